Context: an optimization exercise on an open-source flow, tuned for small area and a short achievable clock period. The choices shown serve that exercise and are no tape-out recipe. Where RTL was checked, it was by simulation tests only, not by an equivalence proof against the original. The runs stand in the order in which they began. Some may have run side by side, so a run need not build on the results above it, and the first need not be the original design. The series may have gaps, and a smaller design here may also do less where the tests do not look. The RTL of runs 1, 2, 4, 5 and 9 was laid out without a check of its function. In runs 5 to 15 the design's own scripts or RTL, not TritonCTS, make the clock network. No driver is modelled on the clock port, so clock power and skew are understated where the tree is cut down; a real chip needs a root buffer or a tree. Power figures rest on the tool's default switching activity, not on a simulated workload.

==> design.v <==
module packet_sfifo_drop #(
  parameter int DATA_WIDTH   = 32,
  parameter int FIFO_DEPTH   = 64,
  parameter int AFULL_THRESH = FIFO_DEPTH - 8,
  localparam int CW          = $clog2(FIFO_DEPTH) + 1
) (
  input  logic                  clk,
  input  logic                  rst,
  input  logic                  wen,
  input  logic [DATA_WIDTH-1:0] wdata,
  input  logic                  wdrop,
  output logic                  afull,
  output logic                  full,
  output logic [CW-1:0]         wrcnt,
  input  logic                  ren,
  output logic [DATA_WIDTH-1:0] rdata,
  output logic                  empty,
  output logic [CW-1:0]         rdcnt,
  output logic [CW-1:0]         pkt_cnt,
  output logic                  overflow,
  output logic                  underflow,
  output logic                  drop
);
  localparam logic [1:0] S_IDLE    = 2'd0;
  localparam logic [1:0] S_PKT     = 2'd1;
  localparam logic [1:0] S_DISCARD = 2'd2;
  logic [DATA_WIDTH-1:0] r_mem [FIFO_DEPTH];
  logic [CW-1:0]         r_wptr, r_cptr, r_rptr, r_pkt_cnt;
  logic [1:0]            r_state, w_state_nxt;
  logic                  r_overflow, r_underflow, r_drop;
  logic                  w_eop, w_open, w_acc, w_commit, w_discard, w_ovf, w_rd, w_rd_eop;
  assign wrcnt   = r_wptr - r_rptr;
  assign rdcnt   = r_cptr - r_rptr;
  assign full    = wrcnt == CW'(FIFO_DEPTH);
  assign afull   = wrcnt >= CW'(AFULL_THRESH);
  assign pkt_cnt = r_pkt_cnt;
  assign empty   = r_pkt_cnt == '0;
  assign rdata   = r_mem[r_rptr[CW-2:0]];
  assign overflow  = r_overflow;
  assign underflow = r_underflow;
  assign drop      = r_drop;
  assign w_eop     = wdata[DATA_WIDTH-1];
  assign w_open    = r_state != S_DISCARD;
  assign w_acc     = wen & ~full & w_open;
  assign w_commit  = w_acc & w_eop & ~wdrop;
  assign w_discard = w_acc & w_eop & wdrop;
  assign w_ovf     = wen & full & w_open;
  assign w_rd      = ren & ~empty;
  assign w_rd_eop  = w_rd & rdata[DATA_WIDTH-1];
  assign w_state_nxt = w_ovf ? (w_eop ? S_IDLE : S_DISCARD) :
                       w_acc ? (w_eop ? S_IDLE : S_PKT) :
                       (!w_open && wen && w_eop) ? S_IDLE : r_state;
  always_ff @(posedge clk)
    if (w_acc) r_mem[r_wptr[CW-2:0]] <= wdata;
  always_ff @(posedge clk or posedge rst)
    if (rst) begin
      r_wptr      <= '0;
      r_cptr      <= '0;
      r_rptr      <= '0;
      r_pkt_cnt   <= '0;
      r_state     <= S_IDLE;
      r_overflow  <= 1'b0;
      r_underflow <= 1'b0;
      r_drop      <= 1'b0;
    end else begin
      r_wptr      <= (w_ovf || w_discard) ? r_cptr : w_acc ? r_wptr + 1'b1 : r_wptr;
      r_cptr      <= w_commit ? r_wptr + 1'b1 : r_cptr;
      r_rptr      <= w_rd ? r_rptr + 1'b1 : r_rptr;
      r_pkt_cnt   <= r_pkt_cnt + CW'(w_commit) - CW'(w_rd_eop);
      r_state     <= w_state_nxt;
      r_overflow  <= w_ovf;
      r_underflow <= ren & empty;
      r_drop      <= w_ovf | w_discard;
    end
endmodule
==> run.sh <==
#!/bin/bash
# synth_recipe.tcl (not shown) runs the flow's synth.tcl, then flattens the netlist and writes it again
# the make line also repeats each setting of config.mk as NAME=value (left out here)
make -C /OpenROAD-flow-scripts/flow DESIGN_CONFIG=/design/flow/config.mk WORK_HOME=/design/flow/orfs CLKGATE_MAP_FILE= SYNTH_SCRIPT=/design/flow/synth_recipe.tcl finish
==> config.mk <==
export PLATFORM = sky130hd
export DESIGN_NAME = packet_sfifo_drop
export DESIGN_NICKNAME = packet_sfifo_drop
export VERILOG_FILES = /design/flow/design.v
export SDC_FILE = /design/flow/constraint.sdc
export NUM_CORES = 4
export LEC_CHECK = 0
export CAP_MARGIN = 20
export CORE_MARGIN = 2
export CORE_UTILIZATION = 40
export SETUP_SLACK_MARGIN = 0.3
export SLEW_MARGIN = 20
==> constraint.sdc <==
create_clock -name core_clock -period 5.0 [get_ports {clk}]
set_input_delay 1.0000 -clock core_clock [delete_from_list [all_inputs] [get_ports {clk}]]
set_output_delay 1.0000 -clock core_clock [all_outputs]
set_load 0.01 [all_outputs]
==> results.ini, run 1 <==
[power]
leakage_uw = 0.03046
power_density_mw_per_mm2 = 576.5
ir_worst_vdd_uv = 557.9

[synthesis]
synth_cells = 3581
syn_nets = 3644
ys.flop_type = edfxtp_1
netlist_area_mm2 = 0.08062
synth_top_area_frac = 0.7629
synth.ff_latch_count = 2081
synthTopCellsByCount = 2048 x edfxtp_1, 566 x mux4_2, 183 x nand2_1
synth_edf_count = 2048
yosys.cell_count.top_type = edfxtp_1
async_flop_share = 0.01586
yosys.area.top_type = edfxtp_1
yosys_warnings = 1
synthTopCellsByArea = edfxtp_1 76%, mux4_2 16%, dfrtp_1 1.0%, nand2_1 0.85%, mux4_1 0.49%
synth_cell_types = 65
yosysSeqAreaShare = 0.7731
syn_area_per_cell_um2 = 22.51

[critical_path]
startpoint_type = flip-flop
path_max_fanout = 7
r2r_slack_ns = 0.45
startpoint = r_rptr[0]
r2r_start = r_rptr[0]
endpoint = rdata[8]
cp-end-kind = output pin
cp.arrival_ns = 3.72
ff2ff_path_depth = 12
criticalPathCategory = flip-flop to output pin
r2r-end = r_mem[63][8]
required_ns = 4.00

[sta]
clock.fmax_mhz = 212.0
skew_ns = 0.03254
layout_setup_ws_ns = 0.2821
setup-tns-final_ns = 0
min_period_ns = 4.718
max_slew_margin = 0.2590
finalSetupViolations = 0
worst_slew_pin_slew_ns = 1.110
drv_slew = 0
finalHoldViolations = 0
rsz0062_at_grt = yes
period_share = 0.9436
whs_ns = 0.5384

[die]
initial_core_util = 0.4030
fp.dieArea_mm2 = 0.2052
fp.coreArea_mm2 = 0.2001
die_y_um = 452.9
rows = 164
ioPinCount = 96
die_w_um = 452.9

[clock_tree]
htreeDepth = 4
clk_pin_slew_worst_paths_ns = 0.06
cts_tree = done
numClockSinks = 2081
numCtsBuffers = 201
cts_root_buf = clkbuf_16
clock_path_buffers = 3
clkLatencyLatePin_ns = 0.86

[layout]
areaGrowthSynthToFinish_pct = 18.79
nets = 4094
fillCellCount = 16090
drive_above_1_share = 0.3397

[global_route]
grt_pass1_vias = 40010
grt_pass1_wl_um = 319600
grtUsageTotal = 0.2237
busiest_layer = met2
grt_overflow = 0
gr-usage-met3 = 0.04665
antenna_found_initial = 13
use_met1 = 0.3128
grt_max_degree = 96
grtUsageMet2 = 0.3591

[placement]
io_buffers = 95
dpl_worst_slack_ns = 0.3203
gp_congestion = 0.7955
dpl.hpwl_um = 121700

[status]
status = finished clean

[drt]
post_drt_wl_per_cell_um = 33.59
routed_wl_um = 230300
first_pass_iters = 6
vias_per_cell = 5.979
drt_iter0_drc = 5411
drc = 0
ant_nets = 0
routed-via-count = 40990

[run]
max_cap_violations = 0

[hold_path]
hold_path.class = flip-flop to flip-flop

worst min path at each step:
| stage | start | end | slack [ns] | cells after the start |
|---|---|---|---|---|
| 6_report | r_state[1] | r_state[1] | 0.54 | 1 |
| 5_1_grt | r_state[1] | r_state[1] | 0.55 | 1 |
| 4_1_cts | rst | r_drop | 0.51 | 3 |
| 3_5_place_dp | r_state[1] | r_state[1] | 0.53 | 1 |
| 3_3_place_gp | r_state[1] | r_state[1] | 0.50 | 1 |
| 2_1_floorplan | r_state[1] | r_state[1] | 0.48 | 1 |
flip-flops by register name (all words and copies together), names as in the netlist:
signal       flops
r_cptr           7
r_drop           1
r_mem         2048
r_overflow       1
r_pkt_cnt        7
r_rptr           7
r_state          2
r_underflow      1
r_wptr           7
placed cells by master (no fill, tap or decap), types with 30 or more instances in the layout:
| cell | n |
|---|---|
| buf_4 | 248 |
| nand2_1 | 180 |
| clkinv_1 | 35 |
| clkbuf_1 | 54 |
| nor2_1 | 40 |
| clkinv_2 | 30 |
| mux4_2 | 569 |
| buf_16 | 46 |
| clkbuf_16 | 207 |
| nand3_1 | 72 |
| buf_12 | 41 |
| edfxtp_1 | 2048 |
| nor2_4 | 51 |
critical path: stages (launching register included):
cell and delay [ns]:
dfrtp_4 0.56, buf_16 0.17, buf_16 0.15, buf_12 0.15
buf_12 0.13, buf_16 0.15, buf_4 0.14, mux4_2 0.41
nand2_1 0.08, a31oi_1 0.16, o21ai_0 0.27, nand3_2 0.15
dlygate4sd2_1 0.31
cell type report:
class,instances,area (um^2),area share
Antenna cell,5,12.51,0.0001307
Clock inverter,105,1002,0.01047
Sequential cell,2081,62340,0.6510
Timing Repair Buffer,442,5226,0.05457
Tap cell,2656,3323,0.03470
Inverter,33,132.6,0.001385
Clock buffer,262,5351,0.05588
Multi-Input combinational cell,1272,18380,0.1919
layer usage:
layer / wire [um] / vias to the layer above / share of wire
met2: 112000 / 2137 / 0.49
met4: 5413 / 8 / 0.024
met1: 91900 / 22490 / 0.40
li1: - / 16060 / -
met5: 42 / - / 0.00018
met3: 20980 / 293 / 0.091
logic make-up (layout without fill, tap and decap cells):
family	count (synthesis)	after routing	synth area share
flops	2081	2081	0.7731
simple gates	430	430	0.02351
xor+xnor	27	27	0.002933
compound gates	174	174	0.01465
mux	615	615	0.1673
buf+inv	228	842	0.01417
other cells	0	5	0
fa+ha+maj	26	26	0.004315
where the power goes:
group          switching [uW]  internal [uW]
sequential                265          19900
clock                    6520           8280
combinational           10700           9540
repair_timing:
action                                  CTS  global route
hold buffers                              0             0
setup buffers                            74            35
pin swaps                                26            30
resized for setup                       244            81
endpoints found under the setup margin   38            37
gates cloned                             33             4
stage by stage:
| stage | power, uW | instance area, um^2 | std cells | utilization |
|---|---|---|---|---|
| 6_report | 55210 | 95760 | 6856 | 0.4787 |
| 5_1_grt | 57130 | 95750 | 6851 | 0.4786 |
| 4_1_cts | 54790 | 94960 | 6809 | 0.4746 |
| 3_5_place_dp | 37280 | 86180 | 6335 | 0.4308 |
| 3_3_place_gp | 37230 | 86130 | 6333 | 0.4305 |
| 2_1_floorplan | 30940 | 80780 | 3581 | - |
==> run 2: changes to the inputs <==
==> design.v (replaced) <==
module packet_sfifo_drop #(
  parameter int DATA_WIDTH   = 32,
  parameter int FIFO_DEPTH   = 64,
  parameter int AFULL_THRESH = FIFO_DEPTH - 8,
  localparam int CW          = $clog2(FIFO_DEPTH) + 1
) (
  input  logic                  clk,
  input  logic                  rst,
  input  logic                  wen,
  input  logic [DATA_WIDTH-1:0] wdata,
  input  logic                  wdrop,
  output logic                  afull,
  output logic                  full,
  output logic [CW-1:0]         wrcnt,
  input  logic                  ren,
  output logic [DATA_WIDTH-1:0] rdata,
  output logic                  empty,
  output logic [CW-1:0]         rdcnt,
  output logic [CW-1:0]         pkt_cnt,
  output logic                  overflow,
  output logic                  underflow,
  output logic                  drop
);
  localparam int AW = CW - 1;
  logic [DATA_WIDTH-1:0] r_mem [FIFO_DEPTH];
  logic [AW-1:0]         r_wptr, r_cptr, r_rptr1;    
  logic [CW-1:0]         r_wrcnt, r_rdcnt, r_pkt_cnt;
  logic                  r_disc, r_full, r_afull, r_empty;
  logic                  r_overflow, r_underflow, r_drop;
  logic [DATA_WIDTH-1:0] r_rdata;                     
  logic          w_eop, w_acc, w_commit, w_discard, w_ovf, w_rb, w_rd, w_rd_eop, w_hit;
  logic [CW-1:0] w_wrcnt_nxt, w_rdcnt_nxt, w_pkt_nxt;
  assign wrcnt     = r_wrcnt;
  assign rdcnt     = r_rdcnt;
  assign full      = r_full;
  assign afull     = r_afull;
  assign pkt_cnt   = r_pkt_cnt;
  assign empty     = r_empty;
  assign rdata     = r_rdata;
  assign overflow  = r_overflow;
  assign underflow = r_underflow;
  assign drop      = r_drop;
  assign w_eop     = wdata[DATA_WIDTH-1];
  assign w_acc     = wen & ~r_full & ~r_disc;
  assign w_commit  = w_acc & w_eop & ~wdrop;
  assign w_discard = w_acc & w_eop & wdrop;
  assign w_ovf     = wen & r_full & ~r_disc;
  assign w_rb      = w_ovf | w_discard;
  assign w_rd      = ren & ~r_empty;
  assign w_rd_eop  = w_rd & r_rdata[DATA_WIDTH-1];
  assign w_hit     = w_acc & (w_rd ? (r_wrcnt == CW'(1)) : (r_wrcnt == '0));
  assign w_wrcnt_nxt = w_rb     ? r_rdcnt - CW'(w_rd) : r_wrcnt + CW'(w_acc) - CW'(w_rd);
  assign w_rdcnt_nxt = w_commit ? r_wrcnt + CW'(1) - CW'(w_rd) : r_rdcnt - CW'(w_rd);
  assign w_pkt_nxt   = r_pkt_cnt + CW'(w_commit) - CW'(w_rd_eop);
  always_ff @(posedge clk)
    if (w_acc) r_mem[r_wptr] <= wdata;
  logic [FIFO_DEPTH-1:0] w_rsel;
  logic [DATA_WIDTH-1:0] w_rnext;
  assign w_rsel = FIFO_DEPTH'(1) << r_rptr1;
  always_comb begin
    w_rnext = '0;
    for (int i = 0; i < FIFO_DEPTH; i++)
      w_rnext = w_rnext | ({DATA_WIDTH{w_rsel[i]}} & r_mem[i]);
  end
  always_ff @(posedge clk)
    if (w_hit)     r_rdata <= wdata;
    else if (w_rd) r_rdata <= w_rnext;
  always_ff @(posedge clk or posedge rst)
    if (rst) begin
      r_wptr      <= '0;
      r_cptr      <= '0;
      r_rptr1     <= AW'(1);
      r_wrcnt     <= '0;
      r_rdcnt     <= '0;
      r_pkt_cnt   <= '0;
      r_disc      <= 1'b0;
      r_full      <= 1'b0;
      r_afull     <= 1'b0;
      r_empty     <= 1'b1;
      r_overflow  <= 1'b0;
      r_underflow <= 1'b0;
      r_drop      <= 1'b0;
    end else begin
      r_wptr      <= w_rb ? r_cptr : r_wptr + AW'(w_acc);
      r_cptr      <= w_commit ? r_wptr + AW'(1) : r_cptr;
      r_rptr1     <= r_rptr1 + AW'(w_rd);
      r_wrcnt     <= w_wrcnt_nxt;
      r_rdcnt     <= w_rdcnt_nxt;
      r_pkt_cnt   <= w_pkt_nxt;
      r_disc      <= r_disc ? ~(wen & w_eop) : (w_ovf & ~w_eop);
      r_full      <= w_wrcnt_nxt == CW'(FIFO_DEPTH);
      r_afull     <= w_wrcnt_nxt >= CW'(AFULL_THRESH);
      r_empty     <= w_pkt_nxt == '0;
      r_overflow  <= w_ovf;
      r_underflow <= ren & r_empty;
      r_drop      <= w_rb;
    end
endmodule
==> results.ini, run 2 <==
[status]
status = finished clean

[drt]
routed-via-count = 53070
routed_wl_um = 340500
post_drt_wl_per_cell_um = 45.23
vias_per_cell = 7.049
drt_iter0_drc = 11710
first_pass_iters = 6
ant_nets = 0
drc = 0

[layout]
largestRegisters = r_mem x2048, r_rdata x32
drive_above_1_share = 0.1614
mostFrequentLayoutCell = edfxtp_1
nets = 4855
instances_no_fill = 7528
largest_reg_flops = 2048
fillCellCount = 16320
areaGrowthSynthToFinish_pct = 17.47
mostFrequentLayoutCells = 2080 x edfxtp_1, 777 x a22oi_1, 276 x buf_4
fin_area_mm2 = 0.09193

[global_route]
antenna_found_initial = 24
grt_max_degree = 68
grt_overflow = 0
grtUsageTotal = 0.3357
grt_pass1_vias = 47700
grt_pass1_wl_um = 442900

[critical_path]
required_ns = 5.59
startpoint = r_rptr1[4]
path_max_fanout = 21
criticalPathCategory = flip-flop to flip-flop
cp.arrival_ns = 5.15
r2r_start = r_rptr1[4]
startpoint_type = flip-flop
cp-end-kind = flip-flop

[sta]
max_slew_margin = 0.1188
clock.fmax_mhz = 219.4
period_share = 0.9118
whs_ns = 0.4808
finalSetupViolations = 0
skew_ns = 0.06526
rsz0062_at_grt = no
drv_slew = 0
setup-tns-final_ns = 0
finalHoldViolations = 0
min_period_ns = 4.559
worst_slew_pin_slew_ns = 1.319

[die]
fp.dieArea_mm2 = 0.1992
initial_core_util = 0.4022
ioPinCount = 96
fp.coreArea_mm2 = 0.1946
rows = 162
die_y_um = 446.3
die_w_um = 446.3

[synthesis]
async_flop_share = 0.02164
syn_nets = 4481
yosys.area.top_type = edfxtp_1
yosys.cell_count.top_type = edfxtp_1
synth_edf_count = 2080
synthTopCellsByCount = 2080 x edfxtp_1, 777 x a22oi_1, 201 x and3_1
synth_cells = 4414
synth_top_area_frac = 0.7981
synthTopCellsByArea = edfxtp_1 80%, a22oi_1 7.5%, and3_1 1.6%, dfrtp_1 1.4%, nand4_1 1.1%
ys.flop_type = edfxtp_1
syn_area_per_cell_um2 = 17.73
yosys_warnings = 1
yosysSeqAreaShare = 0.8129
synth_cell_types = 67
synth.ff_latch_count = 2126
netlist_area_mm2 = 0.07826

[power]
sw_frac_of_total = 0.3021
p_sw_uw = 13640
internal-power_uw = 31510
seqPwrFrac = 0.470
power_density_mw_per_mm2 = 491.0
ir_worst_vdd_uv = 439.0
p_clk_frac = 0.340
leakage_uw = 0.02992
p_comb_frac = 0.190

[clock_tree]
cts_resized = 0
numClockSinks = 2126
numCtsBuffers = 205
clk_pin_slew_worst_paths_ns = 0.07
cts_tree = done
postCtsSetupBuffers = 0
htreeDepth = 4
clkLatencyLatePin_ns = 0.90
hold_buffers = 0
clock_path_buffers = 3
cts_root_buf = clkbuf_16

[hold_path]
hold_path.class = flip-flop to flip-flop
min_from = r_cptr[2]

[placement]
io_buffers = 95
dpl.hpwl_um = 193700
gp_congestion = 0.9195
placed_cell_area_mm2 = 0.08529
dp_cells = 7123

[run]
max_cap_violations = 0

==> run 2: changes by cell type after synthesis, moves of 24 or more <==
cell / change
buf_4: -34
a2111oi_0: +61
nor2_1: +74
edfxtp_1: +32
a22o_1: +39
nor4_1: +47
mux2i_1: -24
nand4_1: +137
and3_1: +192
a22oi_1: +763
nand3_1: +32
mux4_2: -566
clkbuf_1: +88
==> run 2: critical path, cell delays in order (launching register included) <==
cell and delay, ns:
dfrtp_1 0.90, buf_4 0.36, nand4b_1 0.41, nor2_4 0.24
buf_4 0.38, a2111oi_0 0.83, buf_4 0.23, nand4_1 0.11
nor4_1 0.62, a31oi_1 0.16
==> run 2: layout make-up <==
type / instances / area, um^2 / share of cell area
Sequential cell: 2126 / 63610 / 0.6920
Antenna cell: 22 / 55.05 / 0.0005989
Multi-Input combinational cell: 2017 / 14580 / 0.1586
Inverter: 30 / 112.6 / 0.001225
Tap cell: 2542 / 3181 / 0.03460
Clock buffer: 252 / 5349 / 0.05818
Timing Repair Buffer: 408 / 3859 / 0.04197
Clock inverter: 131 / 1184 / 0.01288
==> run 2: per-stage QoR <==
stage                     setup slack, ns  power [uW]    util
after floorplan                     1.388       24980       -
after global placement             0.6084       29680  0.4378
after detailed placement           0.5705       29770  0.4383
after CTS                          0.5750       44730  0.4719
after global routing               0.4894       45880  0.4722
final                              0.4412       45140  0.4724
==> run 2: layer usage <==
metal	GRT usage	wire [um]	vias to the layer above
met4	0.2065	24970	12
li1	-	-	19120
met2	0.4810	144100	5844
met1	0.4367	113700	26870
met3	0.1179	57660	1223
met5	0	78	-
==> run 2: final timing paths <==
path / to / slack (ns) / cells after the start
min in group asynchronous: r_rptr1[3] / 0.66 / 3
max in group asynchronous: r_rdcnt[0] / 3.84 / 3
worst max register to register: r_rdata[10] / 0.44 / 9
worst min register to register: r_cptr[2] / 0.48 / 2
worst min-delay path: r_cptr[2] / 0.48 / 2
worst max-delay path: r_rdata[10] / 0.44 / 9
==> run 2: cells by family (layout without fill, tap and decap cells) <==
group | Yosys count | after routing | share of synthesized area
AO/OA/AOI/OAI | 1001 | 1001 | 0.09797
adder cells (fa/ha/maj) | 30 | 30 | 0.004988
AND/OR/NAND/NOR | 951 | 951 | 0.06525
other | 0 | 22 | 0
buffers and inverters | 271 | 821 | 0.01492
flip-flops | 2126 | 2126 | 0.8129
XOR/XNOR | 30 | 30 | 0.003357
multiplexers | 5 | 5 | 0.0006555
==> run 2: power groups by stage <==
stage,clock network [uW],logic (uW),registers [uW]
6_report,15300,8590,21200
5_1_grt,16000,8640,21300
4_1_cts,15300,8210,21200
3_5_place_dp,0,8180,21600
3_3_place_gp,0,8100,21600
2_1_floorplan,0,3670,21300
==> run 3: changes to the inputs <==
==> design.v (replaced) <==
module packet_sfifo_drop #(
  parameter int DATA_WIDTH   = 32,
  parameter int FIFO_DEPTH   = 64,
  parameter int AFULL_THRESH = FIFO_DEPTH - 8,
  localparam int CW          = $clog2(FIFO_DEPTH) + 1
) (
  input  logic                  clk,
  input  logic                  rst,
  input  logic                  wen,
  input  logic [DATA_WIDTH-1:0] wdata,
  input  logic                  wdrop,
  output logic                  afull,
  output logic                  full,
  output logic [CW-1:0]         wrcnt,
  input  logic                  ren,
  output logic [DATA_WIDTH-1:0] rdata,
  output logic                  empty,
  output logic [CW-1:0]         rdcnt,
  output logic [CW-1:0]         pkt_cnt,
  output logic                  overflow,
  output logic                  underflow,
  output logic                  drop
);
  localparam int AW = CW - 1;
  logic [DATA_WIDTH-1:0] r_mem [FIFO_DEPTH];
  logic [AW-1:0]         r_wptr, r_cptr;              
  logic [FIFO_DEPTH-1:0] r_rsel;                      
  logic [CW-1:0]         r_wrcnt, r_rdcnt, r_pkt_cnt;
  logic                  r_disc, r_full, r_afull, r_nempty;
  logic                  r_overflow, r_underflow, r_drop;
  logic [DATA_WIDTH-1:0] r_rdata;                     
  logic          w_eop, w_acc, w_commit, w_discard, w_ovf, w_rb, w_rd, w_rd_eop, w_hit;
  logic [CW-1:0] w_wrcnt_nxt, w_rdcnt_nxt, w_pkt_nxt;
  logic          w_full_nxt, w_afull_nxt, w_nempty_nxt;
  assign wrcnt     = r_wrcnt;
  assign rdcnt     = r_rdcnt;
  assign full      = r_full;
  assign afull     = r_afull;
  assign pkt_cnt   = r_pkt_cnt;
  assign empty     = ~r_nempty;
  assign rdata     = r_rdata;
  assign overflow  = r_overflow;
  assign underflow = r_underflow;
  assign drop      = r_drop;
  assign w_eop     = wdata[DATA_WIDTH-1];
  assign w_acc     = wen & ~r_full & ~r_disc;
  assign w_commit  = w_acc & w_eop & ~wdrop;
  assign w_discard = w_acc & w_eop & wdrop;
  assign w_ovf     = wen & r_full & ~r_disc;
  assign w_rb      = w_ovf | w_discard;
  assign w_rd      = ren & r_nempty;
  assign w_rd_eop  = w_rd & r_rdata[DATA_WIDTH-1];
  assign w_hit     = w_acc & (w_rd ? (r_wrcnt == CW'(1)) : (r_wrcnt == '0));
  always_comb begin
    if (w_rb) begin
      w_wrcnt_nxt = w_rd ? r_rdcnt - CW'(1) : r_rdcnt;
      w_full_nxt  = ~w_rd & (r_rdcnt == CW'(FIFO_DEPTH));
      w_afull_nxt = w_rd ? (r_rdcnt >= CW'(AFULL_THRESH + 1)) : (r_rdcnt >= CW'(AFULL_THRESH));
    end else if (w_acc & ~w_rd) begin
      w_wrcnt_nxt = r_wrcnt + CW'(1);
      w_full_nxt  = r_wrcnt == CW'(FIFO_DEPTH - 1);
      w_afull_nxt = r_wrcnt >= CW'(AFULL_THRESH - 1);
    end else if (~w_acc & w_rd) begin
      w_wrcnt_nxt = r_wrcnt - CW'(1);
      w_full_nxt  = 1'b0;
      w_afull_nxt = r_wrcnt >= CW'(AFULL_THRESH + 1);
    end else begin
      w_wrcnt_nxt = r_wrcnt;
      w_full_nxt  = r_full;
      w_afull_nxt = r_afull;
    end
    if (w_commit) w_rdcnt_nxt = w_rd ? r_wrcnt : r_wrcnt + CW'(1);
    else          w_rdcnt_nxt = w_rd ? r_rdcnt - CW'(1) : r_rdcnt;
    if (w_commit & ~w_rd_eop) begin
      w_pkt_nxt   = r_pkt_cnt + CW'(1);
      w_nempty_nxt = 1'b1;
    end else if (~w_commit & w_rd_eop) begin
      w_pkt_nxt   = r_pkt_cnt - CW'(1);
      w_nempty_nxt = r_pkt_cnt != CW'(1);
    end else begin
      w_pkt_nxt   = r_pkt_cnt;
      w_nempty_nxt = r_nempty;
    end
  end
  logic [DATA_WIDTH-1:0] w_rnext;
  always_comb begin
    w_rnext = '0;
    for (int i = 0; i < FIFO_DEPTH; i++)
      w_rnext = w_rnext | ({DATA_WIDTH{r_rsel[i]}} & r_mem[i]);
  end
  always_ff @(posedge clk)
    if (!r_full) r_mem[r_wptr] <= wdata;
  always_ff @(posedge clk or posedge rst)
    if (rst)        r_rdata <= '0;
    else if (w_hit) r_rdata <= wdata;
    else if (w_rd)  r_rdata <= w_rnext;
  always_ff @(posedge clk or posedge rst)
    if (rst) begin
      r_wptr      <= '0;
      r_cptr      <= '0;
      r_rsel      <= FIFO_DEPTH'(2);
      r_wrcnt     <= '0;
      r_rdcnt     <= '0;
      r_pkt_cnt   <= '0;
      r_disc      <= 1'b0;
      r_full      <= 1'b0;
      r_afull     <= 1'b0;
      r_nempty    <= 1'b0;
      r_overflow  <= 1'b0;
      r_underflow <= 1'b0;
      r_drop      <= 1'b0;
    end else begin
      r_wptr      <= w_rb ? r_cptr : r_wptr + AW'(w_acc);
      r_cptr      <= w_commit ? r_wptr + AW'(1) : r_cptr;
      r_rsel      <= w_rd ? {r_rsel[FIFO_DEPTH-2:0], r_rsel[FIFO_DEPTH-1]} : r_rsel;
      r_wrcnt     <= w_wrcnt_nxt;
      r_rdcnt     <= w_rdcnt_nxt;
      r_pkt_cnt   <= w_pkt_nxt;
      r_disc      <= r_disc ? ~(wen & w_eop) : (w_ovf & ~w_eop);
      r_full      <= w_full_nxt;
      r_afull     <= w_afull_nxt;
      r_nempty    <= w_nempty_nxt;
      r_overflow  <= w_ovf;
      r_underflow <= ren & ~r_nempty;
      r_drop      <= w_rb;
    end
endmodule
--- a/config.mk
+++ b/config.mk
@@ -6,7 +6,10 @@
 export NUM_CORES = 4
 export LEC_CHECK = 0
+export ABC_CLOCK_PERIOD_IN_PS = 2500
 export CAP_MARGIN = 20
 export CORE_MARGIN = 2
-export CORE_UTILIZATION = 40
-export SETUP_SLACK_MARGIN = 0.3
+export CORE_UTILIZATION = 55
+export CTS_CLUSTER_DIAMETER = 60
+export CTS_CLUSTER_SIZE = 24
+export SETUP_SLACK_MARGIN = 2.45
 export SLEW_MARGIN = 20
==> results.ini, run 3 <==
[status]
status = finished clean

[sta]
finalSetupViolations = 0
drv_slew = 0
worst_slew_pin_slew_ns = 1.165
layout_setup_ws_ns = 2.337
whs_ns = 0.4821
min_period_ns = 2.663
clock.fmax_mhz = 375.5
skew_ns = 0.04234
setup-tns-final_ns = 0
finalHoldViolations = 0
max_slew_margin = 0.2234
period_share = 0.5326
rsz0062_at_grt = yes

[drt]
first_pass_iters = 10
ant_nets = 0
routed-via-count = 52100
drt_iter0_drc = 11650
routed_wl_um = 332700
drc = 0
vias_per_cell = 7.906
post_drt_wl_per_cell_um = 50.48

[die]
die_y_um = 383.2
die_w_um = 383.2
initial_core_util = 0.5525
fp.coreArea_mm2 = 0.1431
ioPinCount = 96
fp.dieArea_mm2 = 0.1468
rows = 139

[synthesis]
synth.ff_latch_count = 2184
yosys.area.top_type = edfxtp_1
synth_edf_count = 2048
synthTopCellsByCount = 2048 x edfxtp_1, 513 x a221oi_1, 512 x a22o_1
synth_top_area_frac = 0.7777
synth_cell_types = 55
yosys_warnings = 1
syn_area_per_cell_um2 = 18.58
async_flop_share = 0.06227
yosys.cell_count.top_type = edfxtp_1
syn_nets = 4306
yosysSeqAreaShare = 0.8207
ys.flop_type = edfxtp_1
netlist_area_mm2 = 0.07908
synthTopCellsByArea = edfxtp_1 78%, a221oi_1 5.7%, a22o_1 5.7%, dfrtp_1 4.3%, nand2_1 1.4%
synth_cells = 4256

[layout]
nets = 4611
areaGrowthSynthToFinish_pct = 14.83
drive_above_1_share = 0.1931
fillCellCount = 9961
mostFrequentLayoutCell = edfxtp_1
largest_reg_flops = 2048
largestRegisters = r_mem x2048, r_rsel x64, r_rdata x32
fin_area_mm2 = 0.09081
mostFrequentLayoutCells = 2048 x edfxtp_1, 512 x a22o_1, 478 x a221oi_1

[global_route]
antenna_found_initial = 25
grt_pass1_wl_um = 432000
grt_overflow = 0
grt_pass1_vias = 46170
grt_max_degree = 71
grtUsageTotal = 0.4496

[clock_tree]
htreeDepth = 4
cts_root_buf = clkbuf_16
clk_pin_slew_worst_paths_ns = 0.08
cts_tree = done
numClockSinks = 2184
numCtsBuffers = 137
clock_path_buffers = 3
hold_buffers = 0
clkLatencyLatePin_ns = 0.83

[critical_path]
startpoint_type = flip-flop
criticalPathCategory = flip-flop to flip-flop
required_ns = 5.68
path_max_fanout = 27
cp.arrival_ns = 3.35
cp-end-kind = flip-flop

[power]
ir_worst_vdd_uv = 320.7
totalPowerFinal_uw = 37560
power_density_mw_per_mm2 = 413.6
leakage_uw = 0.02949

[placement]
dpl_worst_slack_ns = 1.279
io_buffers = 95
placed_cell_area_mm2 = 0.08394
dpl.hpwl_um = 181400
gp_congestion = 0.8801

[hold_path]
hold_path.class = flip-flop to flip-flop

[run]
max_cap_violations = 0

-- run 3: cell count changes in the layout (fill, tap and decap cells not counted), sizes merged, moves of 60 or more --
cell           change
a22oi            -776
a221oi           +491
a22o             +473
and3             -203
nand2            +126
nor2              -99
nand3             -98
clkbuf            -92
dfrtp             +91
a2111oi           -67
buf               +67
clkinv            -61
clkdlybuf4s50     -60
-- run 3: critical path, stage by stage, from the launching register on --
cell,delay [ns]
dfrtp_2,0.58
buf_6,0.36
a22o_1,0.29
a221oi_2,0.36
nand4_1,0.39
nor4_1,0.37
o221ai_1,0.18
-- run 3: worst paths after layout --
| check | from | endpoint | slack (ns) | cells after the start |
|---|---|---|---|---|
| worst max-delay path | r_rsel[25] | r_rdata[11] | 2.34 | 6 |
| worst min-delay path | r_cptr[0] | r_cptr[0] | 0.48 | 2 |
| worst max register to register | r_rsel[25] | r_rdata[11] | 2.34 | 6 |
| worst min register to register | r_cptr[0] | r_cptr[0] | 0.48 | 2 |
| max in group asynchronous | rst | r_rsel[46] | 3.32 | 3 |
| min in group asynchronous | rst | r_rsel[29] | 0.68 | 2 |
-- run 3: per-layer routing --
metal	vias to the layer above	routed length, um	track usage
met5	-	99	0
met4	16	23570	0.2489
met3	1186	55740	0.1395
met2	5630	140600	0.6406
met1	26750	112600	0.6203
li1	18520	-	-
-- run 3: timing repair --
action / 4_1_cts / 5_1_grt
pin swaps: 44 / 25
setup buffers: 111 / 30
cloned: 2 / 1
setup endpoints to repair: 1919 / 448
resized for setup: 277 / 68
-- run 3: cells by family after synthesis --
family / synth area share
flops: 0.8207
compound gates: 0.1203
fa+ha+maj: 0.002057
buf+inv: 0.01619
xor+xnor: 0.003323
mux: 0.001456
simple gates: 0.03595
-- run 3: report_power, final --
group	total (uW)	leakage [uW]	internal, uW	switching, uW
Clock	12300	0.00224	5790	6550
Combinational	3560	0.00713	827	2730
Sequential	21700	0.0201	21200	436
Total	37600	0.0295	27800	9720
-- run 3: cell type report --
cell class	instances	area [um^2]	area share
antenna	17	42.54	0.0004685
clock buffer	155	3676	0.04048
clock inverter	93	902.1	0.009934
inverter	13	57.56	0.0006338
multi-input combinational	1755	14030	0.1545
sequential	2184	65130	0.7173
tap	1903	2381	0.02622
timing repair buffer	470	4584	0.05048
-- run 3: per-stage QoR --
step                      utilization  instances
after floorplan                     -       4256
after global placement         0.5857       6174
after detailed placement       0.5864       6179
after CTS                      0.6298       6540
after global routing           0.6342       6576
final                          0.6344       6590
==> run 4: changes to the inputs <==
--- a/design.v
+++ b/design.v
@@ -28,9 +28,10 @@
   logic [CW-1:0]         r_wrcnt, r_rdcnt, r_pkt_cnt;
   logic                  r_disc, r_full, r_afull, r_nempty;
+  logic                  r_wok, r_wovf, r_wc0, r_wc1;    
   logic                  r_overflow, r_underflow, r_drop;
   logic [DATA_WIDTH-1:0] r_rdata;                     
   logic          w_eop, w_acc, w_commit, w_discard, w_ovf, w_rb, w_rd, w_rd_eop, w_hit;
   logic [CW-1:0] w_wrcnt_nxt, w_rdcnt_nxt, w_pkt_nxt;
-  logic          w_full_nxt, w_afull_nxt, w_nempty_nxt;
+  logic          w_full_nxt, w_afull_nxt, w_nempty_nxt, w_disc_nxt, w_wc0_nxt, w_wc1_nxt;
   assign wrcnt     = r_wrcnt;
   assign rdcnt     = r_rdcnt;
@@ -44,28 +45,37 @@
   assign drop      = r_drop;
   assign w_eop     = wdata[DATA_WIDTH-1];
-  assign w_acc     = wen & ~r_full & ~r_disc;
+  assign w_acc     = wen & r_wok;
   assign w_commit  = w_acc & w_eop & ~wdrop;
   assign w_discard = w_acc & w_eop & wdrop;
-  assign w_ovf     = wen & r_full & ~r_disc;
+  assign w_ovf     = wen & r_wovf;
   assign w_rb      = w_ovf | w_discard;
   assign w_rd      = ren & r_nempty;
   assign w_rd_eop  = w_rd & r_rdata[DATA_WIDTH-1];
-  assign w_hit     = w_acc & (w_rd ? (r_wrcnt == CW'(1)) : (r_wrcnt == '0));
+  assign w_hit     = w_acc & (w_rd ? r_wc1 : r_wc0);
+  assign w_disc_nxt = r_disc ? ~(wen & w_eop) : (w_ovf & ~w_eop);
   always_comb begin
     if (w_rb) begin
       w_wrcnt_nxt = w_rd ? r_rdcnt - CW'(1) : r_rdcnt;
       w_full_nxt  = ~w_rd & (r_rdcnt == CW'(FIFO_DEPTH));
+      w_wc0_nxt   = w_rd ? (r_rdcnt == CW'(1)) : (r_rdcnt == '0);
+      w_wc1_nxt   = w_rd ? (r_rdcnt == CW'(2)) : (r_rdcnt == CW'(1));
       w_afull_nxt = w_rd ? (r_rdcnt >= CW'(AFULL_THRESH + 1)) : (r_rdcnt >= CW'(AFULL_THRESH));
     end else if (w_acc & ~w_rd) begin
       w_wrcnt_nxt = r_wrcnt + CW'(1);
       w_full_nxt  = r_wrcnt == CW'(FIFO_DEPTH - 1);
+      w_wc0_nxt   = 1'b0;
+      w_wc1_nxt   = r_wc0;
       w_afull_nxt = r_wrcnt >= CW'(AFULL_THRESH - 1);
     end else if (~w_acc & w_rd) begin
       w_wrcnt_nxt = r_wrcnt - CW'(1);
       w_full_nxt  = 1'b0;
+      w_wc0_nxt   = r_wc1;
+      w_wc1_nxt   = r_wrcnt == CW'(2);
       w_afull_nxt = r_wrcnt >= CW'(AFULL_THRESH + 1);
     end else begin
       w_wrcnt_nxt = r_wrcnt;
       w_full_nxt  = r_full;
+      w_wc0_nxt   = r_wc0;
+      w_wc1_nxt   = r_wc1;
       w_afull_nxt = r_afull;
     end
@@ -104,4 +114,8 @@
       r_pkt_cnt   <= '0;
       r_disc      <= 1'b0;
+      r_wok       <= 1'b1;
+      r_wovf      <= 1'b0;
+      r_wc0       <= 1'b1;
+      r_wc1       <= 1'b0;
       r_full      <= 1'b0;
       r_afull     <= 1'b0;
@@ -117,5 +131,9 @@
       r_rdcnt     <= w_rdcnt_nxt;
       r_pkt_cnt   <= w_pkt_nxt;
-      r_disc      <= r_disc ? ~(wen & w_eop) : (w_ovf & ~w_eop);
+      r_disc      <= w_disc_nxt;
+      r_wok       <= ~w_full_nxt & ~w_disc_nxt;
+      r_wovf      <= w_full_nxt & ~w_disc_nxt;
+      r_wc0       <= w_wc0_nxt;
+      r_wc1       <= w_wc1_nxt;
       r_full      <= w_full_nxt;
       r_afull     <= w_afull_nxt;
==> results.ini, run 4 <==
[status]
status = finished clean

[global_route]
grt_pass1_vias = 46790
use_met1 = 0.6181
grt_pass1_wl_um = 434300
antenna_found_initial = 12
grtUsageTotal = 0.4505
grtUsageMet2 = 0.6446
grt_max_degree = 74
grt_overflow = 0
gr-usage-met3 = 0.1518
busiest_layer = met2

[synthesis]
synth_top_area_frac = 0.7748
netlist_area_mm2 = 0.07937
ys.flop_type = edfxtp_1
yosys.cell_count.top_type = edfxtp_1
async_flop_share = 0.06399
synth_cells = 4414
syn_nets = 4465
yosys.area.top_type = edfxtp_1
synth_cell_types = 60
synth_edf_count = 2048
synthTopCellsByArea = edfxtp_1 77%, dfrtp_1 4.3%, a22oi_1 3.6%, a221oi_1 3.6%, a22o_1 3.5%
synthTopCellsByCount = 2048 x edfxtp_1, 384 x a22oi_1, 323 x a221oi_1
yosys_warnings = 1
yosysSeqAreaShare = 0.8190
syn_area_per_cell_um2 = 17.98
synth.ff_latch_count = 2188

[sta]
finalSetupViolations = 0
clock.fmax_mhz = 374.7
rsz0062_at_grt = yes
period_share = 0.5338
finalHoldViolations = 0
setup-tns-final_ns = 0
skew_ns = 0.05574
layout_setup_ws_ns = 2.331
worst_slew_pin_slew_ns = 1.263
max_slew_margin = 0.1580
drv_slew = 0
min_period_ns = 2.669

[clock_tree]
hold_buffers = 0
clk_pin_slew_worst_paths_ns = 0.09
numClockSinks = 2188
cts_tree = done
cts_root_buf = clkbuf_16
numCtsBuffers = 140
htreeDepth = 4
clock_path_buffers = 3
clkLatencyLatePin_ns = 0.82

[layout]
mostFrequentLayoutCells = 2048 x edfxtp_1, 384 x a22oi_1, 320 x a22o_1, 320 x a221oi_1, 237 x nand2_1
mostFrequentLayoutCell = edfxtp_1
fin_util = 0.6302
areaGrowthSynthToFinish_pct = 13.92
drive_above_1_share = 0.1685
fillCellCount = 10060
largest_reg_flops = 2048
instances_no_fill = 6672
fin_area_mm2 = 0.09042
nets = 4710
largestRegisters = r_mem x2048, r_rsel x64, r_rdata x32

[critical_path]
r2r_slack_ns = 2.33
required_ns = 5.70
startpoint = r_rsel[50]
cp.arrival_ns = 3.37
cp-end-kind = flip-flop
path_max_fanout = 19
startpoint_type = flip-flop
r2r-end = r_rdata[11]
criticalPathCategory = flip-flop to flip-flop
ff2ff_path_depth = 6
r2r_start = r_rsel[50]
endpoint = r_rdata[11]

[power]
p_sw_uw = 9922
power_density_mw_per_mm2 = 421.9
sw_frac_of_total = 0.2601
ir_worst_vdd_uv = 356.7
seqPwrFrac = 0.569
leakage_uw = 0.02913
p_clk_frac = 0.331
internal-power_uw = 28230
p_comb_frac = 0.100

[drt]
drt_iter0_drc = 11200
ant_nets = 0
post_drt_wl_per_cell_um = 49.77
drc = 0
vias_per_cell = 7.838
routed-via-count = 52300
first_pass_iters = 8
routed_wl_um = 332100

[placement]
dp_cells = 6310
io_buffers = 95
placed_cell_area_mm2 = 0.08416
dpl_worst_slack_ns = 1.469
gp_congestion = 0.8961
dpl.hpwl_um = 176900

[die]
die_w_um = 383.9
die_y_um = 383.9
ioPinCount = 96
fp.coreArea_mm2 = 0.1435
rows = 139
fp.dieArea_mm2 = 0.1474
initial_core_util = 0.5532

[hold_path]
hold_path.class = flip-flop to flip-flop

[run]
max_cap_violations = 0

## run 4: cell count changes after synthesis, moves of 6 or more
| cell | change |
|---|---|
| a22oi_1 | +383 |
| and3_1 | +6 |
| clkbuf_1 | -30 |
| nor2_1 | +69 |
| buf_2 | +48 |
| o221ai_1 | -33 |
| a22o_1 | -192 |
| nor3_1 | +24 |
| buf_1 | -15 |
| nand2_1 | -55 |
| a21oi_1 | +60 |
| nand3_1 | +73 |
| a221oi_1 | -190 |
## run 4: power by group through the flow
stage / logic (uW) / registers, uW / clock network [uW]
CTS: 3630 / 21700 / 12600
detailed placement: 3330 / 22200 / 0
global placement: 3290 / 22200 / 0
finish: 3810 / 21700 / 12600
global route: 3880 / 21800 / 13200
floorplan: 1310 / 22000 / 0
## run 4: worst min path at each step
stage | cells after the start | from | to | slack, ns
3_5_place_dp | 2 | r_cptr[0] | r_wptr[0] | 0.46
4_1_cts | 2 | r_cptr[0] | r_wptr[0] | 0.47
6_report | 2 | r_cptr[0] | r_wptr[0] | 0.47
5_1_grt | 2 | r_cptr[0] | r_wptr[0] | 0.47
2_1_floorplan | 2 | r_cptr[0] | r_wptr[0] | 0.44
3_3_place_gp | 2 | r_cptr[0] | r_wptr[0] | 0.45
## run 4: through the flow
stage | hold WS [ns] | power [uW]
2_1_floorplan | 0.4386 | 23280
3_3_place_gp | 0.4532 | 25460
3_5_place_dp | 0.4638 | 25530
4_1_cts | 0.4667 | 37890
5_1_grt | 0.4746 | 38850
6_report | 0.4695 | 38150
## run 4: critical path, stage by stage (launching register included)
cell and delay (ns):
dfrtp_2 0.83, buf_4 0.41, a22o_1 0.24, a221oi_1 0.48
nand4_1 0.26, nor3_1 0.21, a21oi_1 0.09
## run 4: layout make-up
type	instances	area [um^2]	area share
flip-flops and latches	2188	65160	0.7207
multi-input cells	1907	13760	0.1522
repair buffers	407	4300	0.04756
clock buffers	160	3715	0.04108
well taps	1903	2381	0.02633
clock inverters	88	1026	0.01135
inverters	15	62.56	0.0006919
diodes	4	10.01	0.0001107
## run 4: cell families after synthesis
family                   synth area share
flip-flops                         0.8190
AO/OA/AOI/OAI                      0.1151
AND/OR/NAND/NOR                   0.04266
buffers and inverters             0.01660
XOR/XNOR                         0.003421
adder cells (fa/ha/maj)          0.002207
multiplexers                     0.001040
## run 4: routing by layer
metal / routed length (um) / share of wire / vias up
met3: 58080 / 0.17 / 1120
li1: - / - / 18740
met2: 140700 / 0.42 / 5580
met5: 180 / 0.00054 / -
met1: 110500 / 0.33 / 26850
met4: 22570 / 0.068 / 13
## run 4: timing repair
item                       in CTS  in global routing
setup endpoints to repair    1759                472
resized for setup             196                 40
gates cloned                    1                  0
setup buffers                 100                  7
pin swaps                      37                  4
==> run 5: changes to the inputs <==
==> flow/run.sh (new file) <==
#!/bin/bash
# The standard layout, with the clock tree built by flow/pre_cts.tcl instead of TritonCTS.
# make's output goes to flow_make.log; each ORFS step keeps its own log under orfs/logs/.
set -euo pipefail
here="$(pwd)"
export PRE_CTS_TCL="$here/flow/pre_cts.tcl"
bash standard.sh > "$here/flow_make.log" 2>&1
==> flow/mytree.tcl (new file) <==
# Build a two-level clock tree by hand: leaf clkbuf_16 per cluster of nearby flip-flops,
# and NROOT root clkbuf_16, each driving the leaves of one region, all fed by the clock port.
proc build_clock_tree {clkport nroot_x nroot_y leafsize} {
  set block [ord::get_db_block]
  set bt [$block findBTerm $clkport]
  set cnet [$bt getNet]
  set buf [[ord::get_db] findMaster sky130_fd_sc_hd__clkbuf_16]
  set sinks {}
  foreach it [$cnet getITerms] {
    set inst [$it getInst]
    set loc [$inst getLocation]
    lappend sinks [list $it [lindex $loc 0] [lindex $loc 1]]
  }
  set n [llength $sinks]
  set die [$block getDieArea]
  set W [$die xMax]; set H [$die yMax]
  # leaf clusters: strips in x, chunks in y
  set nclusters [expr {int(ceil(double($n)/$leafsize))}]
  set nstrips [expr {max(1,int(round(sqrt($nclusters * double($W)/$H))))}]
  set sx [lsort -integer -index 1 $sinks]
  set per [expr {int(ceil(double($n)/$nstrips))}]
  set leaves {}
  set li 0
  for {set s 0} {$s < $nstrips} {incr s} {
    set strip [lrange $sx [expr {$s*$per}] [expr {($s+1)*$per-1}]]
    set strip [lsort -integer -index 2 $strip]
    set m [llength $strip]
    set k [expr {int(ceil(double($m)/$leafsize))}]
    set cs [expr {int(ceil(double($m)/$k))}]
    for {set c 0} {$c < $k} {incr c} {
      set grp [lrange $strip [expr {$c*$cs}] [expr {($c+1)*$cs-1}]]
      if {[llength $grp] == 0} continue
      set x 0; set y 0
      foreach g $grp { incr x [lindex $g 1]; incr y [lindex $g 2] }
      set x [expr {$x/[llength $grp]}]; set y [expr {$y/[llength $grp]}]
      set inst [odb::dbInst_create $block $buf "clkleaf_$li"]
      $inst setLocation $x $y
      $inst setPlacementStatus PLACED
      set net [odb::dbNet_create $block "clknet_leaf_$li"]
      $net setSigType CLOCK
      [$inst findITerm X] connect $net
      foreach g $grp { set it [lindex $g 0]; $it disconnect; $it connect $net }
      lappend leaves [list $inst $x $y]
      incr li
    }
  }
  # roots: grid regions
  set roots {}
  for {set rx 0} {$rx < $nroot_x} {incr rx} {
    for {set ry 0} {$ry < $nroot_y} {incr ry} {
      set grp {}
      foreach l $leaves {
        set ix [expr {min($nroot_x-1, int([lindex $l 1] * $nroot_x / $W))}]
        set iy [expr {min($nroot_y-1, int([lindex $l 2] * $nroot_y / $H))}]
        if {$ix == $rx && $iy == $ry} { lappend grp $l }
      }
      if {[llength $grp] == 0} continue
      set x 0; set y 0
      foreach g $grp { incr x [lindex $g 1]; incr y [lindex $g 2] }
      set x [expr {$x/[llength $grp]}]; set y [expr {$y/[llength $grp]}]
      set r [llength $roots]
      set inst [odb::dbInst_create $block $buf "clkroot_$r"]
      $inst setLocation $x $y
      $inst setPlacementStatus PLACED
      set net [odb::dbNet_create $block "clknet_root_$r"]
      $net setSigType CLOCK
      [$inst findITerm X] connect $net
      foreach g $grp { [[lindex $g 0] findITerm A] connect $net }
      [$inst findITerm A] connect $cnet
      lappend roots $inst
    }
  }
  $cnet setSigType CLOCK
  puts "clock tree: $n sinks, [llength $leaves] leaves, [llength $roots] roots"
}
==> flow/pre_cts.tcl (new file) <==
# Run by ORFS's cts step (PRE_CTS_TCL) in place of clock_tree_synthesis: builds a balanced
# two-level clock tree (see mytree.tcl) with less insertion delay than TritonCTS's three levels.
source [file join [file dirname [info script]] mytree.tcl]
build_clock_tree clk 2 2 20
rename clock_tree_synthesis __orig_clock_tree_synthesis
proc clock_tree_synthesis {args} {
  puts "clock_tree_synthesis skipped: the clock tree was built by pre_cts.tcl"
  set_propagated_clock [all_clocks]
}
==> standard.sh (new file) <==
#!/bin/bash
# synth_recipe.tcl (not shown) runs the flow's synth.tcl, then flattens the netlist and writes it again
# the make line also repeats each setting of config.mk as NAME=value (left out here)
make -C /OpenROAD-flow-scripts/flow DESIGN_CONFIG=/design/flow/config.mk WORK_HOME=/design/flow/orfs CLKGATE_MAP_FILE= SYNTH_SCRIPT=/design/flow/synth_recipe.tcl "${@:-finish}"
--- a/config.mk
+++ b/config.mk
@@ -10,6 +10,4 @@
 export CORE_MARGIN = 2
 export CORE_UTILIZATION = 55
-export CTS_CLUSTER_DIAMETER = 60
-export CTS_CLUSTER_SIZE = 24
 export SETUP_SLACK_MARGIN = 2.45
 export SLEW_MARGIN = 20
removed: run.sh
==> results.ini, run 5 <==
[status]
status = finished clean

[sta]
period_share = 0.5262
worst_slew_pin_slew_ns = 1.259
setup-tns-final_ns = 0
finalSetupViolations = 0
drv_slew = 0
whs_ns = 0.4804
rsz0062_at_grt = yes
layout_setup_ws_ns = 2.369
max_slew_margin = 0.1607
finalHoldViolations = 0
skew_ns = 0.02623
min_period_ns = 2.631
clock.fmax_mhz = 380.1

[power]
power_density_mw_per_mm2 = 393.7
ir_worst_vdd_uv = 471.8
p_sw_uw = 8792
seqPwrFrac = 0.621
sw_frac_of_total = 0.2516
internal-power_uw = 26150
p_comb_frac = 0.109
totalPowerFinal_uw = 34940
p_clk_frac = 0.270
leakage_uw = 0.02835

[hold_path]
hold_path.class = flip-flop to flip-flop

[die]
initial_core_util = 0.5532
fp.dieArea_mm2 = 0.1474
rows = 139
die_w_um = 383.9
ioPinCount = 96
die_y_um = 383.9
fp.coreArea_mm2 = 0.1435

[synthesis]
synth_top_area_frac = 0.7748
yosysSeqAreaShare = 0.8190
yosys.area.top_type = edfxtp_1
syn_area_per_cell_um2 = 17.98
ys.flop_type = edfxtp_1
synth_cell_types = 60
synth_edf_count = 2048
synthTopCellsByArea = edfxtp_1 77%, dfrtp_1 4.3%, a22oi_1 3.6%, a221oi_1 3.6%, a22o_1 3.5%
yosys.cell_count.top_type = edfxtp_1
synthTopCellsByCount = 2048 x edfxtp_1, 384 x a22oi_1, 323 x a221oi_1
synth_cells = 4414
syn_nets = 4465
synth.ff_latch_count = 2188
netlist_area_mm2 = 0.07937
async_flop_share = 0.06399
yosys_warnings = 1

[layout]
largestRegisters = r_mem x2048, r_rsel x64, r_rdata x32
drive_above_1_share = 0.1465
largest_reg_flops = 2048
mostFrequentLayoutCell = edfxtp_1
areaGrowthSynthToFinish_pct = 11.81
nets = 4694
mostFrequentLayoutCells = 2048 x edfxtp_1, 384 x a22oi_1, 321 x a221oi_1

[run]
max_cap_violations = 0

[critical_path]
startpoint_type = flip-flop
cp-end-kind = flip-flop
r2r-end = r_mem[6][23]
r2r_start = r_wptr[1]
required_ns = 5.29
r2r_slack_ns = 2.37
cp.arrival_ns = 2.92
startpoint = r_wptr[1]
endpoint = r_mem[6][23]
ff2ff_path_depth = 4
criticalPathCategory = flip-flop to flip-flop
path_max_fanout = 21

[placement]
io_buffers = 95
dpl_worst_slack_ns = 1.469
dpl.hpwl_um = 176900
gp_congestion = 0.8961

[drt]
drc = 0
routed_wl_um = 330700
ant_nets = 0
first_pass_iters = 6
wl_met2_um = 139400
drt_iter0_drc = 11530
wl_met3_um = 56790
routed-via-count = 52240
post_drt_wl_per_cell_um = 50.45
topRoutingLayerUsed = met5
met1_length_um = 111400
vias_per_cell = 7.969

[global_route]
grt_max_degree = 74
grt_pass1_vias = 46390
grt_pass1_wl_um = 430600
antenna_found_initial = 20
grtUsageTotal = 0.4433
grt_overflow = 0

[clock_tree]
clkLatencyLatePin_ns = 0.65
hold_buffers = 0
clk_pin_slew_worst_paths_ns = 0.09

## run 5: cell counts after synthesis
Identical to the previous run, type by type.
## run 5: worst min path at each step
stage	startpoint	endpoint	slack, ns	depth (start not counted)
after global placement	r_cptr[0]	r_wptr[0]	0.45	2
after detailed placement	r_cptr[0]	r_wptr[0]	0.46	2
after floorplan	r_cptr[0]	r_wptr[0]	0.44	2
after global routing	r_cptr[0]	r_wptr[0]	0.49	2
after CTS	r_cptr[0]	r_wptr[0]	0.48	2
final	r_cptr[1]	r_wptr[1]	0.48	2
## run 5: logic make-up after synthesis
logic type | Yosys count | synth area share
AOI/OAI and AO/OA | 1139 | 0.1151
muxes | 7 | 0.001040
DFF | 2188 | 0.8190
xor gates and xnor gates | 31 | 0.003421
adders and majority gates | 14 | 0.002207
and+or+nand+nor | 715 | 0.04266
buffers and inverters | 320 | 0.01660
## run 5: layout make-up
| type | count | area, um^2 |
|---|---|---|
| flip-flops and latches | 2188 | 65170 |
| fillers | 10220 | 54740 |
| multi-input cells | 1907 | 13760 |
| repair buffers | 416 | 4482 |
| plain buffers | 114 | 2853 |
| well taps | 1903 | 2381 |
| inverters | 15 | 66.31 |
| diodes | 11 | 27.53 |
| repair inverters | 1 | 5.005 |
## run 5: routing by layer
metal,track usage,vias up
met5,0,-
met4,0.2295,14
met3,0.1396,1149
met2,0.6329,5694
met1,0.6165,26770
li1,-,18610
## run 5: what timing repair did
| action | in CTS | in global routing |
|---|---|---|
| resized for setup | 132 | 63 |
| setup endpoints to repair | 1834 | 811 |
| gates cloned | 1 | 2 |
| pin swaps | 36 | 4 |
| setup buffers | 99 | 12 |
## run 5: power by group through the flow
stage	sequential, uW	clock, uW	combinational (uW)
2_1_floorplan	22000	0	1310
3_3_place_gp	22200	0	3290
3_5_place_dp	22200	0	3330
4_1_cts	21700	9360	3600
5_1_grt	21800	9950	3870
6_report	21700	9430	3800
## run 5: metrics by stage
stage,instances,cell area (um^2),util
after global routing,6544,88720,0.6183
final,6555,88740,0.6185
after global placement,6304,84000,0.5854
after CTS,6524,88220,0.6149
after floorplan,4414,79590,-
after detailed placement,6310,84160,0.5865
## run 5: worst max-delay path: stages, from the launching register on
cell and delay (ns):
dfrtp_1 0.57, nor2b_1 0.40, nand2_1 0.46, nor2_4 0.37
buf_12 0.29
==> run 6: changes to the inputs <==
--- a/design.v
+++ b/design.v
@@ -25,4 +25,5 @@
   logic [DATA_WIDTH-1:0] r_mem [FIFO_DEPTH];
   logic [AW-1:0]         r_wptr, r_cptr;              
+  logic [7:0]            r_wlo, r_whi;                
   logic [FIFO_DEPTH-1:0] r_rsel;                      
   logic [CW-1:0]         r_wrcnt, r_rdcnt, r_pkt_cnt;
@@ -33,4 +34,5 @@
   logic          w_eop, w_acc, w_commit, w_discard, w_ovf, w_rb, w_rd, w_rd_eop, w_hit;
   logic [CW-1:0] w_wrcnt_nxt, w_rdcnt_nxt, w_pkt_nxt;
+  logic [AW-1:0] w_wptr_nxt;
   logic          w_full_nxt, w_afull_nxt, w_nempty_nxt, w_disc_nxt, w_wc0_nxt, w_wc1_nxt;
   assign wrcnt     = r_wrcnt;
@@ -100,5 +102,7 @@
   end
   always_ff @(posedge clk)
-    if (!r_full) r_mem[r_wptr] <= wdata;
+    for (int i = 0; i < FIFO_DEPTH; i++)
+      if (r_whi[i / 8] & r_wlo[i % 8]) r_mem[i] <= wdata;
+  assign w_wptr_nxt = w_rb ? r_cptr : r_wptr + AW'(w_acc);
   always_ff @(posedge clk or posedge rst)
     if (rst)        r_rdata <= '0;
@@ -108,4 +112,6 @@
     if (rst) begin
       r_wptr      <= '0;
+      r_wlo       <= 8'b0000_0001;
+      r_whi       <= 8'b0000_0001;
       r_cptr      <= '0;
       r_rsel      <= FIFO_DEPTH'(2);
@@ -125,5 +131,7 @@
       r_drop      <= 1'b0;
     end else begin
-      r_wptr      <= w_rb ? r_cptr : r_wptr + AW'(w_acc);
+      r_wptr      <= w_wptr_nxt;
+      r_wlo       <= 8'b1 << w_wptr_nxt[2:0];
+      r_whi       <= w_full_nxt ? 8'b0 : 8'b1 << w_wptr_nxt[5:3];
       r_cptr      <= w_commit ? r_wptr + AW'(1) : r_cptr;
       r_rsel      <= w_rd ? {r_rsel[FIFO_DEPTH-2:0], r_rsel[FIFO_DEPTH-1]} : r_rsel;
--- a/config.mk
+++ b/config.mk
@@ -6,8 +6,8 @@
 export NUM_CORES = 4
 export LEC_CHECK = 0
-export ABC_CLOCK_PERIOD_IN_PS = 2500
+export ABC_CLOCK_PERIOD_IN_PS = 2400
 export CAP_MARGIN = 20
 export CORE_MARGIN = 2
 export CORE_UTILIZATION = 55
-export SETUP_SLACK_MARGIN = 2.45
+export SETUP_SLACK_MARGIN = 2.6
 export SLEW_MARGIN = 20
==> results.ini, run 6 <==
[status]
status = finished clean

[drt]
first_pass_iters = 6
routed_wl_um = 334600
ant_nets = 0
drc = 0
drt_iter0_drc = 11120
routed-via-count = 51410
vias_per_cell = 7.966
post_drt_wl_per_cell_um = 51.86

[clock_tree]
clkLatencyLatePin_ns = 0.70
hold_buffers = 0
clk_pin_slew_worst_paths_ns = 0.08

[synthesis]
async_flop_share = 0.07078
netlist_area_mm2 = 0.07995
yosysSeqAreaShare = 0.8181
synth_edf_count = 2048
synth_cells = 4400
synth_top_area_frac = 0.7692
synthTopCellsByArea = edfxtp_1 77%, dfrtp_1 4.7%, a22oi_1 3.6%, a221oi_1 3.5%, a22o_1 3.5%
syn_area_per_cell_um2 = 18.17
yosys.area.top_type = edfxtp_1
synthTopCellsByCount = 2048 x edfxtp_1, 384 x a22oi_1, 322 x a221oi_1
yosys_warnings = 2
ys.flop_type = edfxtp_1
syn_nets = 4451
yosys.cell_count.top_type = edfxtp_1
synth_cell_types = 68
synth.ff_latch_count = 2204

[global_route]
grt_max_degree = 84
grt_overflow = 0
grt_pass1_vias = 46120
busiest_layer = met2
antenna_found_initial = 30
grtUsageTotal = 0.4446
grtUsageMet2 = 0.6485
use_met1 = 0.6062
grt_pass1_wl_um = 431700
gr-usage-met3 = 0.1282

[sta]
min_period_ns = 2.488
clock.fmax_mhz = 402.0
period_share = 0.4975
whs_ns = 0.5017
finalHoldViolations = 0
max_slew_margin = 0.1610
layout_setup_ws_ns = 2.512
setup-tns-final_ns = 0
worst_slew_pin_slew_ns = 1.258
skew_ns = 0.08516
finalSetupViolations = 0
drv_slew = 0
rsz0062_at_grt = yes

[critical_path]
critPathSlowestCell = and2_2
path_max_fanout = 17
criticalPathCategory = flip-flop to flip-flop
cp.arrival_ns = 2.79
startpoint_type = flip-flop
ff2ff_path_depth = 2
critPathMaxStageDelay_ns = 0.85
worstPathCellList = and2_2, buf_4
cp-end-kind = flip-flop
required_ns = 5.30

[placement]
gp_congestion = 0.8616
io_buffers = 95
dpl.hpwl_um = 173200
dpl_worst_slack_ns = 1.126

[layout]
drive_above_1_share = 0.1338
largest_reg_flops = 2048
fillCellCount = 10510
mostFrequentLayoutCells = 2048 x edfxtp_1, 384 x a22oi_1, 321 x a221oi_1
areaGrowthSynthToFinish_pct = 9.218
largestRegisters = r_mem x2048, r_rsel x64, r_rdata x32
fin_util = 0.6064
nets = 4589
mostFrequentLayoutCell = edfxtp_1

[die]
die_y_um = 385.3
ioPinCount = 96
initial_core_util = 0.5552
fp.dieArea_mm2 = 0.1484
fp.coreArea_mm2 = 0.1440
die_w_um = 385.3
rows = 139

[power]
ir_worst_vdd_uv = 496.9
power_density_mw_per_mm2 = 408.0
leakage_uw = 0.02797

[run]
max_cap_violations = 0

[hold_path]
holdPathStages = 2
hold_path.class = flip-flop to flip-flop

-- run 6: metrics by stage --
step                      total power (uW)  instance area [um^2]  cells
after floorplan                      23660                 80060   4400
after global placement               25790                 83550   6263
after detailed placement             25860                 83550   6263
after CTS                            35320                 86980   6422
after global routing                 36250                 87290   6443
final                                35630                 87320   6453
-- run 6: layer usage --
layer | wire length (um) | vias up | part of all wire
met5 | 69 | - | 0.00021
met4 | 25300 | 10 | 0.076
met3 | 55400 | 1221 | 0.17
met2 | 142100 | 5345 | 0.42
met1 | 111700 | 26480 | 0.33
li1 | - | 18350 | -
-- run 6: cell families (layout without fill, tap and decap cells) --
family / after synthesis / in the layout / synth area share
multiplexers: 12 / 12 / 0.001847
buffers and inverters: 314 / 449 / 0.01642
AO/OA/AOI/OAI: 1141 / 1141 / 0.1151
XOR/XNOR: 33 / 33 / 0.003709
other: 0 / 14 / 0
adder cells (fa/ha/maj): 14 / 14 / 0.002191
flip-flops: 2204 / 2204 / 0.8181
AND/OR/NAND/NOR: 682 / 683 / 0.04260
-- run 6: worst paths after layout --
| check | startpoint | to | slack (ns) |
|---|---|---|---|
| worst max-delay path | r_wlo[3] | r_mem[43][13] | 2.51 |
| worst min-delay path | r_cptr[5] | r_cptr[5] | 0.50 |
| worst max register to register | r_wlo[3] | r_mem[43][13] | 2.51 |
| worst min register to register | r_cptr[5] | r_cptr[5] | 0.50 |
| max in group asynchronous | rst | r_rdata[27] | 3.14 |
| min in group asynchronous | rst | r_rdata[28] | 0.75 |
-- run 6: area by class of cell --
| cell class | count | area [um^2] | share of cell area |
|---|---|---|---|
| Multi-Input combinational cell | 1883 | 13550 | 0.1551 |
| Tap cell | 1903 | 2381 | 0.02727 |
| Inverter | 18 | 83.83 | 0.0009601 |
| Sequential cell | 2204 | 65590 | 0.7512 |
| Buffer | 124 | 3103 | 0.03554 |
| Antenna cell | 14 | 35.03 | 0.0004012 |
| Timing Repair Buffer | 307 | 2579 | 0.02953 |
-- run 6: worst max-delay path: cells and delay by family (launching register included) --
family | cells | cell delay [ns]
buf+inv | 1 | 0.66
simple gates | 1 | 0.85
flops | 1 | 0.58
-- run 6: what timing repair did --
action | CTS | global route
hold endpoints to repair | 0 | 0
gates resized for setup | 199 | 28
setup buffers | 33 | 17
pin swaps | 1 | 4
setup endpoints to repair | 208 | 58
gates cloned | 2 | 0
-- run 6: power by group --
part / switching [uW] / internal, uW / total, uW
clock: 5590 / 4310 / 9900
sequential: 619 / 21400 / 22000
combinational: 2740 / 970 / 3710
==> run 7: changes to the inputs <==
--- a/design.v
+++ b/design.v
@@ -28,4 +28,5 @@
   logic [FIFO_DEPTH-1:0] r_rsel;                      
   logic [CW-1:0]         r_wrcnt, r_rdcnt, r_pkt_cnt;
+  logic [CW-1:0]         r_pkt_inc, r_pkt_dec;        
   logic                  r_disc, r_full, r_afull, r_nempty;
   logic                  r_wok, r_wovf, r_wc0, r_wc1;    
@@ -33,5 +34,5 @@
   logic [DATA_WIDTH-1:0] r_rdata;                     
   logic          w_eop, w_acc, w_commit, w_discard, w_ovf, w_rb, w_rd, w_rd_eop, w_hit;
-  logic [CW-1:0] w_wrcnt_nxt, w_rdcnt_nxt, w_pkt_nxt;
+  logic [CW-1:0] w_wrcnt_nxt, w_rdcnt_nxt, w_pkt_nxt, w_pkt_inc_nxt, w_pkt_dec_nxt;
   logic [AW-1:0] w_wptr_nxt;
   logic          w_full_nxt, w_afull_nxt, w_nempty_nxt, w_disc_nxt, w_wc0_nxt, w_wc1_nxt;
@@ -85,11 +86,17 @@
     else          w_rdcnt_nxt = w_rd ? r_rdcnt - CW'(1) : r_rdcnt;
     if (w_commit & ~w_rd_eop) begin
-      w_pkt_nxt   = r_pkt_cnt + CW'(1);
+      w_pkt_nxt     = r_pkt_inc;
+      w_pkt_inc_nxt = r_pkt_inc + CW'(1);
+      w_pkt_dec_nxt = r_pkt_cnt;
       w_nempty_nxt = 1'b1;
     end else if (~w_commit & w_rd_eop) begin
-      w_pkt_nxt   = r_pkt_cnt - CW'(1);
+      w_pkt_nxt     = r_pkt_dec;
+      w_pkt_inc_nxt = r_pkt_cnt;
+      w_pkt_dec_nxt = r_pkt_dec - CW'(1);
       w_nempty_nxt = r_pkt_cnt != CW'(1);
     end else begin
-      w_pkt_nxt   = r_pkt_cnt;
+      w_pkt_nxt     = r_pkt_cnt;
+      w_pkt_inc_nxt = r_pkt_inc;
+      w_pkt_dec_nxt = r_pkt_dec;
       w_nempty_nxt = r_nempty;
     end
@@ -119,4 +126,6 @@
       r_rdcnt     <= '0;
       r_pkt_cnt   <= '0;
+      r_pkt_inc   <= CW'(1);
+      r_pkt_dec   <= '1;
       r_disc      <= 1'b0;
       r_wok       <= 1'b1;
@@ -139,4 +148,6 @@
       r_rdcnt     <= w_rdcnt_nxt;
       r_pkt_cnt   <= w_pkt_nxt;
+      r_pkt_inc   <= w_pkt_inc_nxt;
+      r_pkt_dec   <= w_pkt_dec_nxt;
       r_disc      <= w_disc_nxt;
       r_wok       <= ~w_full_nxt & ~w_disc_nxt;
==> results.ini, run 7 <==
[global_route]
grt_max_degree = 89
antenna_found_initial = 31
grtUsageMet2 = 0.6293
grt_pass1_wl_um = 431000
gr-usage-met3 = 0.1109
busiest_layer = met2
grt_overflow = 0
grt_pass1_vias = 46770
use_met1 = 0.6058
grtUsageTotal = 0.4335

[synthesis]
yosys.area.top_type = edfxtp_1
syn_area_per_cell_um2 = 17.95
async_flop_share = 0.07665
synth_top_area_frac = 0.7632
synth_cell_types = 63
yosys_warnings = 2
netlist_area_mm2 = 0.08058
yosys.cell_count.top_type = edfxtp_1
syn_nets = 4539
yosysSeqAreaShare = 0.8162
synthTopCellsByArea = edfxtp_1 76%, dfrtp_1 4.9%, a22oi_1 3.6%, a221oi_1 3.5%, a22o_1 3.5%
synth.ff_latch_count = 2218
synth_edf_count = 2048
synth_cells = 4489
ys.flop_type = edfxtp_1
synthTopCellsByCount = 2048 x edfxtp_1, 391 x a22oi_1, 323 x a221oi_1

[placement]
dpl.hpwl_um = 172600
placed_cell_area_mm2 = 0.08414
io_buffers = 95
dpl_worst_slack_ns = 1.183
gp_congestion = 0.8639

[layout]
largestRegisters = r_mem x2048, r_rsel x64, r_rdata x32
largest_reg_flops = 2048
drive_above_1_share = 0.1413
fillCellCount = 10520
mostFrequentLayoutCell = edfxtp_1
nets = 4701
mostFrequentLayoutCells = 2048 x edfxtp_1, 391 x a22oi_1, 321 x a22o_1
areaGrowthSynthToFinish_pct = 9.776
fin_area_mm2 = 0.08846

[die]
die_w_um = 386.8
initial_core_util = 0.5536
fp.dieArea_mm2 = 0.1496
die_y_um = 386.8
ioPinCount = 96
rows = 140
fp.coreArea_mm2 = 0.1456

[sta]
skew_ns = 0.1213
clock.fmax_mhz = 399.5
max_slew_margin = 0.1567
period_share = 0.5006
finalSetupViolations = 0
min_period_ns = 2.503
worst_slew_pin_slew_ns = 1.265
finalHoldViolations = 0
setup-tns-final_ns = 0
drv_slew = 0
rsz0062_at_grt = yes
layout_setup_ws_ns = 2.497

[drt]
ant_nets = 0
drt_iter0_drc = 11300
drc = 0
first_pass_iters = 8
post_drt_wl_per_cell_um = 50.48
routed-via-count = 52110
vias_per_cell = 7.914
routed_wl_um = 332400

[power]
power_density_mw_per_mm2 = 405.3
ir_worst_vdd_uv = 455.3
leakage_uw = 0.02847

[critical_path]
cp.arrival_ns = 2.82
cp-end-kind = flip-flop
criticalPathCategory = flip-flop to flip-flop
r2r_slack_ns = 2.50
required_ns = 5.32
path_max_fanout = 21
startpoint_type = flip-flop

[run]
max_cap_violations = 0

[hold_path]
hold_path.class = flip-flop to flip-flop

[clock_tree]
clk_pin_slew_worst_paths_ns = 0.08
clkLatencyLatePin_ns = 0.73

[status]
status = finished clean

## run 7: final cells by class
type	count	area (um^2)	area share
Antenna cell	18	45.04	0.0005092
Tap cell	1917	2399	0.02711
Buffer	124	3103	0.03508
Multi-Input combinational cell	1946	13880	0.1569
Sequential cell	2218	65970	0.7458
Timing Repair Buffer	338	2960	0.03347
Inverter	23	103.9	0.001174
## run 7: final timing paths
kind	end	from	depth (start not counted)
setup / recovery	r_mem[23][15]	r_wlo[7]	2
hold / removal	r_cptr[5]	r_cptr[5]	2
setup reg to reg	r_mem[23][15]	r_wlo[7]	2
hold reg to reg	r_cptr[5]	r_cptr[5]	2
max in group asynchronous	r_rsel[19]	rst	3
min in group asynchronous	r_rdcnt[4]	rst	3
## run 7: kinds of logic after synthesis
logic type | share of synthesized area
buffers and inverters | 0.01638
flip-flops | 0.8162
AND/OR/NAND/NOR | 0.04321
XOR/XNOR | 0.002826
AO/OA/AOI/OAI | 0.1167
adder cells (fa/ha/maj) | 0.002019
multiplexers | 0.002655
## run 7: per-stage QoR
stage	power (uW)	std cells	hold WS, ns	utilization
6_report	35860	6584	0.4836	0.6077
4_1_cts	35560	6535	0.4884	0.6038
3_3_place_gp	26000	6354	0.4739	0.5780
3_5_place_dp	26060	6354	0.4733	0.5780
2_1_floorplan	23910	4489	0.4492	-
5_1_grt	36490	6569	0.5184	0.6074
## run 7: routing by layer
metal | part of all wire | routed length, um | vias to the layer above
li1 | - | - | 18730
met1 | 0.34 | 112100 | 26730
met2 | 0.43 | 141600 | 5442
met3 | 0.16 | 54390 | 1185
met4 | 0.072 | 24080 | 22
met5 | 0.00064 | 213 | -
## run 7: report_power, final
part	switching [uW]	leakage [uW]	total, uW	internal [uW]
logic	2740	0.00645	3560	821
clock network	5590	0.00153	9900	4310
registers	658	0.0205	22400	21700
## run 7: worst max-delay path, stage by stage (launching register included)
cell     delay [ns]
dfrtp_1        0.54
and2_2         1.03
buf_4          0.51
## run 7: repair_timing
item | 4_1_cts | 5_1_grt
gates cloned | 1 | 0
endpoints found under the setup margin | 233 | 56
gates resized for setup | 219 | 40
pin swaps | 4 | 0
hold buffers | 0 | 0
setup buffers | 56 | 29
==> run 8: changes to the inputs <==
--- a/config.mk
+++ b/config.mk
@@ -6,8 +6,8 @@
 export NUM_CORES = 4
 export LEC_CHECK = 0
-export ABC_CLOCK_PERIOD_IN_PS = 2400
+export ABC_CLOCK_PERIOD_IN_PS = 2200
 export CAP_MARGIN = 20
 export CORE_MARGIN = 2
 export CORE_UTILIZATION = 55
-export SETUP_SLACK_MARGIN = 2.6
+export SETUP_SLACK_MARGIN = 2.8
 export SLEW_MARGIN = 20
==> results.ini, run 8 <==
[critical_path]
worstPathCellList = buf_6
critPathMaxStageDelay_ns = 0.51
cp.arrival_ns = 1.39
required_ns = 4.00
startpoint = r_rdata[30]
path_buf_inv = 1
critPathTopFamily = flip-flops
path_max_fanout = 2
startpoint_type = flip-flop
r2r-end = r_mem[13][31]
critPathSlowestCell = dfrtp_2
r2r_slack_ns = 2.73
r2r_start = r_wlo[5]
criticalPathCategory = flip-flop to output pin
ff2ff_path_depth = 2
cp-end-kind = output pin

[global_route]
gr-usage-met3 = 0.1179
busiest_layer = met2
grtUsageMet2 = 0.6336
grt_pass1_wl_um = 433600
grt_pass1_vias = 46850
use_met1 = 0.6103
grtUsageTotal = 0.4357
grt_max_degree = 78
grt_overflow = 0
antenna_found_initial = 24

[hold_path]
min_from = r_cptr[5]
min_to = r_cptr[5]
hold_path.class = flip-flop to flip-flop
holdPathStages = 2

[sta]
period_share = 0.4782
clock.fmax_mhz = 418.3
layout_setup_ws_ns = 2.609
skew_ns = 0.1057
setup-tns-final_ns = 0
worst_slew_pin_slew_ns = 1.272
rsz0062_at_grt = yes
max_slew_margin = 0.1517
min_period_ns = 2.391
finalHoldViolations = 0
drv_slew = 0
finalSetupViolations = 0

[placement]
io_buffers = 95
gp_congestion = 0.8551
placed_cell_area_mm2 = 0.08435
dpl.hpwl_um = 174500
dpl_worst_slack_ns = 1.312
dp_cells = 6369

[synthesis]
async_flop_share = 0.07665
synthTopCellsByArea = edfxtp_1 76%, dfrtp_1 4.9%, a22oi_1 3.6%, a221oi_1 3.5%, a22o_1 3.5%
yosys_warnings = 2
yosys.cell_count.top_type = edfxtp_1
ys.flop_type = edfxtp_1
synth.ff_latch_count = 2218
synthTopCellsByCount = 2048 x edfxtp_1, 391 x a22oi_1, 323 x a221oi_1
yosys.area.top_type = edfxtp_1
syn_nets = 4539
synth_top_area_frac = 0.7632
netlist_area_mm2 = 0.08058
syn_area_per_cell_um2 = 17.95
synth_edf_count = 2048
yosysSeqAreaShare = 0.8162
synth_cell_types = 63
synth_cells = 4489

[die]
die_w_um = 386.8
fp.coreArea_mm2 = 0.1456
rows = 140
initial_core_util = 0.5536
fp.dieArea_mm2 = 0.1496
ioPinCount = 96
die_y_um = 386.8

[layout]
areaGrowthSynthToFinish_pct = 10.96
largestRegisters = r_mem x2048, r_rsel x64, r_rdata x32
mostFrequentLayoutCells = 2048 x edfxtp_1, 391 x a22oi_1, 321 x a22o_1
drive_above_1_share = 0.1674
ff_latch_area_mm2 = 0.06601
largest_reg_flops = 2048
mostFrequentLayoutCell = edfxtp_1
multi_input_area_mm2 = 0.01413
nets = 4766
fillCellCount = 10420
fin_area_mm2 = 0.08941
instances_no_fill = 6639

[drt]
ant_nets = 0
drt_iter0_drc = 11840
vias_per_cell = 7.912
post_drt_wl_per_cell_um = 50.33
routed-via-count = 52530
drc = 0
routed_wl_um = 334100
first_pass_iters = 8

[clock_tree]
clkLatencyLatePin_ns = 0.72
hold_buffers = 0
clk_pin_slew_worst_paths_ns = 0.09

[power]
power_density_mw_per_mm2 = 403.8
leakage_uw = 0.02898
ir_worst_vdd_uv = 487.7

[run]
max_cap_violations = 0

[status]
status = finished clean

run 8: worst max-delay path by stage:
stage	to	slack, ns	cells after the start
6_report	rdata[30]	2.61	1
3_5_place_dp	r_pkt_dec[5]	1.31	10
2_1_floorplan	r_afull	1.84	1
3_3_place_gp	r_pkt_dec[5]	1.40	10
4_1_cts	rdata[30]	2.63	1
5_1_grt	rdata[26]	2.61	1
run 8: cell type report:
cell class	instances	share of cell area
flip-flops and latches	2218	0.7383
well taps	1917	0.02683
repair buffers	403	0.04083
multi-input cells	1946	0.1580
inverters	23	0.001133
diodes	8	0.0002239
plain buffers	124	0.03470
run 8: power by group:
group          leakage [uW]  switching, uW  internal, uW
combinational       0.00698           2770           947
sequential           0.0205            685         21700
clock               0.00153           5650          4310
run 8: cell families after synthesis:
logic type      after synthesis  share of synthesized area
mux                          19                   0.002655
xor+xnor                     26                   0.002826
compound gates             1182                     0.1167
simple gates                706                    0.04321
flops                      2218                     0.8162
buf+inv                     325                    0.01638
fa+ha+maj                    13                   0.002019
run 8: layer usage:
layer  wire length, um  part of all wire
met1            114100              0.34
met2            142100              0.43
met3             54700              0.16
met4             23140             0.069
met5               142           0.00043
run 8: metrics by stage:
stage | util | total power [uW] | hold WS, ns
after floorplan | - | 23940 | 0.4492
after global placement | 0.5794 | 26040 | 0.4685
after detailed placement | 0.5794 | 26100 | 0.4855
after CTS | 0.6100 | 35770 | 0.4995
after global routing | 0.6141 | 36680 | 0.5151
final | 0.6142 | 36100 | 0.4933
run 8: timing repair:
action / in CTS / in global routing
endpoints found under the setup margin: 641 / 169
cloned: 1 / 1
pin swaps: 6 / 10
gates resized for setup: 452 / 53
setup buffers: 95 / 39
==> run 9: changes to the inputs <==
--- a/design.v
+++ b/design.v
@@ -25,5 +25,5 @@
   logic [DATA_WIDTH-1:0] r_mem [FIFO_DEPTH];
   logic [AW-1:0]         r_wptr, r_cptr;              
-  logic [7:0]            r_wlo, r_whi;                
+  logic [FIFO_DEPTH-1:0] r_we;                        
   logic [FIFO_DEPTH-1:0] r_rsel;                      
   logic [CW-1:0]         r_wrcnt, r_rdcnt, r_pkt_cnt;
@@ -110,5 +110,5 @@
   always_ff @(posedge clk)
     for (int i = 0; i < FIFO_DEPTH; i++)
-      if (r_whi[i / 8] & r_wlo[i % 8]) r_mem[i] <= wdata;
+      if (r_we[i]) r_mem[i] <= wdata;
   assign w_wptr_nxt = w_rb ? r_cptr : r_wptr + AW'(w_acc);
   always_ff @(posedge clk or posedge rst)
@@ -119,6 +119,5 @@
     if (rst) begin
       r_wptr      <= '0;
-      r_wlo       <= 8'b0000_0001;
-      r_whi       <= 8'b0000_0001;
+      r_we        <= FIFO_DEPTH'(1);
       r_cptr      <= '0;
       r_rsel      <= FIFO_DEPTH'(2);
@@ -141,6 +140,5 @@
     end else begin
       r_wptr      <= w_wptr_nxt;
-      r_wlo       <= 8'b1 << w_wptr_nxt[2:0];
-      r_whi       <= w_full_nxt ? 8'b0 : 8'b1 << w_wptr_nxt[5:3];
+      r_we        <= w_full_nxt ? '0 : FIFO_DEPTH'(1) << w_wptr_nxt;
       r_cptr      <= w_commit ? r_wptr + AW'(1) : r_cptr;
       r_rsel      <= w_rd ? {r_rsel[FIFO_DEPTH-2:0], r_rsel[FIFO_DEPTH-1]} : r_rsel;
==> results.ini, run 9 <==
[synthesis]
synth_cell_types = 79
syn_area_per_cell_um2 = 17.86
netlist_area_mm2 = 0.08199
synth_comb_area_leader = compound AO/OA/AOI/OAI gates
yosysSeqAreaShare = 0.8168
synthTopCellsByCount = 2048 x edfxtp_1, 392 x a22oi_1, 322 x a221oi_1
synth.ff_latch_count = 2266
synth_fa_ha_area_frac = 0.001984
synth_xor_area_frac = 0.003189
ys.flop_type = edfxtp_1
yosys.area.top_type = edfxtp_1
yosys_warnings = 2
syn_nets = 4640
synth_cells = 4590
synthTopCellsByArea = edfxtp_1 75%, dfrtp_1 6.3%, a22oi_1 3.6%, a221oi_1 3.4%, a22o_1 3.4%
synth_mux_area_frac = 0.001999
synth_compound_gate_area_share = 0.1183
synth_edf_count = 2048
yosys.cell_count.top_type = edfxtp_1
async_flop_share = 0.09620
synth-simple-area-share = 0.04224
synth_top_area_frac = 0.7501

[critical_path]
cp-end-kind = output pin
r2r_slack_ns = 2.68
critPathMaxStageDelay_ns = 0.52
r2r-end = r_rdata[10]
critPathTopFamily = flip-flops
path_max_fanout = 2
worstPathCellList = buf_6
startpoint_type = flip-flop
crit_cells = 1
critPathSlowestCell = dfrtp_2
path_buf_inv = 1
required_ns = 4.00
cp.arrival_ns = 1.34
criticalPathCategory = flip-flop to output pin
r2r_start = r_rsel[14]
ff2ff_path_depth = 6

[status]
status = finished clean

[layout]
largestRegisters = r_mem x2048, r_rsel x64, r_we x64
drive_above_1_share = 0.1852
mostFrequentLayoutCell = edfxtp_1
fin_area_mm2 = 0.09193
areaGrowthSynthToFinish_pct = 12.13
instances_no_fill = 6815
mostFrequentLayoutCells = 2048 x edfxtp_1, 392 x a22oi_1, 321 x a22o_1
nets = 4916
largest_reg_flops = 2048

[sta]
finalHoldViolations = 0
rsz0062_at_grt = yes
finalSetupViolations = 0
setup-tns-final_ns = 0
clock.fmax_mhz = 426.9
min_period_ns = 2.342
skew_ns = 0.07194
whs_ns = 0.4938
worst_slew_pin_slew_ns = 1.304
max_slew_margin = 0.1306
period_share = 0.4685
drv_slew = 0

[hold_path]
min_to = r_pkt_inc[0]
hold_path.class = flip-flop to flip-flop
min_from = r_pkt_inc[0]
holdPathStages = 2

[global_route]
grt_pass1_wl_um = 451400
grt_max_degree = 103
grt_pass1_vias = 47950
grtUsageTotal = 0.4514
grt_overflow = 0
antenna_found_initial = 30

[run]
max_cap_violations = 0

[drt]
ant_nets = 0
first_pass_iters = 8
post_drt_wl_per_cell_um = 51.24
drc = 0
drt_iter0_drc = 12670
routed_wl_um = 349200
vias_per_cell = 7.979
routed-via-count = 54380

[clock_tree]
clk_pin_slew_worst_paths_ns = 0.08
clkLatencyLatePin_ns = 0.72
hold_buffers = 0

[die]
fp.dieArea_mm2 = 0.1522
die_w_um = 390.1
initial_core_util = 0.5546
fp.coreArea_mm2 = 0.1478
rows = 141
die_y_um = 390.1
ioPinCount = 96

[power]
leakage_uw = 0.02982
power_density_mw_per_mm2 = 417.5
ir_worst_vdd_uv = 526.7

[placement]
dp_cells = 6484
io_buffers = 95
gp_congestion = 0.8675
dpl.hpwl_um = 180500
placed_cell_area_mm2 = 0.08615

==> run 9: changes by cell type in the layout (fill, tap and decap cells not counted), sizes merged, moves of 5 or more <==
cell,change
and2,-64
buf,+49
dfrtp,+49
diode,+13
nand2,+21
nand3,+9
nor2,+53
nor3,-6
o22ai,+5
o32ai,+6
==> run 9: timing repair <==
action                                  4_1_cts  5_1_grt
setup buffers                               135       46
resized for setup                           456       66
endpoints found under the setup margin      207      150
pin swaps                                    18       26
cloned                                        3        0
==> run 9: cells by family after synthesis <==
logic type | count (synthesis)
compound gates | 1212
xor+xnor | 29
fa+ha+maj | 13
buf+inv | 330
flops | 2266
mux | 15
simple gates | 725
==> run 9: report_power, final <==
part	total, uW	internal [uW]	switching [uW]
clock	10100	4350	5730
sequential	24100	22400	1620
combinational	4230	1350	2880
==> run 9: stage by stage <==
step | power [uW] | setup WS [ns] | util
after floorplan | 25260 | 1.170 | -
after global placement | 27750 | 1.127 | 0.5827
after detailed placement | 27830 | 1.054 | 0.5828
after CTS | 37750 | 2.651 | 0.6165
after global routing | 38980 | 2.663 | 0.6216
final | 38380 | 2.658 | 0.6219
==> run 9: tightest hold or removal path, cell delays in order (launching register included) <==
cell and delay, ns:
dfstp_2 0.39, nand2_1 0.06, o21ai_1 0.05
==> run 9: worst max path at each step <==
stage / startpoint / endpoint / slack [ns]
after global routing: r_rdata[11] / rdata[11] / 2.66
final: r_rdata[29] / rdata[29] / 2.66
after global placement: wen / r_pkt_dec[5] / 1.13
after detailed placement: wen / r_pkt_dec[3] / 1.05
after floorplan: rst / r_afull / 1.17
after CTS: r_rdata[17] / rdata[17] / 2.65
==> run 9: area by class of cell <==
cell class | count | area, um^2
diodes | 21 | 52.55
plain buffers | 125 | 3128
multi-input cells | 1994 | 14730
flip-flops and latches | 2266 | 67350
fillers | 10570 | 55900
well taps | 1930 | 2415
repair buffers | 454 | 4134
inverters | 25 | 127.6
==> run 9: routing by layer <==
layer  vias to the layer above  part of all wire  track usage
met5                         -           0.00011     0.002552
met4                         6             0.080       0.2720
met3                      1358              0.17       0.1296
met2                      5653              0.42       0.6419
met1                     28020              0.33       0.6223
li1                      19340                 -            -
==> run 10: changes to the inputs <==
--- a/design.v
+++ b/design.v
@@ -25,5 +25,5 @@
   logic [DATA_WIDTH-1:0] r_mem [FIFO_DEPTH];
   logic [AW-1:0]         r_wptr, r_cptr;              
-  logic [FIFO_DEPTH-1:0] r_we;                        
+  logic [7:0]            r_wlo, r_whi;                
   logic [FIFO_DEPTH-1:0] r_rsel;                      
   logic [CW-1:0]         r_wrcnt, r_rdcnt, r_pkt_cnt;
@@ -110,5 +110,5 @@
   always_ff @(posedge clk)
     for (int i = 0; i < FIFO_DEPTH; i++)
-      if (r_we[i]) r_mem[i] <= wdata;
+      if (r_whi[i / 8] & r_wlo[i % 8]) r_mem[i] <= wdata;
   assign w_wptr_nxt = w_rb ? r_cptr : r_wptr + AW'(w_acc);
   always_ff @(posedge clk or posedge rst)
@@ -119,5 +119,6 @@
     if (rst) begin
       r_wptr      <= '0;
-      r_we        <= FIFO_DEPTH'(1);
+      r_wlo       <= 8'b0000_0001;
+      r_whi       <= 8'b0000_0001;
       r_cptr      <= '0;
       r_rsel      <= FIFO_DEPTH'(2);
@@ -140,5 +141,6 @@
     end else begin
       r_wptr      <= w_wptr_nxt;
-      r_we        <= w_full_nxt ? '0 : FIFO_DEPTH'(1) << w_wptr_nxt;
+      r_wlo       <= 8'b1 << w_wptr_nxt[2:0];
+      r_whi       <= w_full_nxt ? 8'b0 : 8'b1 << w_wptr_nxt[5:3];
       r_cptr      <= w_commit ? r_wptr + AW'(1) : r_cptr;
       r_rsel      <= w_rd ? {r_rsel[FIFO_DEPTH-2:0], r_rsel[FIFO_DEPTH-1]} : r_rsel;
==> flow/mytree.tcl (replaced) <==
# Build a two-level clock tree by hand: a leaf clkbuf_16 for each cluster of about leafsize
# nearby flip-flops, and four root clkbuf_16, each driving a quarter of the leaves (split at
# the median in x, then in y within each half), all fed by the clock port.
proc clock_tree_centroid {grp} {
  set x 0; set y 0
  foreach g $grp { incr x [lindex $g 1]; incr y [lindex $g 2] }
  return [list [expr {$x/[llength $grp]}] [expr {$y/[llength $grp]}]]
}

proc clock_tree_buffer {block master name net_name loc} {
  set inst [odb::dbInst_create $block $master $name]
  $inst setLocation [lindex $loc 0] [lindex $loc 1]
  $inst setPlacementStatus PLACED
  set net [odb::dbNet_create $block $net_name]
  $net setSigType CLOCK
  [$inst findITerm X] connect $net
  return [list $inst $net]
}

proc build_clock_tree {clkport leafsize} {
  set block [ord::get_db_block]
  set cnet [[$block findBTerm $clkport] getNet]
  set buf [[ord::get_db] findMaster sky130_fd_sc_hd__clkbuf_16]
  set sinks {}
  foreach it [$cnet getITerms] {
    set loc [[$it getInst] getLocation]
    lappend sinks [list $it [lindex $loc 0] [lindex $loc 1]]
  }
  set n [llength $sinks]
  set die [$block getDieArea]
  set W [$die xMax]; set H [$die yMax]
  # leaf clusters: vertical strips, cut into chunks along y
  set nclusters [expr {int(ceil(double($n)/$leafsize))}]
  set nstrips [expr {max(1,int(round(sqrt($nclusters * double($W)/$H))))}]
  set sx [lsort -integer -index 1 $sinks]
  set per [expr {int(ceil(double($n)/$nstrips))}]
  set leaves {}
  for {set s 0} {$s < $nstrips} {incr s} {
    set strip [lsort -integer -index 2 [lrange $sx [expr {$s*$per}] [expr {($s+1)*$per-1}]]]
    set m [llength $strip]
    if {$m == 0} continue
    set k [expr {int(ceil(double($m)/$leafsize))}]
    set cs [expr {int(ceil(double($m)/$k))}]
    for {set c 0} {$c < $k} {incr c} {
      set grp [lrange $strip [expr {$c*$cs}] [expr {($c+1)*$cs-1}]]
      if {[llength $grp] == 0} continue
      set loc [clock_tree_centroid $grp]
      set li [llength $leaves]
      lassign [clock_tree_buffer $block $buf "clkleaf_$li" "clknet_leaf_$li" $loc] inst net
      foreach g $grp { set it [lindex $g 0]; $it disconnect; $it connect $net }
      lappend leaves [list $inst {*}$loc]
    }
  }
  # roots: halves by x, then halves by y, each with the same number of leaves
  set lx [lsort -integer -index 1 $leaves]
  set h [expr {([llength $lx] + 1) / 2}]
  set quarters {}
  foreach half [list [lrange $lx 0 [expr {$h-1}]] [lrange $lx $h end]] {
    set hy [lsort -integer -index 2 $half]
    set q [expr {([llength $hy] + 1) / 2}]
    lappend quarters [lrange $hy 0 [expr {$q-1}]] [lrange $hy $q end]
  }
  set r 0
  foreach grp $quarters {
    if {[llength $grp] == 0} continue
    lassign [clock_tree_buffer $block $buf "clkroot_$r" "clknet_root_$r" [clock_tree_centroid $grp]] inst net
    foreach g $grp { [[lindex $g 0] findITerm A] connect $net }
    [$inst findITerm A] connect $cnet
    incr r
  }
  $cnet setSigType CLOCK
  puts "clock tree: $n sinks, [llength $leaves] leaves, $r roots"
}

# Move each output port's buffer next to the cell that drives it, so the long wire to the
# pin is driven by the buffer rather than by a small flip-flop.
proc move_output_buffers {} {
  set block [ord::get_db_block]
  set moved 0
  foreach bt [$block getBTerms] {
    if {[$bt getIoType] ne "OUTPUT"} continue
    set net [$bt getNet]
    foreach it [$net getITerms] {
      if {![$it isOutputSignal]} continue
      set binst [$it getInst]
      foreach in [$binst getITerms] {
        if {![$in isInputSignal]} continue
        set inet [$in getNet]
        if {$inet eq "NULL"} continue
        foreach d [$inet getITerms] {
          if {[$d isOutputSignal]} {
            set loc [[$d getInst] getLocation]
            $binst setLocation [lindex $loc 0] [lindex $loc 1]
            incr moved
          }
        }
      }
    }
  }
  puts "moved $moved output buffers"
}
==> flow/pre_cts.tcl (replaced) <==
# Run by ORFS's cts step (PRE_CTS_TCL) in place of clock_tree_synthesis: moves each output
# port's buffer next to its driver, then builds a balanced two-level clock tree (see
# mytree.tcl) with less insertion delay than TritonCTS's three levels.
source [file join [file dirname [info script]] mytree.tcl]
move_output_buffers
build_clock_tree clk 20
rename clock_tree_synthesis __orig_clock_tree_synthesis
proc clock_tree_synthesis {args} {
  puts "clock_tree_synthesis skipped: the clock tree was built by pre_cts.tcl"
  set_propagated_clock [all_clocks]
}
==> results.ini, run 10 <==
[critical_path]
cp.arrival_ns = 2.56
worstPathCellList = and2_2, buf_4
criticalPathCategory = flip-flop to flip-flop
critPathMaxStageDelay_ns = 0.71
required_ns = 5.29
path_buf_inv = 1
critPathTopFamily = buffers and inverters
r2r_start = r_wlo[1]
startpoint = r_wlo[1]
critPathSlowestCell = buf_4
startpoint_type = flip-flop
path_max_fanout = 23
cp-end-kind = flip-flop

[power]
seqPwrFrac = 0.616
p_sw_uw = 9135
internal-power_uw = 27070
leakage_uw = 0.02912
power_density_mw_per_mm2 = 404.0
sw_frac_of_total = 0.2523
ir_worst_vdd_uv = 508.5
p_comb_frac = 0.109
p_clk_frac = 0.275

[clock_tree]
clkLatencyLatePin_ns = 0.68
clk_pin_slew_worst_paths_ns = 0.09
hold_buffers = 0

[global_route]
grt_overflow = 0
grt_pass1_vias = 46780
grt_max_degree = 78
antenna_found_initial = 22
grtUsageTotal = 0.4366
grt_pass1_wl_um = 434300

[layout]
mostFrequentLayoutCells = 2048 x edfxtp_1, 391 x a22oi_1, 321 x a22o_1
drive_above_1_share = 0.1655
fin_util = 0.6157
largestRegisters = r_mem x2048, r_rsel x64, r_rdata x32
fin_area_mm2 = 0.08962
mostFrequentLayoutCell = edfxtp_1
largest_reg_flops = 2048
areaGrowthSynthToFinish_pct = 11.22
nets = 4776

[synthesis]
synthTopCellsByArea = edfxtp_1 76%, dfrtp_1 4.9%, a22oi_1 3.6%, a221oi_1 3.5%, a22o_1 3.5%
synthTopCellsByCount = 2048 x edfxtp_1, 391 x a22oi_1, 323 x a221oi_1
yosys_warnings = 2
synth_edf_count = 2048
async_flop_share = 0.07665
synth.ff_latch_count = 2218
syn_nets = 4539
ys.flop_type = edfxtp_1
yosys.cell_count.top_type = edfxtp_1
syn_area_per_cell_um2 = 17.95
synth_top_area_frac = 0.7632
synth_cells = 4489
yosysSeqAreaShare = 0.8162
yosys.area.top_type = edfxtp_1
synth_cell_types = 63
netlist_area_mm2 = 0.08058

[placement]
dpl.hpwl_um = 174500
placed_cell_area_mm2 = 0.08435
gp_congestion = 0.8551
io_buffers = 95

[die]
die_y_um = 386.8
fp.dieArea_mm2 = 0.1496
die_w_um = 386.8
rows = 140
fp.coreArea_mm2 = 0.1456
initial_core_util = 0.5536
ioPinCount = 96

[hold_path]
hold_path.class = flip-flop to flip-flop
min_from = r_cptr[5]

[sta]
setup-tns-final_ns = 0
worst_slew_pin_slew_ns = 1.254
clock.fmax_mhz = 439.8
finalHoldViolations = 0
finalSetupViolations = 0
drv_slew = 0
max_slew_margin = 0.1641
skew_ns = 0.03350
rsz0062_at_grt = yes
period_share = 0.4547
min_period_ns = 2.274

[drt]
post_drt_wl_per_cell_um = 50.43
routed-via-count = 52700
routed_wl_um = 335600
vias_per_cell = 7.920
ant_nets = 0
drc = 0
first_pass_iters = 6
drt_iter0_drc = 12060

[run]
max_cap_violations = 0

[status]
status = finished clean

==> run 10: changes by cell type in the layout (fill, tap and decap cells not counted), moves of 10 or more <==
cell / before / now
nor2_1: 141 / 96
nand2_1: 235 / 224
nor3_1: 33 / 46
and2_4: 1 / 57
dfrtp_1: 42 / 74
dfrtp_4: 68 / 42
buf_4: 282 / 247
nand2_2: 11 / 1
dfrtp_2: 96 / 41
==> run 10: cell families after synthesis <==
logic type	count (synthesis)	share of synthesized area
and+or+nand+nor	706	0.04321
buffers and inverters	325	0.01638
AOI/OAI and AO/OA	1182	0.1167
DFF	2218	0.8162
adders and majority gates	13	0.002019
muxes	19	0.002655
xor gates and xnor gates	26	0.002826
==> run 10: worst min-delay path, delay by kind of cell, from the launching register on <==
| kind | cells | cell delay (ns) |
|---|---|---|
| DFF | 1 | 0.35 |
| AOI/OAI and AO/OA | 1 | 0.06 |
| and+or+nand+nor | 1 | 0.05 |
==> run 10: power groups by stage <==
stage | Combinational, uW | Sequential (uW) | Clock, uW
3_5_place_dp | 3220 | 22900 | 0
3_3_place_gp | 3200 | 22800 | 0
4_1_cts | 3750 | 22300 | 9820
2_1_floorplan | 1340 | 22600 | 0
6_report | 3950 | 22300 | 9940
5_1_grt | 3980 | 22400 | 10400
==> run 10: stage by stage <==
stage / setup WS (ns) / power (uW) / std cells / hold slack (ns)
3_3_place_gp: 1.395 / 26040 / 6369 / 0.4685
3_5_place_dp: 1.312 / 26100 / 6369 / 0.4855
5_1_grt: 2.742 / 36790 / 6642 / 0.5150
6_report: 2.726 / 36200 / 6654 / 0.4927
2_1_floorplan: 1.842 / 23940 / 4489 / 0.4492
4_1_cts: 2.757 / 35850 / 6590 / 0.4993
==> run 10: per-layer routing <==
layer / GRT usage / routed length, um / vias up
met1: 0.6142 / 115200 / 27180
met2: 0.6319 / 142200 / 5436
li1: - / - / 18890
met5: 0 / 146 / -
met3: 0.1173 / 54470 / 1176
met4: 0.2252 / 23540 / 20
==> run 10: path summary, 6_finish.rpt <==
check | end | slack, ns | depth (start not counted)
hold / removal | r_cptr[5] | 0.49 | 2
setup / recovery | r_mem[41][3] | 2.73 | 2
hold reg to reg | r_cptr[5] | 0.49 | 2
max in group asynchronous | r_rsel[57] | 2.91 | 3
setup reg to reg | r_mem[41][3] | 2.73 | 2
min in group asynchronous | r_rdata[7] | 0.90 | 2
==> run 10: repair_timing <==
item,CTS,global route
setup endpoints to repair,606,126
setup buffers,95,47
gates cloned,2,1
pin swaps,5,4
resized for setup,510,46
==> run 10: cell type report <==
type | count | area, um^2
Tap cell | 1917 | 2399
Sequential cell | 2218 | 65980
Buffer | 124 | 3103
Fill cell | 10400 | 55940
Multi-Input combinational cell | 1946 | 14150
Timing Repair Buffer | 413 | 3852
Antenna cell | 13 | 32.53
Inverter | 23 | 101.3
==> run 11: changes to the inputs <==
--- a/config.mk
+++ b/config.mk
@@ -9,5 +9,5 @@
 export CAP_MARGIN = 20
 export CORE_MARGIN = 2
-export CORE_UTILIZATION = 55
+export CORE_UTILIZATION = 62
 export SETUP_SLACK_MARGIN = 2.8
 export SLEW_MARGIN = 20
==> results.ini, run 11 <==
[status]
status = finished clean

[synthesis]
ys.flop_type = edfxtp_1
synth-simple-area-share = 0.04321
synth_top_area_frac = 0.7632
synth_edf_count = 2048
synth_fa_ha_area_frac = 0.002019
synth_cell_types = 63
yosys.area.top_type = edfxtp_1
synth.ff_latch_count = 2218
synthTopCellsByCount = 2048 x edfxtp_1, 391 x a22oi_1, 323 x a221oi_1
yosys.cell_count.top_type = edfxtp_1
synth_comb_area_leader = compound AO/OA/AOI/OAI gates
synth_xor_area_frac = 0.002826
synth_cells = 4489
async_flop_share = 0.07665
synth_mux_area_frac = 0.002655
syn_area_per_cell_um2 = 17.95
netlist_area_mm2 = 0.08058
synthTopCellsByArea = edfxtp_1 76%, dfrtp_1 4.9%, a22oi_1 3.6%, a221oi_1 3.5%, a22o_1 3.5%
synth_compound_gate_area_share = 0.1167
yosys_warnings = 2
syn_nets = 4539
yosysSeqAreaShare = 0.8162

[critical_path]
critPathSlowestCell = and2_4
required_ns = 5.31
cp-end-kind = flip-flop
cp.arrival_ns = 2.74
path_max_fanout = 17
startpoint_type = flip-flop
critPathMaxStageDelay_ns = 0.73
worstPathCellList = and2_4, buf_4
criticalPathCategory = flip-flop to flip-flop

[layout]
drive_above_1_share = 0.1657
ff_latch_area_mm2 = 0.06599
areaGrowthSynthToFinish_pct = 10.98
largestRegisters = r_mem x2048, r_rsel x64, r_rdata x32
multi_input_area_mm2 = 0.01414
fin_area_mm2 = 0.08943
largest_reg_flops = 2048
instances_no_fill = 6501
fillCellCount = 8378
mostFrequentLayoutCell = edfxtp_1
mostFrequentLayoutCells = 2048 x edfxtp_1, 389 x a22oi_1, 321 x a22o_1
nets = 4784

[power]
ir_worst_vdd_uv = 513.8
leakage_uw = 0.02908
power_density_mw_per_mm2 = 404.2
totalPowerFinal_uw = 36140

[drt]
routed_wl_um = 331900
post_drt_wl_per_cell_um = 51.06
drt_iter0_drc = 12250
first_pass_iters = 10
drc = 0
ant_nets = 0
routed-via-count = 52770
vias_per_cell = 8.117

[die]
fp.coreArea_mm2 = 0.1293
rows = 132
die_w_um = 364.5
die_y_um = 364.5
ioPinCount = 96
fp.dieArea_mm2 = 0.1329
initial_core_util = 0.6231

[sta]
drv_slew = 0
min_period_ns = 2.430
setup-tns-final_ns = 0
worst_slew_pin_slew_ns = 1.307
finalHoldViolations = 0
finalSetupViolations = 0
max_slew_margin = 0.1288
clock.fmax_mhz = 411.5
rsz0062_at_grt = yes
skew_ns = 0.02568
period_share = 0.4860

[global_route]
antenna_found_initial = 29
grt_pass1_wl_um = 428600
grtUsageTotal = 0.4941
grt_overflow = 0
grt_max_degree = 90
grt_pass1_vias = 47380

[placement]
io_buffers = 95
dp_cells = 6176
placed_cell_area_mm2 = 0.08403
dpl.hpwl_um = 168800
gp_congestion = 0.8783

[run]
max_cap_violations = 0

[clock_tree]
clkLatencyLatePin_ns = 0.67
clk_pin_slew_worst_paths_ns = 0.08

[hold_path]
hold_path.class = flip-flop to flip-flop

## run 11: kinds of logic after synthesis
logic type | count (synthesis)
xor+xnor | 26
buf+inv | 325
mux | 19
flops | 2218
fa+ha+maj | 13
compound gates | 1182
simple gates | 706
## run 11: final timing paths
check                               endpoint  cells after the start         start  slack (ns)
worst max-delay path            r_mem[12][9]                      2      r_whi[1]        2.57
worst min-delay path            r_pkt_inc[0]                      2  r_pkt_inc[0]        0.50
worst max register to register  r_mem[12][9]                      2      r_whi[1]        2.57
worst min register to register  r_pkt_inc[0]                      2  r_pkt_inc[0]        0.50
max in group asynchronous         r_rsel[50]                      3           rst        3.08
min in group asynchronous       r_pkt_cnt[2]                      2           rst        0.77
## run 11: where the power goes
part / switching (uW) / leakage [uW] / internal, uW
clock network: 5590 / 0.00153 / 4310
registers: 587 / 0.0205 / 21700
logic: 2910 / 0.00704 / 1010
## run 11: cell type report
cell class | count | area share
buffer | 124 | 0.03470
sequential | 2218 | 0.7379
inverter | 23 | 0.001231
multi-input combinational | 1948 | 0.1581
antenna | 27 | 0.0007555
tap | 1742 | 0.02437
timing repair buffer | 419 | 0.04299
## run 11: repair_timing
item / 4_1_cts / 5_1_grt
endpoints found under the hold margin: 0 / 0
hold buffers: 0 / 0
endpoints found under the setup margin: 469 / 177
gates cloned: 1 / 1
pin swaps: 4 / 12
setup buffers: 114 / 58
gates resized for setup: 480 / 62
## run 11: worst max-delay path: cells and delay by family, from the launching register on
kind,cells,cell delay (ns)
and+or+nand+nor,1,0.73
DFF,1,0.71
buffers and inverters,1,0.61
## run 11: stage by stage
stage	hold slack, ns	util	setup slack (ns)
floorplan	0.4492	-	1.842
global placement	0.4632	0.6498	1.117
detailed placement	0.4735	0.6498	1.095
CTS	0.4870	0.6853	2.762
global route	0.5083	0.6911	2.697
finish	0.4962	0.6915	2.570
## run 11: per-layer routing
| metal | vias up | track usage | share of wire |
|---|---|---|---|
| li1 | 18920 | - | - |
| met1 | 26520 | 0.6787 | 0.32 |
| met2 | 6029 | 0.7000 | 0.42 |
| met3 | 1279 | 0.1656 | 0.18 |
| met4 | 24 | 0.2802 | 0.072 |
| met5 | - | 0 | 0.00046 |
==> run 12: changes to the inputs <==
--- a/config.mk
+++ b/config.mk
@@ -9,5 +9,6 @@
 export CAP_MARGIN = 20
 export CORE_MARGIN = 2
-export CORE_UTILIZATION = 62
+export CORE_UTILIZATION = 55
+export PLACE_DENSITY = 0.72
 export SETUP_SLACK_MARGIN = 2.8
 export SLEW_MARGIN = 20
==> results.ini, run 12 <==
[status]
status = finished clean

[synthesis]
synthTopCellsByCount = 2048 x edfxtp_1, 391 x a22oi_1, 323 x a221oi_1
yosys.area.top_type = edfxtp_1
syn_area_per_cell_um2 = 17.95
synth_edf_count = 2048
synth.ff_latch_count = 2218
ys.flop_type = edfxtp_1
synthTopCellsByArea = edfxtp_1 76%, dfrtp_1 4.9%, a22oi_1 3.6%, a221oi_1 3.5%, a22o_1 3.5%
yosysSeqAreaShare = 0.8162
netlist_area_mm2 = 0.08058
synth_cell_types = 63
syn_nets = 4539
yosys_warnings = 2
async_flop_share = 0.07665
synth_top_area_frac = 0.7632
synth_cells = 4489
yosys.cell_count.top_type = edfxtp_1

[placement]
io_buffers = 95
dpl.hpwl_um = 169600
gp_congestion = 0.9157
placed_cell_area_mm2 = 0.08438

[critical_path]
startpoint_type = flip-flop
critPathSlowestCell = buf_4
cp.arrival_ns = 2.66
critPathMaxStageDelay_ns = 0.69
criticalPathCategory = flip-flop to flip-flop
path_max_fanout = 22
worstPathCellList = and2_2, buf_4
cp-end-kind = flip-flop
required_ns = 5.33

[die]
rows = 140
fp.dieArea_mm2 = 0.1496
ioPinCount = 96
die_y_um = 386.8
die_w_um = 386.8
fp.coreArea_mm2 = 0.1456
initial_core_util = 0.5536

[hold_path]
hold_path.class = flip-flop to flip-flop

[global_route]
antenna_found_initial = 32
gr-usage-met3 = 0.1985
busiest_layer = met2
grtUsageMet2 = 0.5754
grt_pass1_vias = 48310
grt_overflow = 0
grt_pass1_wl_um = 421000
grtUsageTotal = 0.4184
use_met1 = 0.5286
grt_max_degree = 68

[sta]
whs_ns = 0.4882
period_share = 0.4656
setup-tns-final_ns = 0
max_slew_margin = 0.2074
drv_slew = 0
worst_slew_pin_slew_ns = 1.189
finalSetupViolations = 0
finalHoldViolations = 0
skew_ns = 0.04064
min_period_ns = 2.328
clock.fmax_mhz = 429.6
rsz0062_at_grt = yes

[clock_tree]
hold_buffers = 0
clkLatencyLatePin_ns = 0.72
clk_pin_slew_worst_paths_ns = 0.09

[drt]
first_pass_iters = 9
ant_nets = 0
drt_iter0_drc = 13990
routed_wl_um = 324200
drc = 0
routed-via-count = 54370
vias_per_cell = 8.109
post_drt_wl_per_cell_um = 48.34

[power]
ir_worst_vdd_uv = 441.4
p_comb_frac = 0.110
p_sw_uw = 9023
sw_frac_of_total = 0.2498
p_clk_frac = 0.272
power_density_mw_per_mm2 = 401.6
totalPowerFinal_uw = 36120
leakage_uw = 0.02933
seqPwrFrac = 0.618
internal-power_uw = 27100

[layout]
nets = 4816
largestRegisters = r_mem x2048, r_rsel x64, r_rdata x32
mostFrequentLayoutCells = 2048 x edfxtp_1, 391 x a22oi_1, 321 x a22o_1
fin_area_mm2 = 0.08994
largest_reg_flops = 2048
mostFrequentLayoutCell = edfxtp_1
areaGrowthSynthToFinish_pct = 11.62
fin_util = 0.6179
drive_above_1_share = 0.1707

[run]
max_cap_violations = 0

==> run 12: cell types whose count changed in the layout (fill, tap and decap cells not counted), moves of 3 or more <==
cell	before	now
buf_8	11	3
bufbuf_16	0	3
and2_2	8	15
nor4_2	12	8
diode_2	27	24
buf_2	42	36
buf_6	83	86
and2_4	59	50
nor4_1	17	20
buf_4	249	288
==> run 12: cells by family (layout without fill, tap and decap cells) <==
kind of cell               after synthesis  after routing  share of synthesized area
muxes                                   19             19                   0.002655
and+or+nand+nor                        706            706                    0.04321
AOI/OAI and AO/OA                     1182           1182                     0.1167
buffers and inverters                  325            600                    0.01638
other                                    0             24                          0
xor gates and xnor gates                26             26                   0.002826
DFF                                   2218           2218                     0.8162
adders and majority gates               13             13                   0.002019
==> run 12: path summary, 6_finish.rpt <==
check | startpoint | endpoint | slack, ns | cells after the start
max | r_whi[7] | r_mem[56][9] | 2.67 | 2
min | r_cptr[5] | r_cptr[5] | 0.49 | 2
max reg2reg | r_whi[7] | r_mem[56][9] | 2.67 | 2
min reg2reg | r_cptr[5] | r_cptr[5] | 0.49 | 2
max in group asynchronous | rst | r_rsel[24] | 3.12 | 3
min in group asynchronous | rst | r_rdcnt[4] | 0.86 | 2
==> run 12: layout make-up <==
type	count	area (um^2)
buffer	124	3103
fill	9842	55620
antenna	24	60.06
multi-input combinational	1946	14090
timing repair buffer	453	4189
sequential	2218	66000
tap	1917	2399
inverter	23	106.4
==> run 12: power by group through the flow <==
stage | Combinational [uW] | Sequential, uW | Clock [uW]
4_1_cts | 3640 | 22300 | 9680
5_1_grt | 3970 | 22400 | 10300
3_3_place_gp | 3100 | 22800 | 0
2_1_floorplan | 1340 | 22600 | 0
3_5_place_dp | 3150 | 22800 | 0
6_report | 3970 | 22300 | 9820
==> run 12: worst max-delay path, delay by kind of cell (launching register included) <==
family,cells,cell delay (ns)
flip-flops,1,0.59
buffers and inverters,1,0.69
AND/OR/NAND/NOR,1,0.63
==> run 12: per-stage QoR <==
| step | std cells | setup slack (ns) |
|---|---|---|
| 2_1_floorplan | 4489 | 1.842 |
| 3_3_place_gp | 6381 | 1.192 |
| 3_5_place_dp | 6381 | 1.162 |
| 4_1_cts | 6618 | 2.592 |
| 5_1_grt | 6684 | 2.741 |
| 6_report | 6705 | 2.672 |
==> run 12: what timing repair did <==
item,in CTS,in global routing
resized for setup,504,58
gates cloned,3,1
setup buffers,110,61
pin swaps,5,6
endpoints found under the setup margin,821,262
==> run 12: metal layers <==
metal | vias up | wire (um) | share of wire
met2 | 7039 | 129500 | 0.40
met5 | - | 187 | 0.00058
met1 | 26380 | 94640 | 0.29
li1 | 18960 | - | -
met4 | 24 | 31030 | 0.096
met3 | 1966 | 68840 | 0.21
==> run 13: changes to the inputs <==
--- a/flow/mytree.tcl
+++ b/flow/mytree.tcl
@@ -1,4 +1,4 @@
-# Build a two-level clock tree by hand: a leaf clkbuf_16 for each cluster of about leafsize
-# nearby flip-flops, and four root clkbuf_16, each driving a quarter of the leaves (split at
+# Build a two-level clock tree by hand: a leaf buffer (leafcell) for each cluster of about
+# leafsize nearby flip-flops, and four root clkbuf_16, each driving a quarter of the leaves (split at
 # the median in x, then in y within each half), all fed by the clock port.
 proc clock_tree_centroid {grp} {
@@ -18,8 +18,9 @@
 }
 
-proc build_clock_tree {clkport leafsize} {
+proc build_clock_tree {clkport leafsize {leafcell sky130_fd_sc_hd__clkbuf_16}} {
   set block [ord::get_db_block]
   set cnet [[$block findBTerm $clkport] getNet]
   set buf [[ord::get_db] findMaster sky130_fd_sc_hd__clkbuf_16]
+  set lbuf [[ord::get_db] findMaster $leafcell]
   set sinks {}
   foreach it [$cnet getITerms] {
@@ -47,5 +48,5 @@
       set loc [clock_tree_centroid $grp]
       set li [llength $leaves]
-      lassign [clock_tree_buffer $block $buf "clkleaf_$li" "clknet_leaf_$li" $loc] inst net
+      lassign [clock_tree_buffer $block $lbuf "clkleaf_$li" "clknet_leaf_$li" $loc] inst net
       foreach g $grp { set it [lindex $g 0]; $it disconnect; $it connect $net }
       lappend leaves [list $inst {*}$loc]
--- a/flow/pre_cts.tcl
+++ b/flow/pre_cts.tcl
@@ -4,5 +4,5 @@
 source [file join [file dirname [info script]] mytree.tcl]
 move_output_buffers
-build_clock_tree clk 20
+build_clock_tree clk 16 sky130_fd_sc_hd__clkbuf_8
 rename clock_tree_synthesis __orig_clock_tree_synthesis
 proc clock_tree_synthesis {args} {
--- a/config.mk
+++ b/config.mk
@@ -10,5 +10,4 @@
 export CORE_MARGIN = 2
 export CORE_UTILIZATION = 55
-export PLACE_DENSITY = 0.72
 export SETUP_SLACK_MARGIN = 2.8
 export SLEW_MARGIN = 20
==> results.ini, run 13 <==
[synthesis]
netlist_area_mm2 = 0.08058
synth_xor_area_frac = 0.002826
synth_cells = 4489
synth_comb_area_leader = compound AO/OA/AOI/OAI gates
synth_cell_types = 63
synth_edf_count = 2048
synth_compound_gate_area_share = 0.1167
ys.flop_type = edfxtp_1
synthTopCellsByCount = 2048 x edfxtp_1, 391 x a22oi_1, 323 x a221oi_1
synth_mux_area_frac = 0.002655
yosys.cell_count.top_type = edfxtp_1
syn_nets = 4539
synth-simple-area-share = 0.04321
syn_area_per_cell_um2 = 17.95
synth_fa_ha_area_frac = 0.002019
synth.ff_latch_count = 2218
async_flop_share = 0.07665
synth_top_area_frac = 0.7632
yosys_warnings = 2
yosysSeqAreaShare = 0.8162
synthTopCellsByArea = edfxtp_1 76%, dfrtp_1 4.9%, a22oi_1 3.6%, a221oi_1 3.5%, a22o_1 3.5%
yosys.area.top_type = edfxtp_1

[run]
max_cap_violations = 0

[critical_path]
required_ns = 5.26
cp.arrival_ns = 2.53
startpoint_type = flip-flop
startpoint = r_wlo[0]
r2r_start = r_wlo[0]
path_max_fanout = 23
criticalPathCategory = flip-flop to flip-flop
cp-end-kind = flip-flop

[power]
ir_worst_vdd_uv = 448.0
power_density_mw_per_mm2 = 387.8
leakage_uw = 0.02859

[placement]
dpl.hpwl_um = 174500
gp_congestion = 0.8551
dpl_worst_slack_ns = 1.312
io_buffers = 95
dp_cells = 6369

[sta]
drv_slew = 0
layout_setup_ws_ns = 2.737
period_share = 0.4526
skew_ns = 0.04370
max_slew_margin = 0.1530
worst_slew_pin_slew_ns = 1.270
rsz0062_at_grt = yes
setup-tns-final_ns = 0
finalHoldViolations = 0
clock.fmax_mhz = 441.9
whs_ns = 0.4975
min_period_ns = 2.263
finalSetupViolations = 0

[layout]
areaGrowthSynthToFinish_pct = 9.720
fillCellCount = 10550
mostFrequentLayoutCell = edfxtp_1
instances_no_fill = 6676
drive_above_1_share = 0.1690
largestRegisters = r_mem x2048, r_rsel x64, r_rdata x32
nets = 4797
largest_reg_flops = 2048
mostFrequentLayoutCells = 2048 x edfxtp_1, 391 x a22oi_1, 321 x a22o_1

[die]
fp.dieArea_mm2 = 0.1496
die_y_um = 386.8
fp.coreArea_mm2 = 0.1456
die_w_um = 386.8
initial_core_util = 0.5536
ioPinCount = 96
rows = 140

[global_route]
grt_pass1_vias = 46990
grt_max_degree = 78
grt_overflow = 0
gr-usage-met3 = 0.1242
grtUsageMet2 = 0.6272
busiest_layer = met2
use_met1 = 0.6117
grtUsageTotal = 0.4371
antenna_found_initial = 19
grt_pass1_wl_um = 434600

[drt]
drt_iter0_drc = 11970
ant_nets = 0
vias_per_cell = 7.889
post_drt_wl_per_cell_um = 50.24
routed_wl_um = 335400
drc = 0
routed-via-count = 52660
first_pass_iters = 13

[clock_tree]
clk_pin_slew_worst_paths_ns = 0.10
clkLatencyLatePin_ns = 0.64
hold_buffers = 0

[status]
status = finished clean

[hold_path]
min_from = r_cptr[5]
hold_path.class = flip-flop to flip-flop

[run 13: worst paths after layout]
| path | depth (start not counted) | endpoint | slack, ns |
|---|---|---|---|
| min | 2 | r_cptr[5] | 0.50 |
| min reg2reg | 2 | r_cptr[5] | 0.50 |
| min in group asynchronous | 2 | r_rdata[7] | 0.92 |
| max reg2reg | 2 | r_mem[8][14] | 2.74 |
| max in group asynchronous | 3 | r_rsel[14] | 2.87 |
| max | 2 | r_mem[8][14] | 2.74 |
[run 13: kinds of logic after synthesis]
family | Yosys count
XOR/XNOR | 26
flip-flops | 2218
multiplexers | 19
buffers and inverters | 325
AND/OR/NAND/NOR | 706
AO/OA/AOI/OAI | 1182
adder cells (fa/ha/maj) | 13
[run 13: layout make-up]
type / count / area [um^2] / area share
Antenna cell: 14 / 35.03 / 0.0003962
Buffer: 148 / 2082 / 0.02355
Inverter: 23 / 101.3 / 0.001146
Multi-Input combinational cell: 1946 / 14150 / 0.1600
Sequential cell: 2218 / 65990 / 0.7463
Tap cell: 1917 / 2399 / 0.02713
Timing Repair Buffer: 410 / 3665 / 0.04145
[run 13: power by group]
group	leakage, uW	switching, uW	internal [uW]
sequential	0.0205	566	21700
clock	0.00108	5470	2690
combinational	0.00701	2920	912
[run 13: per-layer routing]
metal | vias to the layer above | share of wire
met3 | 1202 | 0.16
met1 | 27150 | 0.34
met4 | 18 | 0.073
li1 | 18860 | -
met2 | 5438 | 0.42
met5 | - | 0.00034
[run 13: what timing repair did]
action / CTS / global route
endpoints found under the setup margin: 610 / 124
gates cloned: 1 / 1
setup buffers: 102 / 39
pin swaps: 5 / 3
resized for setup: 466 / 52
[run 13: through the flow]
stage | util | cell area, um^2 | total power, uW
2_1_floorplan | - | 80840 | 23940
3_3_place_gp | 0.5794 | 84350 | 26040
3_5_place_dp | 0.5794 | 84350 | 26100
4_1_cts | 0.6028 | 87750 | 33950
5_1_grt | 0.6072 | 88380 | 34870
6_report | 0.6074 | 88410 | 34280
[run 13: critical path, cell delays in order, from the launching register on]
cell and delay (ns):
dfstp_2 0.66, and2_4 0.41, buf_4 0.78
==> run 14: changes to the inputs <==
--- a/config.mk
+++ b/config.mk
@@ -10,4 +10,4 @@
 export CORE_MARGIN = 2
 export CORE_UTILIZATION = 55
-export SETUP_SLACK_MARGIN = 2.8
+export SETUP_SLACK_MARGIN = 2.9
 export SLEW_MARGIN = 20
==> results.ini, run 14 <==
[die]
die_w_um = 386.8
ioPinCount = 96
fp.coreArea_mm2 = 0.1456
fp.dieArea_mm2 = 0.1496
rows = 140
initial_core_util = 0.5536
die_y_um = 386.8

[sta]
setup-tns-final_ns = 0
finalHoldViolations = 0
drv_slew = 0
finalSetupViolations = 0
clock.fmax_mhz = 448.6
worst_slew_pin_slew_ns = 1.239
rsz0062_at_grt = yes
skew_ns = 0.05165
max_slew_margin = 0.1743
min_period_ns = 2.229
period_share = 0.4459

[layout]
nets = 4861
mostFrequentLayoutCell = edfxtp_1
areaGrowthSynthToFinish_pct = 11.30
ff_latch_area_mm2 = 0.06601
mostFrequentLayoutCells = 2048 x edfxtp_1, 391 x a22oi_1, 321 x a22o_1
drive_above_1_share = 0.1855
instances_no_fill = 6741
largestRegisters = r_mem x2048, r_rsel x64, r_rdata x32
fillCellCount = 10540
multi_input_area_mm2 = 0.01433
largest_reg_flops = 2048

[synthesis]
netlist_area_mm2 = 0.08058
syn_area_per_cell_um2 = 17.95
ys.flop_type = edfxtp_1
synthTopCellsByCount = 2048 x edfxtp_1, 391 x a22oi_1, 323 x a221oi_1
synth_comb_area_leader = compound AO/OA/AOI/OAI gates
yosys.area.top_type = edfxtp_1
yosysSeqAreaShare = 0.8162
synth_cell_types = 63
synth_xor_area_frac = 0.002826
synth_cells = 4489
syn_nets = 4539
synth_top_area_frac = 0.7632
async_flop_share = 0.07665
synth_fa_ha_area_frac = 0.002019
synth_edf_count = 2048
yosys_warnings = 2
synth_compound_gate_area_share = 0.1167
synth-simple-area-share = 0.04321
synthTopCellsByArea = edfxtp_1 76%, dfrtp_1 4.9%, a22oi_1 3.6%, a221oi_1 3.5%, a22o_1 3.5%
yosys.cell_count.top_type = edfxtp_1
synth_mux_area_frac = 0.002655
synth.ff_latch_count = 2218

[global_route]
antenna_found_initial = 24
grt_pass1_wl_um = 441500
grt_overflow = 0
grtUsageTotal = 0.4453
grt_pass1_vias = 47380
grt_max_degree = 93

[critical_path]
path_max_fanout = 2
worstPathCellList = buf_6
cp-end-kind = output pin
criticalPathCategory = flip-flop to output pin
r2r_slack_ns = 2.77
cp.arrival_ns = 1.23
r2r_start = r_whi[0]
r2r-end = r_mem[4][18]
ff2ff_path_depth = 2
required_ns = 4.00
critPathTopFamily = flip-flops
path_buf_inv = 1
critPathSlowestCell = dfrtp_1
startpoint_type = flip-flop
critPathMaxStageDelay_ns = 0.42

[power]
sw_frac_of_total = 0.2617
p_comb_frac = 0.119
p_sw_uw = 9047
seqPwrFrac = 0.645
power_density_mw_per_mm2 = 385.5
internal-power_uw = 25520
p_clk_frac = 0.236
leakage_uw = 0.02915
ir_worst_vdd_uv = 462.6

[placement]
io_buffers = 95
gp_congestion = 0.8634
dp_cells = 6360
dpl.hpwl_um = 174900

[clock_tree]
hold_buffers = 0
clk_pin_slew_worst_paths_ns = 0.10
clkLatencyLatePin_ns = 0.64

[hold_path]
min_from = r_cptr[5]
min_to = r_cptr[5]
hold_path.class = flip-flop to flip-flop
holdPathStages = 2

[drt]
routed-via-count = 52820
routed_wl_um = 341000
vias_per_cell = 7.835
first_pass_iters = 7
drc = 0
ant_nets = 0
drt_iter0_drc = 12070
post_drt_wl_per_cell_um = 50.59

[status]
status = finished clean

[run]
max_cap_violations = 0

run 14: cell counts after synthesis:
Identical to the previous run, type by type.
run 14: tightest hold or removal path: cells and delay by family, from the launching register on:
family | cells | cell delay (ns)
compound gates | 1 | 0.06
simple gates | 1 | 0.05
flops | 1 | 0.35
run 14: worst max path at each step:
stage                      from           end  cells past startpoint
finish              r_rdata[26]     rdata[26]                      1
global route        r_rdata[26]     rdata[26]                      1
CTS                 r_rdata[11]     rdata[11]                      1
detailed placement          wen  r_pkt_dec[5]                     10
global placement            wen  r_pkt_dec[5]                     10
floorplan                   rst       r_afull                      1
run 14: cell type report:
cell class,instances,share of cell area
inverter,23,0.001158
antenna,15,0.0004185
timing repair buffer,473,0.05268
multi-input combinational,1947,0.1598
tap,1917,0.02674
buffer,148,0.02321
sequential,2218,0.7360
run 14: through the flow:
stage	power [uW]	utilization	setup slack [ns]	cell area [um^2]	hold WS, ns
2_1_floorplan	23960	-	1.842	80880	0.4500
3_3_place_gp	26080	0.5796	1.351	84370	0.4695
3_5_place_dp	26130	0.5796	1.316	84370	0.4737
4_1_cts	34130	0.6096	2.780	88730	0.4900
5_1_grt	35140	0.6159	2.766	89660	0.5288
6_report	34570	0.6161	2.771	89690	0.4881
run 14: power groups by stage:
stage | logic (uW) | clock network, uW | registers [uW]
floorplan | 1350 | 0 | 22600
global placement | 3230 | 0 | 22800
detailed placement | 3260 | 0 | 22900
CTS | 3830 | 8030 | 22300
global route | 4140 | 8600 | 22400
finish | 4100 | 8160 | 22300
run 14: timing repair:
item	CTS	global route
gates cloned	1	5
setup endpoints to repair	817	154
setup buffers	167	43
resized for setup	563	73
pin swaps	10	23
run 14: metal layers:
metal | vias up | global-route usage | part of all wire
met5 | - | 0 | 0.00028
met4 | 14 | 0.2454 | 0.075
met1 | 26970 | 0.6186 | 0.34
met3 | 1273 | 0.1376 | 0.17
met2 | 5550 | 0.6319 | 0.42
li1 | 19010 | - | -
run 14: logic make-up after synthesis:
group	after synthesis
compound gates	1182
xor+xnor	26
fa+ha+maj	13
buf+inv	325
flops	2218
mux	19
simple gates	706
==> run 15: changes to the inputs <==
--- a/config.mk
+++ b/config.mk
@@ -7,7 +7,7 @@
 export LEC_CHECK = 0
 export ABC_CLOCK_PERIOD_IN_PS = 2200
-export CAP_MARGIN = 20
+export CAP_MARGIN = 10
 export CORE_MARGIN = 2
 export CORE_UTILIZATION = 55
 export SETUP_SLACK_MARGIN = 2.9
-export SLEW_MARGIN = 20
+export SLEW_MARGIN = 10
==> results.ini, run 15 <==
[drt]
routed_wl_um = 340700
vias_per_cell = 7.841
drt_iter0_drc = 11700
ant_nets = 0
drc = 0
routed-via-count = 52800
post_drt_wl_per_cell_um = 50.59
first_pass_iters = 8

[layout]
nets = 4855
mostFrequentLayoutCell = edfxtp_1
ff_latch_area_mm2 = 0.06601
largestRegisters = r_mem x2048, r_rsel x64, r_rdata x32
largest_reg_flops = 2048
fin_util = 0.6155
fillCellCount = 10550
mostFrequentLayoutCells = 2048 x edfxtp_1, 391 x a22oi_1, 321 x a22o_1
multi_input_area_mm2 = 0.01433
areaGrowthSynthToFinish_pct = 11.19
drive_above_1_share = 0.1847

[critical_path]
critPathMaxStageDelay_ns = 0.42
cp.arrival_ns = 1.23
critPathSlowestCell = dfrtp_1
required_ns = 4.00
critPathTopFamily = flip-flops
worstPathCellList = buf_6
criticalPathCategory = flip-flop to output pin
cp-end-kind = output pin
path_max_fanout = 2
startpoint = r_rdata[26]
r2r_start = r_whi[0]
startpoint_type = flip-flop
path_buf_inv = 1

[synthesis]
yosys.area.top_type = edfxtp_1
synth_cells = 4489
synthTopCellsByArea = edfxtp_1 76%, dfrtp_1 4.9%, a22oi_1 3.6%, a221oi_1 3.5%, a22o_1 3.5%
async_flop_share = 0.07665
synth_edf_count = 2048
yosys_warnings = 2
synth_cell_types = 63
synth.ff_latch_count = 2218
syn_area_per_cell_um2 = 17.95
ys.flop_type = edfxtp_1
yosys.cell_count.top_type = edfxtp_1
syn_nets = 4539
netlist_area_mm2 = 0.08058
synth_top_area_frac = 0.7632
synthTopCellsByCount = 2048 x edfxtp_1, 391 x a22oi_1, 323 x a221oi_1
yosysSeqAreaShare = 0.8162

[power]
p_clk_frac = 0.236
power_density_mw_per_mm2 = 385.8
p_sw_uw = 9055
leakage_uw = 0.02911
p_comb_frac = 0.118
sw_frac_of_total = 0.2620
seqPwrFrac = 0.646
totalPowerFinal_uw = 34570
internal-power_uw = 25510
ir_worst_vdd_uv = 458.0

[sta]
skew_ns = 0.04780
rsz0062_at_grt = yes
drv_slew = 0
max_slew_margin = 0.1716
finalHoldViolations = 0
layout_setup_ws_ns = 2.773
period_share = 0.4454
worst_slew_pin_slew_ns = 1.243
finalSetupViolations = 0
setup-tns-final_ns = 0
min_period_ns = 2.227
clock.fmax_mhz = 449.0
whs_ns = 0.4881

[global_route]
grt_max_degree = 93
antenna_found_initial = 23
grt_pass1_vias = 47370
grt_overflow = 0
grt_pass1_wl_um = 441600
grtUsageTotal = 0.4452

[hold_path]
min_from = r_cptr[5]
hold_path.class = flip-flop to flip-flop

[die]
ioPinCount = 96
initial_core_util = 0.5536
fp.coreArea_mm2 = 0.1456
die_w_um = 386.8
die_y_um = 386.8
fp.dieArea_mm2 = 0.1496
rows = 140

[placement]
dpl.hpwl_um = 174900
dpl_worst_slack_ns = 1.316
io_buffers = 95
gp_congestion = 0.8634

[clock_tree]
clkLatencyLatePin_ns = 0.64
clk_pin_slew_worst_paths_ns = 0.11

[run]
max_cap_violations = 0

[status]
status = finished clean

-- run 15: layout make-up --
class	instances	area share
inverters	23	0.001159
diodes	14	0.0003910
flip-flops and latches	2218	0.7368
well taps	1917	0.02677
repair buffers	467	0.05168
multi-input cells	1947	0.1600
plain buffers	148	0.02324
-- run 15: timing repair --
action                                  4_1_cts  5_1_grt
pin swaps                                    10       24
resized for setup                           564       75
hold buffers                                  0        0
endpoints found under the setup margin      817      151
setup buffers                               167       39
gates cloned                                  1        5
-- run 15: final timing paths --
check	slack, ns	depth (start not counted)	end
worst max-delay path	2.77	1	rdata[26]
worst min-delay path	0.49	2	r_cptr[5]
worst max register to register	2.78	2	r_mem[4][0]
worst min register to register	0.49	2	r_cptr[5]
max in group asynchronous	3.42	3	r_rsel[50]
min in group asynchronous	0.63	2	r_rdata[3]
-- run 15: tightest hold or removal path: stages (launching register included) --
cell     delay, ns
dfrtp_1       0.35
nand2_1       0.05
o21ai_0       0.06
-- run 15: kinds of logic after synthesis --
logic type | share of synthesized area
AOI/OAI and AO/OA | 0.1167
xor gates and xnor gates | 0.002826
adders and majority gates | 0.002019
buffers and inverters | 0.01638
DFF | 0.8162
muxes | 0.002655
and+or+nand+nor | 0.04321
-- run 15: power groups by stage --
stage	Clock (uW)	Sequential (uW)	Combinational (uW)
after floorplan	0	22600	1350
after global placement	0	22800	3230
after detailed placement	0	22900	3260
after CTS	8030	22300	3830
after global routing	8600	22400	4120
final	8170	22300	4090
-- run 15: through the flow --
step / cells / cell area, um^2
floorplan: 4489 / 80880
global placement: 6360 / 84370
detailed placement: 6360 / 84370
CTS: 6676 / 88730
global route: 6723 / 89570
finish: 6734 / 89590
-- run 15: layer usage --
layer | share of wire | global-route usage
met1 | 0.34 | 0.6186
met2 | 0.42 | 0.6332
met3 | 0.17 | 0.1370
met4 | 0.075 | 0.2426
met5 | 0.00033 | 0

-- re-timing with driven ports --
The results above use ideal ports. As a check the final layouts listed here were re-extracted and re-timed, cells and wires unchanged. Step 1: set_driving_cell puts a clkbuf_16 on clk and a buf_2 on each other input, an assumption about the parent block. Step 2 also shifts input and output timing later by t, the mid clock arrival at the registers, as if the neighbouring blocks saw the same clock. Three values: no drivers, after step 1, after step 2; two values: the first two.
| run | t (ns) | slack for setup (ns) | hold WS [ns] | clock arrival spread, ns | pins driven straight from the clock port |
|---|---|---|---|---|---|
| run 1 | 0.938 | 0.282 / 0.189 / 0.408 | 0.538 / 0.488 / 0.538 | 0.040 / 0.041 | 1 |
| run 2 | 0.952 | 0.441 / 0.441 / 0.441 | 0.481 / 0.481 / 0.481 | 0.066 / 0.066 | 1 |
| run 3 | 0.889 | 2.337 / 2.337 / 1.698 | 0.482 / 0.482 / 0.482 | 0.044 / 0.043 | 1 |
| run 4 | 0.875 | 2.331 / 2.331 / 1.643 | 0.470 / 0.470 / 0.470 | 0.057 / 0.057 | 1 |
| run 5 | 0.832 | 2.369 / 2.301 / 1.934 | 0.480 / 0.480 / 0.480 | 0.030 / 0.030 | 4 |
| run 6 | 0.852 | 2.512 / 2.345 / 1.906 | 0.502 / 0.502 / 0.502 | 0.088 / 0.089 | 4 |
| run 7 | 0.859 | 2.497 / 2.384 / 2.011 | 0.484 / 0.484 / 0.484 | 0.134 / 0.134 | 4 |
| run 8 | 0.866 | 2.609 / 2.410 / 2.199 | 0.493 / 0.493 / 0.493 | 0.108 / 0.108 | 4 |
| run 9 | 0.888 | 2.658 / 2.452 / 2.176 | 0.494 / 0.487 / 0.494 | 0.080 / 0.080 | 4 |
| run 10 | 0.843 | 2.726 / 2.572 / 2.227 | 0.493 / 0.493 / 0.493 | 0.034 / 0.033 | 4 |
| run 11 | 0.847 | 2.570 / 2.566 / 2.171 | 0.496 / 0.489 / 0.496 | 0.035 / 0.035 | 4 |
| run 12 | 0.873 | 2.672 / 2.534 / 2.228 | 0.488 / 0.488 / 0.488 | 0.054 / 0.055 | 4 |
| run 13 | 0.804 | 2.737 / 2.586 / 2.231 | 0.497 / 0.497 / 0.497 | 0.048 / 0.048 | 4 |
| run 14 | 0.809 | 2.771 / 2.578 / 2.248 | 0.488 / 0.461 / 0.488 | 0.052 / 0.053 | 4 |
| run 15 | 0.804 | 2.773 / 2.585 / 2.275 | 0.488 / 0.466 / 0.488 | 0.049 / 0.049 | 4 |
After both steps setup and hold are still met in every run listed. For run 4, which loses most, drivers alone change the setup slack by 0.000 ns; drivers and shift together by -0.688 ns. The worst setup slack also covers recovery checks on asynchronous resets.
